Background: an optimization exercise with open tools, aiming at small area and a short achievable clock period. Do not read the settings as production practice.
In this exercise RTL edits were held to simulation tests only and were not proved equivalent to the original.
Runs are listed by start time; runs that overlapped did not see each other's results, and the first one shown may already differ from the original design.
The series may have gaps, and a smaller design here may also do less where the tests do not look.
The flow treats the clock pin as an ideal source, which a real chip does not have.
Power figures rest on the tool's default switching activity, not on a simulated workload.

### flow/constraint.sdc
create_clock -name core_clock -period 6.0 [get_ports {clk}]
set_input_delay 1.2000 -clock core_clock [delete_from_list [all_inputs] [get_ports {clk}]]
set_output_delay 1.2000 -clock core_clock [all_outputs]
set_load 0.01 [all_outputs]
### flow/design.v
package kiwi_pkg;
	localparam int XLEN = 64;
	localparam logic [3:0] FUNC_ADD  = 4'd0;
	localparam logic [3:0] FUNC_SUB  = 4'd1;
	localparam logic [3:0] FUNC_AND  = 4'd2;
	localparam logic [3:0] FUNC_OR   = 4'd3;
	localparam logic [3:0] FUNC_XOR  = 4'd4;
	localparam logic [3:0] FUNC_SLL  = 4'd5;
	localparam logic [3:0] FUNC_SRL  = 4'd6;
	localparam logic [3:0] FUNC_SRA  = 4'd7;
	localparam logic [3:0] FUNC_SLT  = 4'd8;
	localparam logic [3:0] FUNC_SLTU = 4'd9;
	localparam int ISSUE_W = 38;
	localparam int RESULT_W = 75;
endpackage
module operand_read (
	input  logic         clk,
	input  logic         rst_n_i,
	input  logic [75:0]  issue_i,
	input  logic [1:0]   wr_en_i,
	input  logic [9:0]   wr_rd_i,
	input  logic [127:0] wr_value_i,
	output logic [1:0]   op_valid_o,
	output logic [7:0]   op_sid_o,
	output logic [7:0]   op_func_o,
	output logic [1:0]   op_use_imm_o,
	output logic [23:0]  op_imm_o,
	output logic [9:0]   op_rd_o,
	output logic [1:0]   op_rd_valid_o,
	output logic [127:0] op_rs1_value_o,
	output logic [127:0] op_rs2_value_o
);
	logic [63:0] regfile [0:31];
	logic [31:0] reg_written;
	logic [127:0] rs1_value_d;
	logic [127:0] rs2_value_d;
	function automatic logic [63:0] read_reg(
		input logic [4:0]   idx,
		input logic [31:0]  written,
		input logic [63:0]  entry,
		input logic [1:0]   wen,
		input logic [9:0]   wrd,
		input logic [127:0] wvalue
	);
		logic [63:0] value;
		value = written[idx] ? entry : 64'd0;
		for (int w = 0; w < 2; w++) begin
			if (wen[w] && wrd[5*w +: 5] == idx) begin
				value = wvalue[64*w +: 64];
			end
		end
		if (idx == 5'd0) begin
			value = 64'd0;
		end
		read_reg = value;
	endfunction
	always_ff @(posedge clk) begin
		for (int w = 0; w < 2; w++) begin
			if (wr_en_i[w]) begin
				regfile[wr_rd_i[5*w +: 5]] <= wr_value_i[64*w +: 64];
			end
		end
	end
	always_ff @(posedge clk or negedge rst_n_i) begin
		if (!rst_n_i) begin
			reg_written <= '0;
		end else begin
			for (int w = 0; w < 2; w++) begin
				if (wr_en_i[w]) begin
					reg_written[wr_rd_i[5*w +: 5]] <= 1'b1;
				end
			end
		end
	end
	always_comb begin
		for (int k = 0; k < 2; k++) begin
			rs1_value_d[64*k +: 64] = read_reg(issue_i[38*k + 24 +: 5], reg_written,
				regfile[issue_i[38*k + 24 +: 5]], wr_en_i, wr_rd_i, wr_value_i);
			rs2_value_d[64*k +: 64] = read_reg(issue_i[38*k + 19 +: 5], reg_written,
				regfile[issue_i[38*k + 19 +: 5]], wr_en_i, wr_rd_i, wr_value_i);
		end
	end
	always_ff @(posedge clk or negedge rst_n_i) begin
		if (!rst_n_i) begin
			op_valid_o <= '0;
		end else begin
			for (int k = 0; k < 2; k++) begin
				op_valid_o[k] <= issue_i[38*k + 37];
			end
		end
	end
	always_ff @(posedge clk) begin
		for (int k = 0; k < 2; k++) begin
			if (issue_i[38*k + 37]) begin
				op_sid_o[4*k +: 4]        <= issue_i[38*k + 33 +: 4];
				op_func_o[4*k +: 4]       <= issue_i[38*k + 29 +: 4];
				op_use_imm_o[k]           <= issue_i[38*k + 18];
				op_imm_o[12*k +: 12]      <= issue_i[38*k + 6 +: 12];
				op_rd_o[5*k +: 5]         <= issue_i[38*k + 1 +: 5];
				op_rd_valid_o[k]          <= issue_i[38*k];
				op_rs1_value_o[64*k +: 64] <= rs1_value_d[64*k +: 64];
				op_rs2_value_o[64*k +: 64] <= rs2_value_d[64*k +: 64];
			end
		end
	end
endmodule
module alu_lane (
	input  logic         clk,
	input  logic         rst_n_i,
	input  logic         valid_i,
	input  logic [3:0]   sid_i,
	input  logic [3:0]   func_i,
	input  logic         use_imm_i,
	input  logic [11:0]  imm_i,
	input  logic [4:0]   rd_i,
	input  logic         rd_valid_i,
	input  logic [63:0]  rs1_value_i,
	input  logic [63:0]  rs2_value_i,
	output logic [74:0]  result_o
);
	logic [63:0] op_a;
	logic [63:0] op_b;
	logic [63:0] imm_ext;
	logic [5:0]  shamt;
	logic [63:0] alu_out;
	logic        valid_q;
	logic [73:0] result_q;
	assign imm_ext = {{52{imm_i[11]}}, imm_i};
	assign op_a  = rs1_value_i;
	assign op_b  = use_imm_i ? imm_ext : rs2_value_i;
	assign shamt = op_b[5:0];
	always_comb begin
		case (func_i)
			kiwi_pkg::FUNC_ADD: begin
				alu_out = op_a + op_b;
			end
			kiwi_pkg::FUNC_SUB: begin
				alu_out = op_a - op_b;
			end
			kiwi_pkg::FUNC_AND: begin
				alu_out = op_a & op_b;
			end
			kiwi_pkg::FUNC_OR: begin
				alu_out = op_a | op_b;
			end
			kiwi_pkg::FUNC_XOR: begin
				alu_out = op_a ^ op_b;
			end
			kiwi_pkg::FUNC_SLL: begin
				alu_out = op_a << shamt;
			end
			kiwi_pkg::FUNC_SRL: begin
				alu_out = op_a >> shamt;
			end
			kiwi_pkg::FUNC_SRA: begin
				alu_out = $unsigned($signed(op_a) >>> shamt);
			end
			kiwi_pkg::FUNC_SLT: begin
				alu_out = {63'd0, ($signed(op_a) < $signed(op_b))};
			end
			kiwi_pkg::FUNC_SLTU: begin
				alu_out = {63'd0, (op_a < op_b)};
			end
			default: begin
				alu_out = '0;
			end
		endcase
	end
	always_ff @(posedge clk or negedge rst_n_i) begin
		if (!rst_n_i) begin
			valid_q <= 1'b0;
		end else begin
			valid_q <= valid_i;
		end
	end
	always_ff @(posedge clk) begin
		if (valid_i) begin
			result_q <= {sid_i, rd_i, rd_valid_i, alu_out};
		end
	end
	assign result_o = {valid_q, result_q};
endmodule
module write_back (
	input  logic         clk,
	input  logic         rst_n_i,
	input  logic [149:0] lane_result_i,
	output logic [1:0]   wr_en_o,
	output logic [9:0]   wr_rd_o,
	output logic [127:0] wr_value_o,
	output logic [149:0] retire_o
);
	logic [1:0]   valid;
	logic [1:0]   rd_valid;
	logic [9:0]   rd;
	logic [1:0]   wants_write;
	logic [1:0]   overridden;
	logic [1:0]   retire_valid_q;
	logic [147:0] retire_q;
	always_comb begin
		for (int k = 0; k < 2; k++) begin
			valid[k]         = lane_result_i[75*k + 74];
			rd[5*k +: 5]     = lane_result_i[75*k + 65 +: 5];
			rd_valid[k]      = lane_result_i[75*k + 64];
			wants_write[k]   = valid[k] && rd_valid[k] && rd[5*k +: 5] != 5'd0;
		end
	end
	always_comb begin
		overridden = '0;
		for (int k = 0; k < 2; k++) begin
			for (int j = k + 1; j < 2; j++) begin
				if (wants_write[j] && rd[5*j +: 5] == rd[5*k +: 5]) begin
					overridden[k] = 1'b1;
				end
			end
		end
	end
	always_comb begin
		for (int k = 0; k < 2; k++) begin
			wr_en_o[k]          = wants_write[k] && !overridden[k];
			wr_rd_o[5*k +: 5]   = rd[5*k +: 5];
			wr_value_o[64*k +: 64] = lane_result_i[75*k +: 64];
		end
	end
	always_ff @(posedge clk or negedge rst_n_i) begin
		if (!rst_n_i) begin
			retire_valid_q <= '0;
		end else begin
			retire_valid_q <= valid;
		end
	end
	always_ff @(posedge clk) begin
		for (int k = 0; k < 2; k++) begin
			if (valid[k]) begin
				retire_q[74*k +: 74] <= lane_result_i[75*k +: 74];
			end
		end
	end
	always_comb begin
		for (int k = 0; k < 2; k++) begin
			retire_o[75*k +: 75] = {retire_valid_q[k], retire_q[74*k +: 74]};
		end
	end
endmodule
module kiwi_backend (
	input  logic         clk,
	input  logic         rst_n_i,
	input  logic [75:0]  issue_i,
	output logic [149:0] retire_o
);
	logic [1:0]   op_valid;
	logic [7:0]   op_sid;
	logic [7:0]   op_func;
	logic [1:0]   op_use_imm;
	logic [23:0]  op_imm;
	logic [9:0]   op_rd;
	logic [1:0]   op_rd_valid;
	logic [127:0] op_rs1_value;
	logic [127:0] op_rs2_value;
	logic [149:0] lane_result;
	logic [1:0]   wr_en;
	logic [9:0]   wr_rd;
	logic [127:0] wr_value;
	operand_read operand_read_i (
		.clk(clk),
		.rst_n_i(rst_n_i),
		.issue_i(issue_i),
		.wr_en_i(wr_en),
		.wr_rd_i(wr_rd),
		.wr_value_i(wr_value),
		.op_valid_o(op_valid),
		.op_sid_o(op_sid),
		.op_func_o(op_func),
		.op_use_imm_o(op_use_imm),
		.op_imm_o(op_imm),
		.op_rd_o(op_rd),
		.op_rd_valid_o(op_rd_valid),
		.op_rs1_value_o(op_rs1_value),
		.op_rs2_value_o(op_rs2_value)
	);
	genvar k;
	generate
		for (k = 0; k < 2; k++) begin : g_lane
			alu_lane alu_lane_i (
				.clk(clk),
				.rst_n_i(rst_n_i),
				.valid_i(op_valid[k]),
				.sid_i(op_sid[4*k +: 4]),
				.func_i(op_func[4*k +: 4]),
				.use_imm_i(op_use_imm[k]),
				.imm_i(op_imm[12*k +: 12]),
				.rd_i(op_rd[5*k +: 5]),
				.rd_valid_i(op_rd_valid[k]),
				.rs1_value_i(op_rs1_value[64*k +: 64]),
				.rs2_value_i(op_rs2_value[64*k +: 64]),
				.result_o(lane_result[75*k +: 75])
			);
		end
	endgenerate
	write_back write_back_i (
		.clk(clk),
		.rst_n_i(rst_n_i),
		.lane_result_i(lane_result),
		.wr_en_o(wr_en),
		.wr_rd_o(wr_rd),
		.wr_value_o(wr_value),
		.retire_o(retire_o)
	);
endmodule
### flow/run.sh
#!/bin/bash
# synth_recipe.tcl (not shown) runs the flow's synth.tcl, then flattens the netlist and writes it again
# the make line also repeats each setting of config.mk as NAME=value (left out here)
make -C /OpenROAD-flow-scripts/flow DESIGN_CONFIG=/design/flow/config.mk WORK_HOME=/design/flow/orfs CLKGATE_MAP_FILE= SYNTH_SCRIPT=/design/flow/synth_recipe.tcl finish
### flow/config.mk
export PLATFORM = sky130hd
export DESIGN_NAME = kiwi_backend
export DESIGN_NICKNAME = kiwi_backend
export VERILOG_FILES = /design/flow/design.v
export SDC_FILE = /design/flow/constraint.sdc
export NUM_CORES = 8
export LEC_CHECK = 0
export CAP_MARGIN = 20
export CORE_MARGIN = 2
export CORE_UTILIZATION = 40
export SLEW_MARGIN = 20
==> key figures, run 1 <==
Synth
  – Asr flop ratio synth: 0.0141
  – Register area share after synthesis: 0.373
  – Synthesized Nets: 17.0k
  – Synth cell types: around 100
  – Top cells by area, synth: edfxtp_1 37%, mux4_2 27%, mux2_2 12%
  – Post-synth EDFFs: about 2.7k
  – Post-Syn Instances: between 15k and 20k
  – Synth Flop Type: edfxtp_1
  – Post-synth top area cell: edfxtp_1
  – Commonest cells post-synth: 2654 x edfxtp_1, 2615 x mux4_2, 2328 x mux2_2
  – Syn. warnings: 3
  – Avg Inst Size Synth: 13.1 um^2
  – Yosys top cell area share: 0.369
  – Synth Register Bits: around 2.7k
  – Top-count cell post-synth: edfxtp_1
  – Synthesized cell area: 216000 um^2

STA
  – Final Max Tran Viols: 0
  – Max Fclk: 0.171 GHz
  – Tcrit/Tclk final: 0.974
  – Final setup fails: 0
  – Hold Vio Cnt, Final: 0
  – Final worst slack: between 0.15 and 0.2 ns
  – Crit path time final: roughly 5.8 ns
  – Clock skew: 0.0958 ns
  – Slew HR: 0.0803
  – RSZ-0062 raised after global routing: false
  – Slew of the pin with the lowest slew margin: about 1.4 ns
  – WHS: 0.224 ns

Drt
  – DRT Pass-1 Iters: 14
  – DR WL/cell: about 47 um
  – Final wirelength: between 1000 and 1500 mm
  – Routed Antenna Nets: 0
  – Initial DRC count: ~32k
  – Vias per cell: 7.52
  – Routed vias: around 180k
  – DRC: 0

Power
  – P per Cell Area: between 300 and 400 nW/um^2
  – Worst VDD drop: between 200 and 300 uV
  – Combinational share of power: 0.405
  – Reg power frac: 0.319
  – Leak: 0.0810 uW
  – Switching power: approximately 31000 uW
  – Internal Power: 44600 uW
  – Clock power share: 0.276
  – Switching share of total power: 0.409

Worst hold path
  – Hold Crit Class: input port to asynchronous set/reset pin

Floorplan
  – Die area: 546000 um^2
  – Rows: 269
  – Initial Util: 0.402
  – Core Region: roughly 540000 um^2
  – Die Y-Extent: between 700 and 800 um
  – Die Span X: approximately 740 um
  – Top Ports: 228

Placement
  – GPL Wtd Cong: roughly 1.0
  – Port bufs: approximately 230
  – Post-DP HPWL: 719 mm
  – Pre-CTS setup slack: a little over 0.4 ns

Worst setup path
  – CP most frequent cell: buf_4
  – CP max stage delay: between 0.6 and 0.7 ns
  – Arrival time worst endpoint: 6.62 ns
  – Maximum fanout along the worst path: 36
  – CP required: 6.78 ns
  – Startpoint Class: register
  – Slowest CP cell: nor3_1
  – CP Capture Type: register
  – Worst path cell trace: inv_2 > buf_4 > a21oi_1 > ha_1 > buf_4 > nor2_1 > nand2_1 > nor3_1 > nand2_1 > a211o_1 > a31oi_1 > buf_4 > o21ai_1 > nor4b_1 > nor3_1 > a21oi_1 > o211a_1 > o21ai_1
  – Critical Setup Path Class: register to register

Global route
  – Largest net degree at the start of global routing: 133
  – Vias in the first global route: 166k
  – First-pass GRT wire length: between 1000 and 1500 mm
  – Initial antenna violation count: 136
  – Total global-route track usage: 0.386
  – Total grt overflow: 0

Run status
  – Outcome: finished clean

Clock network
  – CTS max path bufs: 4
  – CTS clk-pin slew, worst paths: approximately 0.07 ns
  – Clock latency on the worst-skew pair: approximately 1.1 ns
  – CTS Buf Count: roughly 320
  – TritonCTS clock tree: built
  – Post-CTS setup buffers: 0
  – Hold buffers post-CTS: 0
  – Clock sinks: about 2.7k
  – # H-tree levels: 5
  – Clock Root Buffer: clkbuf_16
  – Post-CTS resize count: 0

Final layout
  – Share of cells above drive strength 1: 0.401
  – Area Overhead vs Synth: 11.1%
  – Layout net count: approximately 16k

Run
  – Max_cap viols: 0
layer usage:
metal  share of wire  global-route usage  vias to the layer above
met1            0.33               0.463                    89817
met5          0.0012             0.00131                        -
met4           0.090               0.277                       90
met2            0.42               0.559                    15946
li1                -                   -                    65916
met3            0.16               0.162                     3987
power groups by stage:
stage               sequential [uW]  clock, uW  combinational, uW
finish                        24100      20800              30600
floorplan                     23700          0              17000
global placement              24300          0              28900
CTS                           24000      20800              29000
detailed placement            24300          0              28900
global route                  24100      21500              31200
path summary, 6_finish.rpt:
kind,from,endpoint,slack (ns),cells after the start
max,operand_read_i.op_use_imm_o[1],g_lane[1].alu_lane_i.result_q[49],0.16,18
min,rst_n_i,g_lane[1].alu_lane_i.valid_q,0.22,1
max reg2reg,operand_read_i.op_use_imm_o[1],g_lane[1].alu_lane_i.result_q[49],0.16,18
min reg2reg,g_lane[1].alu_lane_i.result_q[73],write_back_i.retire_q[147],0.40,0
max in group asynchronous,rst_n_i,g_lane[0].alu_lane_i.valid_q,5.31,1
min in group core_clock,g_lane[1].alu_lane_i.result_q[73],write_back_i.retire_q[147],0.40,0
cell type report:
cell class | count | area, um^2
multi-input combinational | 11401 | 127000
antenna | 57 | 143
clock buffer | 385 | 8450
timing repair buffer | 1049 | 10600
clock inverter | 204 | 2280
inverter | 410 | 1550
sequential | 2692 | 80700
fill | 48614 | 298000
tap | 7181 | 8980
stage by stage:
| stage | util | power, uW | setup TNS, ns | cells | instance area (um^2) |
|---|---|---|---|---|---|
| 6_report | 0.447 | 75500 | 0 | 23379 | 240000 |
| 5_1_grt | 0.446 | 76800 | 0 | 23328 | 240000 |
| 4_1_cts | 0.446 | 73800 | 0 | 23319 | 240000 |
| 3_5_place_dp | 0.426 | 53200 | 0 | 22730 | 229000 |
| 3_3_place_gp | 0.426 | 53200 | 0 | 22727 | 229000 |
| 2_1_floorplan | - | 40600 | -216.98 | 16494 | 216000 |
worst max-delay path, delay by kind of cell (launching register included):
kind	cells	cell delay, ns
compound gates	7	1.69
fa+ha+maj	1	0.33
buf+inv	4	1.32
flops	1	0.55
simple gates	6	1.68
state kept, by name (all words and copies together) (netlist names), 10 cells and up:
name,count
write_back_i.retire_q,148
operand_read_i.op_rd_o,10
operand_read_i.regfile,2048
operand_read_i.op_rs1_value_o,128
operand_read_i.reg_written,32
g_lane.alu_lane_i.result_q,148
operand_read_i.op_imm_o,24
operand_read_i.op_rs2_value_o,128
cells in the final DEF (no fill, tap or decap), types with 329 or more instances in the layout:
cell type / instances
mux2_2: 2328
o21ai_0: 546
ha_1: 401
buf_4: 656
inv_1: 382
edfxtp_1: 2654
mux4_2: 2615
nor2_1: 1088
clkbuf_16: 329
mux2i_1: 440
a21oi_1: 730
nand2_1: 631
logic make-up after synthesis:
kind of cell / after synthesis / share of synthesized area
AOI/OAI and AO/OA: 3040 / 0.0918
xor gates and xnor gates: 118 / 0.00478
adders and majority gates: 405 / 0.0236
buffers and inverters: 2401 / 0.0425
DFF: 2692 / 0.373
muxes: 5395 / 0.415
and+or+nand+nor: 2443 / 0.0491
==> run 2: too many edits to list; what changed since run 1 <==
flow/design.v: 308 -> 1537 lines; modules unchanged: 0
  rf_wsel_all: new, 13 lines
  rf_core: new, 12 lines
  rd_oai: new, 25 lines
  rd_port: new, 20 lines
  rd_comb: new, 18 lines
  operand_read: edited, 91 -> 136 lines
  ks_node_n: new, 11 lines
  ks_gnode_n: new, 8 lines
  ks_node_p: new, 11 lines
  ks_gnode_p: new, 8 lines
  late_mux: new, 8 lines
  late_lt: new, 10 lines
  ks_carry: new, 1002 lines, shown in part
  alu_lane: edited, 76 -> 140 lines
  write_back: edited, 61 -> 32 lines
  kiwi_backend: edited, 65 -> 68 lines
==> module rf_wsel_all as of run 2 <==
module rf_wsel_all (
	input  logic [31:1]      s1_n,
	input  logic [31:1]      s0_n,
	input  logic [63:0]      w1_n,
	input  logic [63:0]      w0_n,
	output logic [64*31-1:0] t
);
	always_comb begin
		for (int r = 0; r < 31; r++) begin
			t[64*r +: 64] = ~(({64{s1_n[r + 1]}} | w1_n) & ({64{s0_n[r + 1]}} | w0_n));
		end
	end
endmodule
==> module rf_core as of run 2 <==
module rf_core (
	input  logic             clk,
	input  logic [31:1]      h,
	input  logic [64*31-1:0] t,
	output logic [64*31-1:0] q
);
	always_ff @(posedge clk) begin
		for (int r = 0; r < 31; r++) begin
			q[64*r +: 64] <= ~(t[64*r +: 64] | ({64{h[r + 1]}} & q[64*r +: 64]));
		end
	end
endmodule
==> module rd_oai as of run 2 <==
module rd_oai #(
	parameter bit HAS_X = 1'b0
) (
	input  logic [31:1]      sel_n,
	input  logic [1:0]       sel_w_n,
	input  logic             sel_x_n,
	input  logic [64*32-1:0] rf,
	input  logic [127:0]     w_n,
	input  logic [63:0]      x_n,
	output logic [64*17-1:0] part
);
	always_comb begin
		for (int g = 0; g < 15; g++) begin
			part[64*g +: 64] = ~(({64{sel_n[2*g + 1]}} | rf[64*(2*g + 1) +: 64])
				& ({64{sel_n[2*g + 2]}} | rf[64*(2*g + 2) +: 64]));
		end
		part[64*15 +: 64] = ~(({64{sel_n[31]}} | rf[64*31 +: 64])
			& ({64{sel_w_n[0]}} | w_n[63:0]));
		if (HAS_X) begin
			part[64*16 +: 64] = ~(({64{sel_w_n[1]}} | w_n[127:64]) & ({64{sel_x_n}} | x_n));
		end else begin
			part[64*16 +: 64] = ~({64{sel_w_n[1]}} | w_n[127:64]);
		end
	end
endmodule
==> module rd_port as of run 2 <==
module rd_port #(
	parameter bit HAS_X = 1'b0
) (
	input  logic [31:1]      sel_n,
	input  logic [1:0]       sel_w_n,
	input  logic             sel_x_n,
	input  logic [64*32-1:0] rf,
	input  logic [127:0]     w_n,
	input  logic [63:0]      x_n,
	input  logic             flip,
	output logic [63:0]      y
);
	localparam int NG = 17;
	logic [64*NG-1:0] part;
	rd_oai #(.HAS_X(HAS_X)) oai_i (
		.sel_n(sel_n), .sel_w_n(sel_w_n), .sel_x_n(sel_x_n),
		.rf(rf), .w_n(w_n), .x_n(x_n), .part(part)
	);
	rd_comb #(.NG(NG)) comb_i (.part(part), .flip(flip), .y(y));
endmodule
==> module rd_comb as of run 2 <==
module rd_comb #(
	parameter int NG = 17
) (
	input  logic [64*NG-1:0] part,
	input  logic             flip,
	output logic [63:0]      y
);
	always_comb begin
		for (int i = 0; i < 64; i++) begin
			logic any;
			any = 1'b0;
			for (int g = 0; g < NG; g++) begin
				any = any | part[64*g + i];
			end
			y[i] = any ^ flip;
		end
	end
endmodule
==> module operand_read as of run 2 <==
module operand_read (
	input  logic         clk,
	input  logic         rst_n_i,
	input  logic [75:0]  issue_i,
	input  logic [73:0]  iss_i,
	input  logic [1:0]   wb_en_i,
	input  logic [9:0]   wb_rd_i,
	input  logic [1:0]   wr_en_i,
	input  logic [9:0]   wr_rd_i,
	input  logic [127:0] wr_value_n_i,
	output logic [127:0] a_o,
	output logic [127:0] b_o
);
	logic [64*32-1:0] rf_flat;    
	logic [31:1] written_q;
	logic [31:1] ph_q;
	logic [31:1] s1_n;
	logic [31:1] s0_n;
	logic [31:1] h;
	logic [31:1] ph_d;
	logic [31:1] written_d;
	logic [31:1] s1_d;
	logic [31:1] s0_d;
	always_comb begin
		for (int r = 1; r < 32; r++) begin
			s1_d[r] = wb_en_i[1] && wb_rd_i[9:5] == 5'(r);
			s0_d[r] = wb_en_i[0] && wb_rd_i[4:0] == 5'(r) && !s1_d[r];
		end
	end
	always_ff @(posedge clk) begin
		s1_n <= ~s1_d;
		s0_n <= ~s0_d;
		h    <= ~(s1_d | s0_d);
	end
	assign rf_flat[63:0] = '0;
	logic [64*32-1:0] t_all;
	assign t_all[63:0] = '0;
	rf_wsel_all wsel_i (
		.s1_n(s1_n),
		.s0_n(s0_n),
		.w1_n(wr_value_n_i[127:64]),
		.w0_n(wr_value_n_i[63:0]),
		.t(t_all[64*32-1:64])
	);
	rf_core core_i (
		.clk(clk),
		.h(h),
		.t(t_all[64*32-1:64]),
		.q(rf_flat[64*32-1:64])
	);
	assign ph_d      = ~(ph_q & h);
	assign written_d = written_q | ~h;
	always_ff @(posedge clk) begin
		ph_q <= ph_d;
	end
	always_ff @(posedge clk or negedge rst_n_i) begin
		if (!rst_n_i) begin
			written_q <= '0;
		end else begin
			written_q <= written_d;
		end
	end
	function automatic logic wr_hit(
		input logic [4:0] rs,
		input logic [1:0] en,
		input logic [9:0] rd
	);
		wr_hit = (en[1] && rd[9:5] == rs) || (en[0] && rd[4:0] == rs);
	endfunction
	logic [1:0][31:1] sel_a_d;
	logic [1:0][31:1] sel_b_d;
	logic [1:0][1:0]  sel_wa_d;
	logic [1:0][1:0]  sel_wb_d;
	logic [1:0]       flip_a_d;
	logic [1:0]       flip_b_d;
	logic [1:0][31:1] sel_a_n_q;
	logic [1:0][31:1] sel_b_n_q;
	logic [1:0][1:0]  sel_wa_n_q;
	logic [1:0][1:0]  sel_wb_n_q;
	logic [1:0]       flip_a_q;
	logic [1:0]       flip_b_q;
	always_comb begin
		for (int k = 0; k < 2; k++) begin
			logic [4:0] rs1;
			logic [4:0] rs2;
			logic       use_imm;
			logic [3:0] func;
			logic [1:0] hit_a;
			logic [1:0] hit_b;
			rs1     = issue_i[38*k + 24 +: 5];
			rs2     = issue_i[38*k + 19 +: 5];
			use_imm = issue_i[38*k + 18];
			func    = issue_i[38*k + 29 +: 4];
			for (int w = 0; w < 2; w++) begin
				hit_a[w] = wb_en_i[w] && wb_rd_i[5*w +: 5] == rs1;
				hit_b[w] = wb_en_i[w] && wb_rd_i[5*w +: 5] == rs2 && !use_imm;
			end
			sel_wa_d[k] = {hit_a[1], hit_a[0] && !hit_a[1]};
			sel_wb_d[k] = {hit_b[1], hit_b[0] && !hit_b[1]};
			for (int r = 1; r < 32; r++) begin
				sel_a_d[k][r] = rs1 == 5'(r) && written_d[r] && hit_a == 2'b00;
				sel_b_d[k][r] = rs2 == 5'(r) && written_d[r] && !use_imm && hit_b == 2'b00;
			end
			flip_a_d[k] = rs1 != 5'd0 && hit_a == 2'b00 && !wr_hit(rs1, wr_en_i, wr_rd_i)
				&& written_q[rs1] && ph_q[rs1];
			flip_b_d[k] = (rs2 != 5'd0 && !use_imm && hit_b == 2'b00
				&& !wr_hit(rs2, wr_en_i, wr_rd_i) && written_q[rs2] && ph_q[rs2])
				^ (func == kiwi_pkg::FUNC_SUB || func == kiwi_pkg::FUNC_SLT
				|| func == kiwi_pkg::FUNC_SLTU);
		end
	end
	always_ff @(posedge clk) begin
		sel_a_n_q  <= ~sel_a_d;
		sel_b_n_q  <= ~sel_b_d;
		sel_wa_n_q <= ~sel_wa_d;
		sel_wb_n_q <= ~sel_wb_d;
		flip_a_q   <= flip_a_d;
		flip_b_q   <= flip_b_d;
	end
	genvar k;
	generate
		for (k = 0; k < 2; k++) begin : g_slot
			rd_port #(.HAS_X(1'b0)) port_a (
				.sel_n(sel_a_n_q[k]), .sel_w_n(sel_wa_n_q[k]), .sel_x_n(1'b1),
				.rf(rf_flat), .w_n(wr_value_n_i), .x_n(64'd0),
				.flip(flip_a_q[k]), .y(a_o[64*k +: 64])
			);
			rd_port #(.HAS_X(1'b1)) port_b (
				.sel_n(sel_b_n_q[k]), .sel_w_n(sel_wb_n_q[k]), .sel_x_n(!iss_i[37*k + 18]),
				.rf(rf_flat), .w_n(wr_value_n_i),
				.x_n(~{{52{iss_i[37*k + 17]}}, iss_i[37*k + 6 +: 12]}),
				.flip(flip_b_q[k]), .y(b_o[64*k +: 64])
			);
		end
	endgenerate
endmodule
==> module ks_node_n as of run 2 <==
module ks_node_n (
	input  logic g_hi,
	input  logic p_hi,
	input  logic g_lo,
	input  logic p_lo,
	output logic g_n,
	output logic p_n
);
	assign g_n = ~(g_hi | (p_hi & g_lo));
	assign p_n = ~(p_hi & p_lo);
endmodule
==> module ks_gnode_n as of run 2 <==
module ks_gnode_n (
	input  logic g_hi,
	input  logic p_hi,
	input  logic g_lo,
	output logic g_n
);
	assign g_n = ~(g_hi | (p_hi & g_lo));
endmodule
==> module ks_node_p as of run 2 <==
module ks_node_p (
	input  logic g_hi_n,
	input  logic p_hi_n,
	input  logic g_lo_n,
	input  logic p_lo_n,
	output logic g,
	output logic p
);
	assign g = ~(g_hi_n & (p_hi_n | g_lo_n));
	assign p = ~(p_hi_n | p_lo_n);
endmodule
==> module ks_gnode_p as of run 2 <==
module ks_gnode_p (
	input  logic g_hi_n,
	input  logic p_hi_n,
	input  logic g_lo_n,
	output logic g
);
	assign g = ~(g_hi_n & (p_hi_n | g_lo_n));
endmodule
==> module late_mux as of run 2 <==
module late_mux (
	input  logic s,
	input  logic d1,
	input  logic d0,
	output logic y
);
	assign y = s ? d1 : d0;
endmodule
==> module late_lt as of run 2 <==
module late_lt (
	input  logic c1,
	input  logic c0,
	input  logic en1,
	input  logic en0,
	input  logic e,
	output logic y
);
	assign y = (en1 & ~c1) | (en0 & ~c0) | e;
endmodule
==> module ks_carry as of run 2, first 106 of 1002 lines <==
module ks_carry (
	input  logic [63:0] p_q,
	input  logic [63:0] g_q,
	output logic [63:0] c
);
	logic ks_g1_1;
	logic ks_g1_2;
	logic ks_p1_2;
	logic ks_g1_3;
	logic ks_p1_3;
	logic ks_g1_4;
	logic ks_p1_4;
	logic ks_g1_5;
	logic ks_p1_5;
	logic ks_g1_6;
	logic ks_p1_6;
	logic ks_g1_7;
	logic ks_p1_7;
	logic ks_g1_8;
	logic ks_p1_8;
	logic ks_g1_9;
	logic ks_p1_9;
	logic ks_g1_10;
	logic ks_p1_10;
	logic ks_g1_11;
	logic ks_p1_11;
	logic ks_g1_12;
	logic ks_p1_12;
	logic ks_g1_13;
	logic ks_p1_13;
	logic ks_g1_14;
	logic ks_p1_14;
	logic ks_g1_15;
	logic ks_p1_15;
	logic ks_g1_16;
	logic ks_p1_16;
	logic ks_g1_17;
	logic ks_p1_17;
	logic ks_g1_18;
	logic ks_p1_18;
	logic ks_g1_19;
	logic ks_p1_19;
	logic ks_g1_20;
	logic ks_p1_20;
	logic ks_g1_21;
	logic ks_p1_21;
	logic ks_g1_22;
	logic ks_p1_22;
	logic ks_g1_23;
	logic ks_p1_23;
	logic ks_g1_24;
	logic ks_p1_24;
	logic ks_g1_25;
	logic ks_p1_25;
	logic ks_g1_26;
	logic ks_p1_26;
	logic ks_g1_27;
	logic ks_p1_27;
	logic ks_g1_28;
	logic ks_p1_28;
	logic ks_g1_29;
	logic ks_p1_29;
	logic ks_g1_30;
	logic ks_p1_30;
	logic ks_g1_31;
	logic ks_p1_31;
	logic ks_g1_32;
	logic ks_p1_32;
	logic ks_g1_33;
	logic ks_p1_33;
	logic ks_g1_34;
	logic ks_p1_34;
	logic ks_g1_35;
	logic ks_p1_35;
	logic ks_g1_36;
	logic ks_p1_36;
	logic ks_g1_37;
	logic ks_p1_37;
	logic ks_g1_38;
	logic ks_p1_38;
	logic ks_g1_39;
	logic ks_p1_39;
	logic ks_g1_40;
	logic ks_p1_40;
	logic ks_g1_41;
	logic ks_p1_41;
	logic ks_g1_42;
	logic ks_p1_42;
	logic ks_g1_43;
	logic ks_p1_43;
	logic ks_g1_44;
	logic ks_p1_44;
	logic ks_g1_45;
	logic ks_p1_45;
	logic ks_g1_46;
	logic ks_p1_46;
	logic ks_g1_47;
	logic ks_p1_47;
	logic ks_g1_48;
	logic ks_p1_48;
	logic ks_g1_49;
	logic ks_p1_49;
	logic ks_g1_50;
	logic ks_p1_50;
	logic ks_g1_51;
	logic ks_p1_51;
==> module alu_lane as of run 2 <==
module alu_lane (
	input  logic         clk,
	input  logic         rst_n_i,
	input  logic         valid_i,
	input  logic [36:0]  iss_i,
	input  logic [63:0]  a_i,
	input  logic [63:0]  b_i,
	output logic         wb_en_o,
	output logic [4:0]   wb_rd_o,
	output logic         valid_o,
	output logic [73:0]  payload_o
);
	localparam logic [63:0] CPOL = 64'h00000000ffff00f2;
	logic [3:0] func;
	logic       cin_d;
	logic       sll_d;
	assign func  = iss_i[32:29];
	assign cin_d = func == kiwi_pkg::FUNC_SUB || func == kiwi_pkg::FUNC_SLT
		|| func == kiwi_pkg::FUNC_SLTU;
	assign sll_d = func == kiwi_pkg::FUNC_SLL;
	logic        valid_q;
	logic [3:0]  sid_q;
	logic [4:0]  rd_q;
	logic        rd_valid_q;
	logic [63:0] p_q;        
	logic [63:0] g_q;        
	logic [63:0] sh_q;       
	logic        cin_q;
	logic [5:0]  shamt_q;    
	logic        f_arith_q;
	logic        f_and_q;
	logic        f_or_q;
	logic        f_xor_q;
	logic        f_sll_q;
	logic        f_sr_q;
	logic        f_sra_q;
	logic        f_slt_q;
	logic        f_sltu_q;
	always_ff @(posedge clk or negedge rst_n_i) begin
		if (!rst_n_i) begin
			valid_q <= 1'b0;
		end else begin
			valid_q <= valid_i;
		end
	end
	always_ff @(posedge clk) begin
		sid_q      <= iss_i[36:33];
		rd_q       <= iss_i[5:1];
		rd_valid_q <= iss_i[0];
		p_q        <= a_i ^ b_i;
		g_q        <= (a_i & b_i) | {63'd0, (a_i[0] ^ b_i[0]) & cin_d};
		for (int i = 0; i < 64; i++) begin
			sh_q[i] <= sll_d ? a_i[63 - i] : a_i[i];
		end
		shamt_q    <= (func == kiwi_pkg::FUNC_SLL || func == kiwi_pkg::FUNC_SRL
			|| func == kiwi_pkg::FUNC_SRA) ? b_i[5:0] : 6'd0;
		cin_q      <= cin_d;
		f_arith_q  <= func == kiwi_pkg::FUNC_ADD || func == kiwi_pkg::FUNC_SUB;
		f_and_q    <= func == kiwi_pkg::FUNC_AND;
		f_or_q     <= func == kiwi_pkg::FUNC_OR;
		f_xor_q    <= func == kiwi_pkg::FUNC_XOR;
		f_sll_q    <= sll_d;
		f_sr_q     <= func == kiwi_pkg::FUNC_SRL || func == kiwi_pkg::FUNC_SRA;
		f_sra_q    <= func == kiwi_pkg::FUNC_SRA;
		f_slt_q    <= func == kiwi_pkg::FUNC_SLT;
		f_sltu_q   <= func == kiwi_pkg::FUNC_SLTU;
	end
	logic [63:0] c;
	ks_carry carry_i (.p_q(p_q), .g_q(g_q), .c(c));
	logic [63:0] sh_out;
	logic [63:0] sh_rev;
	logic [63:0] sh_1;
	logic [63:0] sh_2;
	logic        fill;
	assign fill = f_sra_q & sh_q[63];
	always_comb begin
		for (int i = 0; i < 64; i++) begin
			case (shamt_q[1:0])
				2'd0: sh_1[i] = sh_q[i];
				2'd1: sh_1[i] = (i + 1 < 64) ? sh_q[(i + 1) % 64] : fill;
				2'd2: sh_1[i] = (i + 2 < 64) ? sh_q[(i + 2) % 64] : fill;
				default: sh_1[i] = (i + 3 < 64) ? sh_q[(i + 3) % 64] : fill;
			endcase
		end
		for (int i = 0; i < 64; i++) begin
			case (shamt_q[3:2])
				2'd0: sh_2[i] = sh_1[i];
				2'd1: sh_2[i] = (i + 4 < 64) ? sh_1[(i + 4) % 64] : fill;
				2'd2: sh_2[i] = (i + 8 < 64) ? sh_1[(i + 8) % 64] : fill;
				default: sh_2[i] = (i + 12 < 64) ? sh_1[(i + 12) % 64] : fill;
			endcase
		end
		for (int i = 0; i < 64; i++) begin
			case (shamt_q[5:4])
				2'd0: sh_out[i] = sh_2[i];
				2'd1: sh_out[i] = (i + 16 < 64) ? sh_2[(i + 16) % 64] : fill;
				2'd2: sh_out[i] = (i + 32 < 64) ? sh_2[(i + 32) % 64] : fill;
				default: sh_out[i] = (i + 48 < 64) ? sh_2[(i + 48) % 64] : fill;
			endcase
		end
		for (int i = 0; i < 64; i++) begin
			sh_rev[i] = sh_out[63 - i];
		end
	end
	logic [63:0] other;
	logic [63:0] x1;         
	logic [63:0] x0;         
	logic [63:0] result;
	assign other = ({64{f_and_q}} & g_q)
		| ({64{f_or_q}}  & (p_q | g_q))
		| ({64{f_xor_q}} & p_q)
		| ({64{f_sr_q}}  & sh_out)
		| ({64{f_sll_q}} & sh_rev);
	assign x1 = ({64{f_arith_q}} & ~p_q) | other;
	assign x0 = ({64{f_arith_q}} & p_q) | other;
	genvar i;
	generate
		for (i = 1; i < 64; i++) begin : g_res
			if (CPOL[i - 1]) begin : g_inv
				late_mux sel_i (.s(c[i - 1]), .d1(x0[i]), .d0(x1[i]), .y(result[i]));
			end else begin : g_true
				late_mux sel_i (.s(c[i - 1]), .d1(x1[i]), .d0(x0[i]), .y(result[i]));
			end
		end
	endgenerate
	logic e0;
	assign e0 = (cin_q ? x1[0] : x0[0]) | (f_slt_q & !p_q[63] & sh_q[63]);
	late_lt lt_i (
		.c1(CPOL[63] ? ~c[63] : c[63]),
		.c0(CPOL[62] ? ~c[62] : c[62]),
		.en1(f_sltu_q),
		.en0(f_slt_q & p_q[63]),
		.e(e0),
		.y(result[0])
	);
	assign wb_en_o   = valid_q && rd_valid_q && rd_q != 5'd0;
	assign wb_rd_o   = rd_q;
	assign valid_o   = valid_q;
	assign payload_o = {sid_q, rd_q, rd_valid_q, result};
endmodule
==> module write_back as of run 2 <==
module write_back (
	input  logic         clk,
	input  logic         rst_n_i,
	input  logic [1:0]   valid_i,
	input  logic [147:0] payload_i,
	output logic [1:0]   wr_en_o,
	output logic [9:0]   wr_rd_o,
	output logic [127:0] wr_value_n_o,
	output logic [149:0] retire_o
);
	logic [1:0]   retire_valid_q;
	logic [147:0] retire_q;
	always_ff @(posedge clk or negedge rst_n_i) begin
		if (!rst_n_i) begin
			retire_valid_q <= '0;
		end else begin
			retire_valid_q <= valid_i;
		end
	end
	always_ff @(posedge clk) begin
		retire_q <= payload_i;
	end
	always_comb begin
		for (int k = 0; k < 2; k++) begin
			wr_rd_o[5*k +: 5]      = retire_q[74*k + 65 +: 5];
			wr_en_o[k]             = retire_valid_q[k] && retire_q[74*k + 64]
				&& retire_q[74*k + 65 +: 5] != 5'd0;
			wr_value_n_o[64*k +: 64] = ~retire_q[74*k +: 64];
		end
	end
	assign retire_o = {retire_valid_q[1], retire_q[147:74], retire_valid_q[0], retire_q[73:0]};
endmodule
==> module kiwi_backend as of run 2 <==
module kiwi_backend (
	input  logic         clk,
	input  logic         rst_n_i,
	input  logic [75:0]  issue_i,
	output logic [149:0] retire_o
);
	logic [1:0]  iss_valid;
	logic [73:0] iss_q;      
	always_ff @(posedge clk or negedge rst_n_i) begin
		if (!rst_n_i) begin
			iss_valid <= '0;
		end else begin
			iss_valid <= {issue_i[75], issue_i[37]};
		end
	end
	always_ff @(posedge clk) begin
		iss_q <= {issue_i[74:38], issue_i[36:0]};
	end
	logic [1:0]   wr_en;
	logic [9:0]   wr_rd;
	logic [127:0] wr_value_n;
	logic [127:0] rd_a;
	logic [127:0] rd_b;
	logic [1:0]   wb_en;
	logic [9:0]   wb_rd;
	operand_read operand_read_i (
		.clk(clk),
		.rst_n_i(rst_n_i),
		.issue_i(issue_i),
		.iss_i(iss_q),
		.wb_en_i(wb_en),
		.wb_rd_i(wb_rd),
		.wr_en_i(wr_en),
		.wr_rd_i(wr_rd),
		.wr_value_n_i(wr_value_n),
		.a_o(rd_a),
		.b_o(rd_b)
	);
	logic [1:0]   lane_valid;
	logic [147:0] lane_payload;
	genvar k;
	generate
		for (k = 0; k < 2; k++) begin : g_lane
			alu_lane alu_lane_i (
				.clk(clk),
				.rst_n_i(rst_n_i),
				.valid_i(iss_valid[k]),
				.iss_i(iss_q[37*k +: 37]),
				.a_i(rd_a[64*k +: 64]),
				.b_i(rd_b[64*k +: 64]),
				.wb_en_o(wb_en[k]),
				.wb_rd_o(wb_rd[5*k +: 5]),
				.valid_o(lane_valid[k]),
				.payload_o(lane_payload[74*k +: 74])
			);
		end
	endgenerate
	write_back write_back_i (
		.clk(clk),
		.rst_n_i(rst_n_i),
		.valid_i(lane_valid),
		.payload_i(lane_payload),
		.wr_en_o(wr_en),
		.wr_rd_o(wr_rd),
		.wr_value_n_o(wr_value_n),
		.retire_o(retire_o)
	);
endmodule
removed: flow/run.sh
==> flow/flow/run.sh (new file) <==
#!/bin/bash
# The standard layout (standard.sh) in two calls:
#  1. synthesis to clock tree synthesis, with the hook flow/pre_cts.tcl,
#     which upsizes the port buffers and the registers that drive the output
#     ports before CTS, and a timing repair after CTS that works on every
#     violating endpoint;
#  2. global route to the final layout, with up to 10 rounds of antenna
#     repair after detailed routing (ORFS stops at 5).
# Each call's full make output goes to its own log here; ORFS keeps each
# step's log under orfs/logs.
set -euo pipefail
bash standard.sh PRE_CTS_TCL="$PWD/flow/pre_cts.tcl" SETUP_SLACK_MARGIN=2.8 TNS_END_PERCENT=100 cts > "$PWD/flow_make_cts.log" 2>&1
bash standard.sh PRE_CTS_TCL="$PWD/flow/pre_cts.tcl" MAX_REPAIR_ANTENNAS_ITER_DRT=10 finish > "$PWD/flow_make_finish.log" 2>&1
==> flow/flow/pre_cts.tcl (new file) <==
# Upsize the buffers that buffer_ports put on the ports (it picks a slow delay
# buffer) and the registers that drive the output port buffers. Every port
# keeps its own buffer; the clock port has none and is left alone.
set own_db [ord::get_db]
set own_block [ord::get_db_block]
set own_buf [$own_db findMaster sky130_fd_sc_hd__buf_4]
set own_n 0
foreach bterm [$own_block getBTerms] {
  set net [$bterm getNet]
  if {$net == "NULL" || [$net getSigType] != "SIGNAL"} continue
  foreach it [$net getITerms] {
    set inst [$it getInst]
    set m [[$inst getMaster] getName]
    if {![string match "sky130_fd_sc_hd__clkdlybuf4s*" $m] && ![string match "sky130_fd_sc_hd__buf_*" $m]} continue
    $inst swapMaster $own_buf
    incr own_n
    if {[$bterm getIoType] != "OUTPUT"} continue
    # the register behind an output port buffer
    foreach it2 [$inst getITerms] {
      if {![$it2 isInputSignal]} continue
      set n2 [$it2 getNet]
      if {$n2 == "NULL"} continue
      foreach it3 [$n2 getITerms] {
        if {![$it3 isOutputSignal]} continue
        set d [$it3 getInst]
        set dm [[$d getMaster] getName]
        if {[regexp {^(sky130_fd_sc_hd__df[a-z]+)_[12]$} $dm -> base]} {
          $d swapMaster [$own_db findMaster ${base}_4]
          incr own_n
        }
      }
    }
  }
}
puts "pre_cts: resized $own_n port buffers and output registers"
==> flow/standard.sh (new file) <==
#!/bin/bash
# synth_recipe.tcl (not shown) runs the flow's synth.tcl, then flattens the netlist and writes it again
# the make line also repeats each setting of config.mk as NAME=value (left out here)
make -C /OpenROAD-flow-scripts/flow DESIGN_CONFIG=/design/flow/config.mk WORK_HOME=/design/flow/orfs CLKGATE_MAP_FILE= SYNTH_SCRIPT=/design/flow/synth_recipe.tcl "${@:-finish}"
--- a/flow/config.mk
+++ b/flow/config.mk
@@ -6,6 +6,11 @@
 export NUM_CORES = 8
 export LEC_CHECK = 0
-export CAP_MARGIN = 20
+export CAP_MARGIN = 30
+export CELL_PAD_IN_SITES_DETAIL_PLACEMENT = 2
 export CORE_MARGIN = 2
-export CORE_UTILIZATION = 40
-export SLEW_MARGIN = 20
+export CORE_UTILIZATION = 22
+export PLACE_DENSITY = 0.32
+export SETUP_SLACK_MARGIN = 2.5
+export SLEW_MARGIN = 40
+export SYNTH_HIERARCHICAL = 1
+export TNS_END_PERCENT = 30
==> key figures, run 2 <==
STA
  – Final setup fails: 0 (unchanged)
  – Slew of the pin with the lowest slew margin: 1.19 ns (-0.190 ns)
  – Max Fclk: 0.255 GHz (+49%)
  – RSZ-0062 raised after global routing: true
  – Slew HR: 0.209 (+0.129)
  – Hold Vio Cnt, Final: 0 (unchanged)
  – Tcrit/Tclk final: 0.654 (-0.320)
  – Clock skew: 0.101 ns (+0.00526 ns)
  – Crit path time final: 3.92 ns (-1.92 ns)
  – Final Max Tran Viols: 0 (unchanged)
  – Final TNS setup: 0 ns (unchanged)

Final layout
  – Layout net count: 19.7k (+20%)
  – Most frequent cells in the layout: 5802 x o22ai_1, 2485 x dfxtp_1, 1896 x a21oi_1, 1334 x buf_4, 733 x nand2_1
  – Commonest non-fill, non-tap cell in the layout: o22ai_1
  – Max reg flops: 1984 (-3.1%)
  – Fin cells: 30.7k (+31%)
  – Share of cells above drive strength 1: 0.278 (-0.122)
  – Fillers: 88.6k (+82%)
  – Area Overhead vs Synth: 21.1%

Worst setup path
  – R2R cell count: 9 (-9)
  – CP required: 7.04 ns (+0.26 ns)
  – Arrival time worst endpoint: 4.96 ns (-1.66 ns)
  – Critical Setup Path Class: register to register
  – Critical R2R Launch: operand_read_i.sel_b_n_q[4]
  – CP Capture Type: register
  – Reg-to-Reg End: g_lane[0].alu_lane_i.p_q[9]
  – Crit path from: operand_read_i.sel_b_n_q[4]
  – Maximum fanout along the worst path: 10 (-72%)
  – Startpoint Class: register
  – FF-to-FF setup slack: 2.08 ns (+1.92 ns)

Floorplan
  – Die area: 804000 um^2 (+47%)
  – Die Y-Extent: 897 um (+21%)
  – Initial Util: 0.221 (-0.181)
  – Core Region: 794000 um^2 (+48%)
  – Rows: 327 (+22%)
  – Top Ports: 228 (unchanged)
  – Die Span X: 897 um (+21%)

Synth
  – Synthesized Nets: 19.8k (+16%)
  – Synthesized cell area: 175000 um^2 (-19%)
  – Avg Inst Size Synth: 8.98 um^2 (-31%)
  – Syn. warnings: 15 (+12)
  – Post-Syn Instances: 19.5k (+18%)

Drt
  – Routed Antenna Nets: 0 (unchanged)
  – DRC: 0 (unchanged)
  – Routed vias: 226k (+29%)
  – Initial DRC count: 43.1k (+34%)
  – DR WL/cell: 57.4 um (+23%)
  – Vias per cell: 7.38 (-1.9%)
  – DRT Pass-1 Iters: 10 (-4)
  – Final wirelength: 1760 mm (+62%)

Global route
  – Vias in the first global route: 206k (+24%)
  – Largest net degree at the start of global routing: 66 (-50%)
  – Initial antenna violation count: 281 (+110%)
  – First-pass GRT wire length: 2220 mm (+52%)
  – Total global-route track usage: 0.415 (+0.0290)
  – Total grt overflow: 0 (unchanged)

Power
  – Worst VDD drop: 311 uV (+13%)
  – Leak: 0.0736 uW (-9.1%)
  – P per Cell Area: 494 nW/um^2 (+57%)

Worst hold path
  – Hold Crit Class: input port to asynchronous set/reset pin

Clock network
  – Hold buffers post-CTS: 0 (unchanged)
  – CTS Buf Count: 394 (+23%)
  – Clock sinks: 2919 (+8.4%)
  – TritonCTS clock tree: built
  – Clock latency on the worst-skew pair: 1.20 ns (+0.12 ns)
  – CTS clk-pin slew, worst paths: 0.07 ns (about the same)

Run status
  – Outcome: finished clean

Placement
  – Cells after DPL: 29.0k (+28%)
  – GPL Wtd Cong: 1.01 (-1.8%)
  – Post-DP HPWL: 1150 mm (+60%)
  – Port bufs: 227 (unchanged)

Run
  – Max_cap viols: 0 (unchanged)
-- run 2: changes by cell type in the layout (fill, tap and decap cells not counted), moves of 678 or more --
cell	change
o22ai_1	+5720
edfxtp_1	-2654
dfxtp_1	+2485
mux4_2	-2409
mux2_2	-2143
a21oi_1	+1166
buf_4	+678
-- run 2: worst max-delay path by stage --
stage                              endpoint  slack (ns)  depth (start not counted)
2_1_floorplan    operand_read_i.flip_a_q[0]        2.79                          9
3_3_place_gp      write_back_i.retire_q[36]        1.13                          9
3_5_place_dp   operand_read_i.sel_a_n_q[33]        1.73                          8
4_1_cts           write_back_i.retire_q[19]        2.67                          9
5_1_grt         g_lane[0].alu_lane_i.p_q[9]        2.36                          9
6_report        g_lane[0].alu_lane_i.p_q[9]        2.08                          9
-- run 2: area by class of cell --
class                      count  area (um^2)  area share
timing repair buffer        1970        22000       0.104
inverter                     244         1040     0.00492
tap                        10528        13200      0.0620
timing repair inverter         2         22.5    0.000106
clock buffer                 568        11600      0.0544
multi-input combinational  13950       102000       0.479
clock inverter               152         1880     0.00885
sequential                  2919        60100       0.283
antenna                      367          918     0.00432
-- run 2: layer usage --
layer,GRT usage,vias to the layer above,wire length (um)
met5,0.0524,-,7140
met2,0.522,23961,640000
li1,-,78283,-
met3,0.244,7899,273000
met1,0.487,116137,652000
met4,0.354,152,189000
-- run 2: metrics by stage --
stage / power (uW) / setup WS [ns] / area (um^2) / hold WS (ns) / util
final: 105000 / 2.08 / 212000 / 0.0175 / 0.268
after detailed placement: 74100 / 1.73 / 186000 / 0.314 / 0.235
after floorplan: 52800 / 2.79 / 175000 / 0.310 / -
after global placement: 73100 / 1.13 / 183000 / 0.310 / 0.231
after global routing: 106000 / 2.36 / 212000 / 0.0656 / 0.267
after CTS: 101000 / 2.67 / 211000 / 0.0227 / 0.266
-- run 2: repair_timing --
item                                    CTS  global route
pin swaps                               160             2
gates cloned                             37             0
gates resized for setup                 755             2
endpoints found under the setup margin  548            11
setup buffers                           520             0
-- run 2: critical path, stage by stage, from the launching register on --
cell and delay [ns]:
dfxtp_4 0.42, buf_4 0.44, buf_4 0.27, o22ai_1 0.12, nor4_1 0.59, nand4_1 0.45, nor4_4 0.77, buf_8 0.29
xnor2_1 0.15, ha_1 0.24
-- run 2: report_power, final --
group / leakage, uW / switching, uW / internal, uW / total, uW
logic: 0.0420 / 27600 / 13300 / 40900
clock network: 0.00658 / 11200 / 14600 / 25800
registers: 0.0251 / 12600 / 25700 / 38300
==> run 3, diff against run 2 <==
==> flow/run.sh (new file) <==
#!/bin/bash
# synth_recipe.tcl (not shown) runs the flow's synth.tcl, then flattens the netlist and writes it again
# the make line also repeats each setting of config.mk as NAME=value (left out here)
make -C /OpenROAD-flow-scripts/flow DESIGN_CONFIG=/design/flow/config.mk WORK_HOME=/design/flow/orfs CLKGATE_MAP_FILE= SYNTH_SCRIPT=/design/flow/synth_recipe.tcl finish
removed: flow/flow/run.sh
removed: flow/flow/pre_cts.tcl
removed: flow/standard.sh
==> key figures, run 3 <==
Run status
  – Outcome: finished clean

Drt
  – Initial DRC count: 40.9k (-5.1%)
  – M1 wire length: 643 mm (-1.4%)
  – DRT Pass-1 Iters: 10 (unchanged)
  – DRC: 0 (unchanged)
  – Routed vias: 219k (-3.4%)
  – WL met3: 251 mm (-8.3%)
  – Routed Antenna Nets: 0 (unchanged)
  – Vias per cell: 7.21 (-2.3%)
  – Met2 WL: 636 mm (-0.59%)
  – Final wirelength: 1710 mm (-2.8%)
  – DR WL/cell: 56.5 um (-1.6%)
  – Top layer in use: met5

STA
  – Final Max Tran Viols: 0 (unchanged)
  – Max Fclk: 0.256 GHz (+0.44%)
  – Crit path time final: 3.91 ns (-0.0173 ns)
  – Slew of the pin with the lowest slew margin: 1.24 ns (+0.0505 ns)
  – Final setup fails: 0 (unchanged)
  – Tcrit/Tclk final: 0.651 (-0.00289)
  – RSZ-0062 raised after global routing: true
  – Clock skew: 0.116 ns (+0.0146 ns)
  – Final worst slack: 2.09 ns (+0.0173 ns)
  – Slew HR: 0.175 (-0.0337)
  – Final TNS setup: 0 ns (unchanged)
  – Hold Vio Cnt, Final: 0 (unchanged)

Worst setup path
  – CP required: 7.03 ns (about the same)
  – Startpoint Class: register
  – Reg-to-Reg End: g_lane[0].alu_lane_i.p_q[48]
  – Critical Setup Path Class: register to register
  – Critical R2R Launch: operand_read_i.sel_b_n_q[22]
  – Worst path cell trace: buf_4 > buf_12 > o22ai_1 > nor4_1 > nand4_1 > nor4_2 > xnor2_1 > ha_1
  – CP max stage delay: 0.85 ns (+0.08 ns)
  – CP Capture Type: register
  – WP buf/inv: 2 (-1)
  – Top delay family on crit path: simple AND/OR/NAND/NOR gates
  – R2R cell count: 8 (-1)
  – Arrival time worst endpoint: 4.94 ns (-0.02 ns)
  – Maximum fanout along the worst path: 32 (+22)
  – FF-to-FF setup slack: 2.09 ns (+0.02 ns)
  – Slowest CP cell: nor4_1

Final layout
  – Most frequent cells in the layout: 5806 x o22ai_1, 2574 x dfxtp_1, 1907 x a21oi_1, 1017 x buf_4, 737 x nand2_1
  – Share of cells above drive strength 1: 0.247 (-0.0311)
  – Layout net count: 19.5k (-1.1%)
  – Max reg flops: 1984 (unchanged)
  – Commonest non-fill, non-tap cell in the layout: o22ai_1
  – Finished Cell Area: 208000 um^2 (-2.1%)
  – Area Overhead vs Synth: 18.6%

Placement
  – Post-DP HPWL: 1150 mm (+0.20%)
  – Placement Cell Area: 186000 um^2 (about the same)
  – GPL Wtd Cong: 1.02 (+0.84%)
  – Port bufs: 227 (unchanged)
  – Pre-CTS setup slack: 1.26 ns (-0.466 ns)

Clock network
  – Hold buffers post-CTS: 0 (unchanged)
  – # H-tree levels: 5
  – TritonCTS clock tree: built
  – Clock Root Buffer: clkbuf_16
  – Clock latency on the worst-skew pair: 1.20 ns (about the same)
  – CTS clk-pin slew, worst paths: 0.07 ns (about the same)
  – CTS Buf Count: 397 (+0.76%)
  – CTS max path bufs: 4
  – Clock sinks: 2919 (unchanged)

Power
  – Worst VDD drop: 276 uV (-11%)
  – Combinational share of power: 0.384 (-0.006)
  – Switching power: 50800 uW (-1.3%)
  – Reg power frac: 0.361 (-0.004)
  – Switching share of total power: 0.486 (-0.00404)
  – P per Cell Area: 502 nW/um^2 (+1.6%)
  – Leak: 0.0714 uW (-3.0%)
  – Clock power share: 0.256 (+0.010)
  – Internal Power: 53700 uW (+0.28%)

Synth
  – Avg Inst Size Synth: 8.98 um^2 (unchanged)
  – Syn. warnings: 15 (unchanged)
  – Synthesized Nets: 19.8k (unchanged)
  – Post-Syn Instances: 19.5k (unchanged)
  – Synthesized cell area: 175000 um^2 (unchanged)

Run
  – Max_cap viols: 0 (unchanged)

Floorplan
  – Die area: 804000 um^2 (unchanged)
  – Top Ports: 228 (unchanged)
  – Core Region: 794000 um^2 (unchanged)
  – Initial Util: 0.221 (unchanged)
  – Rows: 327 (unchanged)
  – Die Y-Extent: 897 um (unchanged)
  – Die Span X: 897 um (unchanged)

Global route
  – Total global-route track usage: 0.402 (-0.0135)
  – First-pass GRT wire length: 2150 mm (-2.9%)
  – Largest net degree at the start of global routing: 67 (+1.5%)
  – Total grt overflow: 0 (unchanged)
  – Initial antenna violation count: 220 (-22%)
  – Vias in the first global route: 202k (-1.7%)

Worst hold path
  – Hold Crit Class: input port to asynchronous set/reset pin
==> run 3: worst max-delay path by stage <==
stage | from | end | slack, ns | cells after the start
floorplan | issue_i[19] | operand_read_i.flip_b_q[0] | 2.35 | 11
global placement | issue_i[57] | operand_read_i.flip_b_q[1] | 0.96 | 10
detailed placement | issue_i[24] | operand_read_i.flip_a_q[0] | 1.26 | 10
CTS | write_back_i.retire_q[27] | retire_o[27] | 2.25 | 1
global route | g_lane[0].alu_lane_i.shamt_q[1] | write_back_i.retire_q[49] | 2.34 | 8
finish | operand_read_i.sel_b_n_q[22] | g_lane[0].alu_lane_i.p_q[48] | 2.09 | 8
==> run 3: timing repair <==
| item | 4_1_cts | 5_1_grt |
|---|---|---|
| cloned | 6 | 5 |
| gates resized for setup | 277 | 166 |
| setup endpoints to repair | 593 | 374 |
| pin swaps | 42 | 39 |
| hold endpoints to repair | 0 | 0 |
| setup buffers | 295 | 71 |
==> run 3: routing by layer <==
layer  track usage  up-vias
li1              -    77608
met5        0.0128        -
met4         0.338      109
met2         0.523    21614
met1         0.482   112304
met3         0.203     6992
==> run 3: power by group through the flow <==
stage | Sequential (uW) | Clock, uW | Combinational [uW]
finish | 37700 | 26700 | 40100
global route | 37900 | 27500 | 40400
CTS | 37000 | 26700 | 37500
detailed placement | 37400 | 0 | 36900
global placement | 37300 | 0 | 35900
floorplan | 31800 | 0 | 21000
==> run 3: worst reg2reg max path, delay by kind of cell (launching register included) <==
family,cells,cell delay (ns)
flops,1,0.52
xor+xnor,1,0.25
fa+ha+maj,1,0.33
compound gates,1,0.57
simple gates,3,1.66
buf+inv,2,0.42
==> run 3: cell type report <==
cell class              instances  area, um^2
fillers                     88792      586000
multi-input cells           13951      100000
flip-flops and latches       2919       59700
repair buffers               1742       19100
well taps                   10528       13200
clock buffers                 540       11200
clock inverters               191        2680
inverters                     244        1030
diodes                        221         553
repair inverters                2        17.5
==> run 3: stage by stage <==
stage / hold WS, ns / total power (uW) / utilization / std cells
2_1_floorplan: 0.310 / 52800 / - / 19529
3_3_place_gp: 0.310 / 73200 / 0.230 / 28879
3_5_place_dp: 0.315 / 74300 / 0.235 / 28994
4_1_cts: 0.0152 / 101000 / 0.258 / 30026
5_1_grt: 0.0634 / 106000 / 0.261 / 30148
6_report: 0.0230 / 104000 / 0.262 / 30338
==> run 4, diff against run 3 <==
--- a/flow/design.v
+++ b/flow/design.v
@@ -84,4 +84,29 @@
 	rd_comb #(.NG(NG)) comb_i (.part(part), .flip(flip), .y(y));
 endmodule
+module cmb_nor2 (
+	input  logic [63:0] a,
+	input  logic [63:0] b,
+	output logic [63:0] y
+);
+	assign y = ~(a | b);
+endmodule
+module cmb_nand4 (
+	input  logic [63:0] a,
+	input  logic [63:0] b,
+	input  logic [63:0] c,
+	input  logic [63:0] d,
+	output logic [63:0] y
+);
+	assign y = ~(a & b & c & d);
+endmodule
+module cmb_fin (
+	input  logic [63:0] a,
+	input  logic [63:0] b,
+	input  logic [63:0] c,
+	input  logic        flip,
+	output logic [63:0] y
+);
+	assign y = (a | b | c) ^ {64{flip}};
+endmodule
 module rd_comb #(
 	parameter int NG = 17
@@ -91,14 +116,19 @@
 	output logic [63:0]      y
 );
-	always_comb begin
-		for (int i = 0; i < 64; i++) begin
-			logic any;
-			any = 1'b0;
-			for (int g = 0; g < NG; g++) begin
-				any = any | part[64*g + i];
-			end
-			y[i] = any ^ flip;
+	logic [64*8-1:0] n1;
+	logic [64*2-1:0] o2;
+	genvar g;
+	generate
+		for (g = 0; g < 8; g++) begin : g_l1
+			cmb_nor2 nor_i (.a(part[64*(2*g) +: 64]), .b(part[64*(2*g + 1) +: 64]),
+				.y(n1[64*g +: 64]));
+		end
+		for (g = 0; g < 2; g++) begin : g_l2
+			cmb_nand4 nand_i (.a(n1[64*(4*g) +: 64]), .b(n1[64*(4*g + 1) +: 64]),
+				.c(n1[64*(4*g + 2) +: 64]), .d(n1[64*(4*g + 3) +: 64]),
+				.y(o2[64*g +: 64]));
 		end
-	end
+	endgenerate
+	cmb_fin fin_i (.a(o2[63:0]), .b(o2[127:64]), .c(part[64*16 +: 64]), .flip(flip), .y(y));
 endmodule
 module operand_read (
==> key figures, run 4 <==
Global route
  – Total global-route track usage: 0.354 (-0.0478)
  – Largest net degree at the start of global routing: 65 (-3.0%)
  – Vias in the first global route: 199k (-1.8%)
  – Total grt overflow: 0 (unchanged)
  – Initial antenna violation count: 100 (-55%)
  – First-pass GRT wire length: 1960 mm (-8.9%)

Power
  – Leak: 0.0691 uW (-3.1%)
  – P per Cell Area: 495 nW/um^2 (-1.5%)
  – Combinational share of power: 0.377 (-0.007)
  – Switching power: 47800 uW (-5.9%)
  – Worst VDD drop: 253 uV (-8.4%)
  – Switching share of total power: 0.479 (-0.00701)
  – Clock power share: 0.251 (-0.005)
  – Reg power frac: 0.372 (+0.011)
  – Internal Power: 51900 uW (-3.2%)

Floorplan
  – Die Y-Extent: 901 um (+0.53%)
  – Initial Util: 0.221 (about the same)
  – Core Region: 803000 um^2 (+1.1%)
  – Die area: 813000 um^2 (+1.1%)
  – Die Span X: 901 um (+0.53%)
  – Top Ports: 228 (unchanged)
  – Rows: 329 (+0.61%)

Worst setup path
  – Maximum fanout along the worst path: 25 (-22%)
  – WP buf/inv: 1 (-1)
  – Startpoint Class: register
  – Arrival time worst endpoint: 4.88 ns (-0.06 ns)
  – Worst path cell trace: buf_4 > o22ai_1 > nor2_1 > nand4_1 > nor3_1 > xnor2_1 > ha_1
  – CP required: 6.97 ns (-0.06 ns)
  – CP max stage delay: 0.89 ns (+0.04 ns)
  – Top delay family on crit path: simple AND/OR/NAND/NOR gates
  – Slowest CP cell: nor3_1
  – Critical Setup Path Class: register to register
  – CP Capture Type: register

Final layout
  – Most frequent cells in the layout: 5806 x o22ai_1, 2609 x dfxtp_1, 2515 x nor2_1, 1907 x a21oi_1, 928 x buf_4
  – Share of cells above drive strength 1: 0.199 (-0.0483)
  – Layout net count: 20.5k (+5.1%)
  – Commonest non-fill, non-tap cell in the layout: o22ai_1
  – Final core utilization: 0.251 (-0.0106)
  – Area Overhead vs Synth: 13.8%
  – Max reg flops: 1984 (unchanged)

Drt
  – Initial DRC count: 33.9k (-17%)
  – DRC: 0 (unchanged)
  – Vias per cell: 6.67 (-7.5%)
  – DRT Pass-1 Iters: 10 (unchanged)
  – Routed vias: 208k (-4.8%)
  – Final wirelength: 1530 mm (-11%)
  – DR WL/cell: 48.9 um (-13%)
  – Routed Antenna Nets: 0 (unchanged)

Clock network
  – Clock sinks: 2919 (unchanged)
  – CTS clk-pin slew, worst paths: 0.06 ns (about the same)
  – Clock latency on the worst-skew pair: 1.13 ns (-0.07 ns)
  – CTS max path bufs: 4 (unchanged)
  – # H-tree levels: 5 (unchanged)
  – TritonCTS clock tree: built
  – Clock Root Buffer: clkbuf_16
  – CTS Buf Count: 383 (-3.5%)
  – Hold buffers post-CTS: 0 (unchanged)

STA
  – Final Max Tran Viols: 0 (unchanged)
  – WHS: 0.178 ns (+0.155 ns)
  – Crit path time final: 3.90 ns (-0.00278 ns)
  – Final TNS setup: 0 ns (unchanged)
  – Clock skew: 0.0897 ns (-0.0260 ns)
  – Max Fclk: 0.256 GHz (about the same)
  – RSZ-0062 raised after global routing: true
  – Slew HR: 0.267 (+0.0919)
  – Hold Vio Cnt, Final: 0 (unchanged)
  – Final setup fails: 0 (unchanged)
  – Tcrit/Tclk final: 0.650 (about the same)
  – Slew of the pin with the lowest slew margin: 1.10 ns (-0.141 ns)
  – Final worst slack: 2.10 ns (+0.00278 ns)

Placement
  – GPL Wtd Cong: 0.983 (-3.9%)
  – Port bufs: 227 (unchanged)
  – Post-DP HPWL: 1050 mm (-8.5%)
  – Pre-CTS setup slack: 1.15 ns (-0.114 ns)

Synth
  – Post-Syn Instances: 20.8k (+6.6%)
  – Avg Inst Size Synth: 8.52 um^2 (-5.2%)
  – Syn. warnings: 14 (-1)
  – Synthesized Nets: 21.0k (+6.5%)
  – Synthesized cell area: 177000 um^2 (+1.1%)

Run status
  – Outcome: finished clean

Run
  – Max_cap viols: 0 (unchanged)

Worst hold path
  – Hold Crit Class: input port to asynchronous set/reset pin
run 4: stage by stage:
stage               cell area [um^2]  power [uW]  instances
finish                        202000       99800      31198
global route                  202000      102000      31135
CTS                           201000       97900      31067
detailed placement            185000       72600      30238
global placement              183000       71700      30187
floorplan                     177000       52800      20809
run 4: timing repair:
action / in CTS / in global routing
setup buffers: 156 / 42
gates resized for setup: 122 / 55
pin swaps: 44 / 10
cloned: 0 / 2
setup endpoints to repair: 472 / 239
run 4: worst register-to-register path, stage by stage (launching register included):
cell and delay, ns:
dfxtp_4 0.86, buf_4 0.55, o22ai_1 0.12, nor2_1 0.15, nand4_1 0.72, nor3_1 0.90, xnor2_1 0.21, ha_1 0.25
run 4: worst paths after layout:
| kind | slack (ns) | startpoint | cells after the start | end |
|---|---|---|---|---|
| max | 2.10 | operand_read_i.sel_b_n_q[56] | 7 | g_lane[1].alu_lane_i.p_q[22] |
| min | 0.18 | rst_n_i | 2 | iss_valid[1] |
| max reg2reg | 2.10 | operand_read_i.sel_b_n_q[56] | 7 | g_lane[1].alu_lane_i.p_q[22] |
| min reg2reg | 0.32 | iss_q[33] | 0 | g_lane[0].alu_lane_i.sid_q[0] |
| max in group asynchronous | 5.35 | rst_n_i | 2 | operand_read_i.written_q[6] |
| min in group core_clock | 0.32 | iss_q[33] | 0 | g_lane[0].alu_lane_i.sid_q[0] |
run 4: area by class of cell:
type | count | area [um^2]
Antenna cell | 68 | 170
Clock buffer | 526 | 10900
Clock inverter | 147 | 2030
Fill cell | 91208 | 601000
Inverter | 244 | 968
Multi-Input combinational cell | 15231 | 99600
Sequential cell | 2919 | 59600
Tap cell | 10592 | 13300
Timing Repair Buffer | 1471 | 15200
run 4: power groups by stage:
stage               Clock, uW  Combinational [uW]  Sequential (uW)
floorplan                   0               21000            31800
finish                  25000               37600            37200
detailed placement          0               35600            36900
CTS                     25200               36100            36600
global placement            0               34900            36800
global route            25900               38300            37600
run 4: per-layer routing:
metal	part of all wire	wire [um]	up-vias	global-route usage
met5	0.00024	370	-	0
met4	0.10	156000	54	0.295
met3	0.12	178000	3914	0.108
met2	0.37	571000	15984	0.464
met1	0.41	620000	108751	0.468
li1	-	-	79362	-
==> run 5, diff against run 4 <==
--- a/flow/config.mk
+++ b/flow/config.mk
@@ -9,6 +9,6 @@
 export CELL_PAD_IN_SITES_DETAIL_PLACEMENT = 2
 export CORE_MARGIN = 2
-export CORE_UTILIZATION = 22
-export PLACE_DENSITY = 0.32
+export CORE_UTILIZATION = 25
+export PLACE_DENSITY = 0.36
 export SETUP_SLACK_MARGIN = 2.5
 export SLEW_MARGIN = 40
==> key figures, run 5 <==
Worst setup path
  – FF-to-FF setup slack: 2.13 ns (+0.03 ns)
  – Arrival time worst endpoint: 4.84 ns (-0.04 ns)
  – Maximum fanout along the worst path: 23 (-8.0%)
  – Reg-to-Reg End: g_lane[0].alu_lane_i.p_q[61]
  – R2R cell count: 8 (+1)
  – CP max stage delay: 0.77 ns (-0.12 ns)
  – CP required: 6.97 ns (about the same)
  – WP buf/inv: 2 (+1)
  – Slowest CP cell: nand4_1
  – Critical R2R Launch: operand_read_i.sel_b_n_q[5]
  – Worst path cell trace: buf_12 > buf_4 > o22ai_1 > nor2_1 > nand4_1 > nor3_2 > xnor2_1 > ha_1
  – Top delay family on crit path: simple AND/OR/NAND/NOR gates
  – Critical Setup Path Class: register to register
  – Startpoint Class: register
  – CP Capture Type: register

Power
  – P per Cell Area: 500 nW/um^2 (+1.0%)
  – Worst VDD drop: 247 uV (-2.3%)
  – Leak: 0.0688 uW (-0.44%)

Drt
  – Final wirelength: 1450 mm (-4.6%)
  – DRT Pass-1 Iters: 9 (-1)
  – DR WL/cell: 48.7 um (-0.34%)
  – Routed vias: 209k (+0.39%)
  – DRC: 0 (unchanged)
  – Routed Antenna Nets: 0 (unchanged)
  – Initial DRC count: 36.5k (+7.6%)
  – Vias per cell: 7.00 (+4.9%)

Global route
  – Total grt overflow: 0 (unchanged)
  – Largest net degree at the start of global routing: 65 (unchanged)
  – Total global-route track usage: 0.382 (+0.0284)
  – Initial antenna violation count: 75 (-25%)
  – First-pass GRT wire length: 1880 mm (-4.2%)
  – Vias in the first global route: 198k (-0.35%)

STA
  – Final Max Tran Viols: 0 (unchanged)
  – RSZ-0062 raised after global routing: true
  – Final TNS setup: 0 ns (unchanged)
  – Slew HR: 0.258 (-0.00933)
  – WHS: 0.221 ns (+0.0427 ns)
  – Hold Vio Cnt, Final: 0 (unchanged)
  – Slew of the pin with the lowest slew margin: 1.11 ns (+0.0139 ns)
  – Tcrit/Tclk final: 0.645 (-0.00526)
  – Max Fclk: 0.258 GHz (+0.82%)
  – Crit path time final: 3.87 ns (-0.0316 ns)
  – Clock skew: 0.0854 ns (-0.00428 ns)
  – Final setup fails: 0 (unchanged)

Clock network
  – Hold buffers post-CTS: 0 (unchanged)
  – Clock latency on the worst-skew pair: 1.13 ns (about the same)
  – TritonCTS clock tree: built
  – CTS max path bufs: 4 (unchanged)
  – Clock Root Buffer: clkbuf_16
  – CTS clk-pin slew, worst paths: 0.06 ns (about the same)
  – # H-tree levels: 5 (unchanged)
  – Clock sinks: 2919 (unchanged)
  – CTS Buf Count: 379 (-1.0%)

Synth
  – Avg Inst Size Synth: 8.52 um^2 (unchanged)
  – Syn. warnings: 14 (unchanged)
  – Synthesized cell area: 177000 um^2 (unchanged)
  – Post-Syn Instances: 20.8k (unchanged)
  – Synthesized Nets: 21.0k (unchanged)

Floorplan
  – Initial Util: 0.251 (+0.0298)
  – Die Span X: 846 um (-6.2%)
  – Die Y-Extent: 846 um (-6.2%)
  – Core Region: 707000 um^2 (-12%)
  – Die area: 716000 um^2 (-12%)
  – Rows: 309 (-6.1%)
  – Top Ports: 228 (unchanged)

Placement
  – Post-DP HPWL: 1010 mm (-4.2%)
  – Port bufs: 227 (unchanged)
  – GPL Wtd Cong: 1.02 (+3.4%)

Run
  – Max_cap viols: 0 (unchanged)

Final layout
  – Share of cells above drive strength 1: 0.196 (-0.00260)
  – Most frequent cells in the layout: 5806 x o22ai_1, 2622 x dfxtp_1, 2511 x nor2_1, 1906 x a21oi_1, 896 x buf_4
  – Layout net count: 20.4k (-0.38%)
  – Area Overhead vs Synth: 12.6%
  – Max reg flops: 1984 (unchanged)
  – Commonest non-fill, non-tap cell in the layout: o22ai_1
  – Fillers: 79.8k (-13%)

Run status
  – Outcome: finished clean

Worst hold path
  – Hold Crit Class: input port to asynchronous set/reset pin
## run 5: cell types whose count changed in the layout (fill, tap and decap cells not counted), sizes merged
cell	previous run	this run
buf	1243	1173
bufinv	36	41
clkbuf	528	534
clkdlybuf4s50	217	221
clkinv	107	97
clkinvlp	19	20
diode	68	44
dlygate4sd2	7	3
dlymetal6s2s	2	1
inv	229	239
## run 5: timing repair
action | in CTS | in global routing
resized for setup | 99 | 54
pin swaps | 20 | 29
cloned | 0 | 1
endpoints found under the setup margin | 451 | 287
setup buffers | 109 | 84
## run 5: report_power, final
part           switching (uW)  leakage (uW)  internal, uW
clock network           10700       0.00657         14800
registers               11300        0.0250         25500
logic                   25200        0.0373         12100
total                   47300        0.0688         52400
## run 5: how the worst max path moves through the flow
stage | end | slack [ns] | depth (start not counted) | start
after floorplan | operand_read_i.flip_b_q[0] | 2.35 | 11 | issue_i[19]
after global placement | operand_read_i.flip_b_q[1] | 1.16 | 10 | issue_i[57]
after detailed placement | operand_read_i.flip_b_q[0] | 1.37 | 12 | issue_i[19]
after CTS | retire_o[81] | 2.29 | 1 | write_back_i.retire_q[80]
after global routing | g_lane[0].alu_lane_i.p_q[58] | 2.39 | 8 | operand_read_i.sel_a_n_q[10]
final | g_lane[0].alu_lane_i.p_q[61] | 2.13 | 8 | operand_read_i.sel_b_n_q[5]
## run 5: final cells by class
type                    count  area [um^2]  area share
flip-flops and latches   2919        59600       0.299
clock inverters           153         2130      0.0107
inverters                 244          965     0.00484
repair buffers           1398        14300      0.0716
clock buffers             534        11200      0.0562
diodes                     44          110    0.000552
multi-input cells       15231        99600       0.499
well taps                9330        11700      0.0585
## run 5: routing by layer
| layer | share of wire | routed length (um) | up-vias | GRT usage |
|---|---|---|---|---|
| met1 | 0.40 | 576000 | 107891 | 0.498 |
| met2 | 0.37 | 540000 | 17513 | 0.497 |
| li1 | - | - | 79197 | - |
| met3 | 0.13 | 190000 | 4259 | 0.135 |
| met5 | 0.00016 | 233 | - | 0.00119 |
| met4 | 0.10 | 149000 | 26 | 0.318 |
## run 5: through the flow
step	area (um^2)	cells	util	total power (uW)	setup slack, ns
CTS	198000	29698	0.280	97300	2.29
global route	199000	29813	0.282	102000	2.39
finish	200000	29853	0.282	99700	2.13
detailed placement	182000	28902	0.258	71600	1.37
global placement	181000	28855	0.256	70600	1.16
floorplan	177000	20809	-	52800	2.35
==> run 6, diff against run 5 <==
==> flow/flow/run.sh (new file) <==
#!/bin/bash
# The standard layout (standard.sh), with two changes: the hook
# flow/pre_cts.tcl upsizes the port buffers and the registers that drive
# the output ports before clock tree synthesis, so that the timing repairs
# after CTS and global routing are not held up by the output paths; and up
# to 10 rounds of antenna repair after detailed routing (ORFS stops at 5).
# The full make output goes to flow_make.log here; ORFS keeps each step's
# log under orfs/logs.
set -euo pipefail
bash standard.sh PRE_CTS_TCL="$PWD/flow/pre_cts.tcl" MAX_REPAIR_ANTENNAS_ITER_DRT=10 finish > "$PWD/flow_make.log" 2>&1
==> flow/flow/pre_cts.tcl (new file) <==
# Upsize the buffers that buffer_ports put on the ports (it picks a slow delay
# buffer) and the registers that drive the output port buffers. Every port
# keeps its own buffer; the clock port has none and is left alone.
set own_db [ord::get_db]
set own_block [ord::get_db_block]
set own_buf [$own_db findMaster sky130_fd_sc_hd__buf_4]
set own_n 0
foreach bterm [$own_block getBTerms] {
  set net [$bterm getNet]
  if {$net == "NULL" || [$net getSigType] != "SIGNAL"} continue
  foreach it [$net getITerms] {
    set inst [$it getInst]
    set m [[$inst getMaster] getName]
    if {![string match "sky130_fd_sc_hd__clkdlybuf4s*" $m] && ![string match "sky130_fd_sc_hd__buf_*" $m]} continue
    $inst swapMaster $own_buf
    incr own_n
    if {[$bterm getIoType] != "OUTPUT"} continue
    # the register behind an output port buffer
    foreach it2 [$inst getITerms] {
      if {![$it2 isInputSignal]} continue
      set n2 [$it2 getNet]
      if {$n2 == "NULL"} continue
      foreach it3 [$n2 getITerms] {
        if {![$it3 isOutputSignal]} continue
        set d [$it3 getInst]
        set dm [[$d getMaster] getName]
        if {[regexp {^(sky130_fd_sc_hd__df[a-z]+)_[12]$} $dm -> base]} {
          $d swapMaster [$own_db findMaster ${base}_4]
          incr own_n
        }
      }
    }
  }
}
puts "pre_cts: resized $own_n port buffers and output registers"
==> flow/standard.sh (new file) <==
#!/bin/bash
# synth_recipe.tcl (not shown) runs the flow's synth.tcl, then flattens the netlist and writes it again
# the make line also repeats each setting of config.mk as NAME=value (left out here)
make -C /OpenROAD-flow-scripts/flow DESIGN_CONFIG=/design/flow/config.mk WORK_HOME=/design/flow/orfs CLKGATE_MAP_FILE= SYNTH_SCRIPT=/design/flow/synth_recipe.tcl "${@:-finish}"
--- a/flow/config.mk
+++ b/flow/config.mk
@@ -9,6 +9,6 @@
 export CELL_PAD_IN_SITES_DETAIL_PLACEMENT = 2
 export CORE_MARGIN = 2
-export CORE_UTILIZATION = 25
-export PLACE_DENSITY = 0.36
+export CORE_UTILIZATION = 22
+export PLACE_DENSITY = 0.32
 export SETUP_SLACK_MARGIN = 2.5
 export SLEW_MARGIN = 40
removed: flow/run.sh
==> key figures, run 6 <==
Run status
  – Outcome: finished clean

Power
  – Switching power: 47800 uW (+1.1%)
  – Clock power share: 0.249 (-0.007)
  – Total design power: 99600 uW (-0.11%)
  – Leak: 0.0695 uW (+0.91%)
  – P per Cell Area: 494 nW/um^2 (-1.1%)
  – Switching share of total power: 0.480 (+0.00590)
  – Combinational share of power: 0.376 (about the same)
  – Worst VDD drop: 257 uV (+4.1%)
  – Internal Power: 51800 uW (-1.2%)
  – Reg power frac: 0.374 (+0.005)

Worst setup path
  – Stages on worst setup path: 7 (-1)
  – Arrival time worst endpoint: 4.90 ns (+0.06 ns)
  – Critical R2R Launch: operand_read_i.sel_b_n_q[51]
  – Slowest CP cell: nor3_4
  – R2R cell count: 7 (-1)
  – Top delay family on crit path: simple AND/OR/NAND/NOR gates
  – Worst path cell trace: buf_4 > o22ai_1 > nor2_1 > nand4_1 > nor3_4 > xnor2_1 > ha_1
  – Critical Setup Path Class: register to register
  – Maximum fanout along the worst path: 14 (-39%)
  – CP required: 6.98 ns (about the same)
  – Crit path from: operand_read_i.sel_b_n_q[51]
  – Startpoint Class: register
  – CP Capture Type: register
  – CP max stage delay: 0.97 ns (+0.20 ns)
  – WP buf/inv: 1 (-1)

STA
  – Hold Vio Cnt, Final: 0 (unchanged)
  – Clock skew: 0.0885 ns (+0.00309 ns)
  – Tcrit/Tclk final: 0.654 (+0.00914)
  – RSZ-0062 raised after global routing: true
  – Final TNS setup: 0 ns (unchanged)
  – Final Max Tran Viols: 0 (unchanged)
  – Final setup fails: 0 (unchanged)
  – Slew of the pin with the lowest slew margin: 1.10 ns (-0.00573 ns)
  – Slew HR: 0.262 (+0.00383)
  – Max Fclk: 0.255 GHz (-1.4%)
  – Crit path time final: 3.93 ns (+0.0548 ns)

Global route
  – Total global-route track usage: 0.354 (-0.0283)
  – Initial antenna violation count: 102 (+36%)
  – Largest net degree at the start of global routing: 65 (unchanged)
  – Vias in the first global route: 199k (+0.53%)
  – First-pass GRT wire length: 1960 mm (+4.4%)
  – Total grt overflow: 0 (unchanged)

Final layout
  – Most frequent cells in the layout: 5806 x o22ai_1, 2515 x nor2_1, 2498 x dfxtp_1, 1907 x a21oi_1, 1157 x buf_4
  – Max reg flops: 1984 (unchanged)
  – Share of cells above drive strength 1: 0.215 (+0.0187)
  – Final core utilization: 0.251 (-0.0310)
  – Area Overhead vs Synth: 13.8%
  – Commonest non-fill, non-tap cell in the layout: o22ai_1
  – Layout net count: 20.5k (+0.40%)

Drt
  – Vias per cell: 6.68 (-4.5%)
  – DRT Pass-1 Iters: 9 (unchanged)
  – Routed Antenna Nets: 0 (unchanged)
  – DRC: 0 (unchanged)
  – Initial DRC count: 34.3k (-5.9%)
  – Routed vias: 208k (-0.19%)
  – DR WL/cell: 48.9 um (+0.38%)
  – Final wirelength: 1530 mm (+4.9%)

Floorplan
  – Initial Util: 0.221 (-0.0298)
  – Top Ports: 228 (unchanged)
  – Die Span X: 901 um (+6.6%)
  – Die area: 813000 um^2 (+14%)
  – Core Region: 803000 um^2 (+14%)
  – Die Y-Extent: 901 um (+6.6%)
  – Rows: 329 (+6.5%)

Worst hold path
  – Hold path cells: 1
  – Hold Crit Class: input port to register
  – Hold_sp: issue_i[74]

Placement
  – Port bufs: 227 (unchanged)
  – Post-DP HPWL: 1050 mm (+4.4%)
  – GPL Wtd Cong: 0.983 (-3.3%)

Clock network
  – CTS Buf Count: 383 (+1.1%)
  – Clock sinks: 2919 (unchanged)
  – Clock latency on the worst-skew pair: 1.13 ns (about the same)
  – TritonCTS clock tree: built
  – CTS clk-pin slew, worst paths: 0.06 ns (about the same)

Synth
  – Synthesized cell area: 177000 um^2 (unchanged)
  – Synthesized Nets: 21.0k (unchanged)
  – Syn. warnings: 14 (unchanged)
  – Avg Inst Size Synth: 8.52 um^2 (unchanged)
  – Post-Syn Instances: 20.8k (unchanged)

Run
  – Max_cap viols: 0 (unchanged)
[run 6: cell types whose count changed in the layout (fill, tap and decap cells not counted), moves of 12 or more]
cell             change
buf_4              +261
clkdlybuf4s50_1    -221
dfxtp_4            +135
dfxtp_1            -124
clkbuf_8            -35
clkbuf_1            +32
diode_2             +24
buf_6               +21
buf_12              +13
bufinv_16           -12
[run 6: path summary, 6_finish.rpt]
| check | endpoint | slack (ns) |
|---|---|---|
| setup / recovery | g_lane[1].alu_lane_i.p_q[57] | 2.07 |
| hold / removal | iss_q[73] | 0.17 |
| setup reg to reg | g_lane[1].alu_lane_i.p_q[57] | 2.07 |
| hold reg to reg | g_lane[1].alu_lane_i.sid_q[1] | 0.32 |
| max in group asynchronous | operand_read_i.written_q[11] | 5.36 |
| min in group asynchronous | iss_valid[1] | 0.18 |
[run 6: what timing repair did]
item,CTS,global route
hold buffers,0,0
gates resized for setup,76,45
pin swaps,43,9
endpoints found under the setup margin,390,191
setup buffers,152,50
cloned,0,1
[run 6: power groups by stage]
stage               sequential (uW)  clock [uW]  combinational, uW
floorplan                     31800           0              21000
global placement              36800           0              34900
detailed placement            36900           0              35600
CTS                           36700       25100              35900
global route                  37800       25800              38200
finish                        37300       24800              37500
[run 6: final cells by class]
cell class                      instances  area [um^2]
Antenna cell                           68          170
Inverter                              244          957
Fill cell                           91228       601000
Clock buffer                          536        11000
Tap cell                            10592        13300
Multi-Input combinational cell      15230        99600
Sequential cell                      2919        60100
Clock inverter                        147         1840
Timing Repair Buffer                 1476        14700
[run 6: routing by layer]
metal | GRT usage | vias up | share of wire
met5 | 0 | - | 0.00013
met2 | 0.465 | 16253 | 0.37
met4 | 0.294 | 28 | 0.10
li1 | - | 79397 | -
met3 | 0.108 | 3977 | 0.12
met1 | 0.467 | 108832 | 0.41
[run 6: stage by stage]
| step | hold WS, ns | std cells | instance area [um^2] | setup slack (ns) |
|---|---|---|---|---|
| 2_1_floorplan | 0.310 | 20809 | 177000 | 2.35 |
| 3_3_place_gp | 0.310 | 30187 | 183000 | 1.06 |
| 3_5_place_dp | 0.313 | 30238 | 185000 | 1.15 |
| 4_1_cts | 0.114 | 31073 | 200000 | 2.29 |
| 5_1_grt | 0.173 | 31146 | 201000 | 2.40 |
| 6_report | 0.175 | 31212 | 202000 | 2.07 |
==> run 7, diff against run 6 <==
--- a/flow/design.v
+++ b/flow/design.v
@@ -44,4 +44,6 @@
 	input  logic [31:1]      sel_n,
 	input  logic [1:0]       sel_w_n,
+	input  logic [31:1]      sel_hi_n,
+	input  logic [1:0]       sel_w_hi_n,
 	input  logic             sel_x_n,
 	input  logic [64*32-1:0] rf,
@@ -51,14 +53,21 @@
 );
 	always_comb begin
-		for (int g = 0; g < 15; g++) begin
-			part[64*g +: 64] = ~(({64{sel_n[2*g + 1]}} | rf[64*(2*g + 1) +: 64])
-				& ({64{sel_n[2*g + 2]}} | rf[64*(2*g + 2) +: 64]));
-		end
-		part[64*15 +: 64] = ~(({64{sel_n[31]}} | rf[64*31 +: 64])
-			& ({64{sel_w_n[0]}} | w_n[63:0]));
-		if (HAS_X) begin
-			part[64*16 +: 64] = ~(({64{sel_w_n[1]}} | w_n[127:64]) & ({64{sel_x_n}} | x_n));
-		end else begin
-			part[64*16 +: 64] = ~({64{sel_w_n[1]}} | w_n[127:64]);
+		for (int hb = 0; hb < 2; hb++) begin
+			logic [31:1] s;
+			logic [1:0]  sw;
+			s  = hb ? sel_hi_n : sel_n;
+			sw = hb ? sel_w_hi_n : sel_w_n;
+			for (int g = 0; g < 15; g++) begin
+				part[64*g + 32*hb +: 32] = ~(({32{s[2*g + 1]}} | rf[64*(2*g + 1) + 32*hb +: 32])
+					& ({32{s[2*g + 2]}} | rf[64*(2*g + 2) + 32*hb +: 32]));
+			end
+			part[64*15 + 32*hb +: 32] = ~(({32{s[31]}} | rf[64*31 + 32*hb +: 32])
+				& ({32{sw[0]}} | w_n[32*hb +: 32]));
+			if (HAS_X) begin
+				part[64*16 + 32*hb +: 32] = ~(({32{sw[1]}} | w_n[64 + 32*hb +: 32])
+					& ({32{sel_x_n}} | x_n[32*hb +: 32]));
+			end else begin
+				part[64*16 + 32*hb +: 32] = ~({32{sw[1]}} | w_n[64 + 32*hb +: 32]);
+			end
 		end
 	end
@@ -69,4 +78,6 @@
 	input  logic [31:1]      sel_n,
 	input  logic [1:0]       sel_w_n,
+	input  logic [31:1]      sel_hi_n,
+	input  logic [1:0]       sel_w_hi_n,
 	input  logic             sel_x_n,
 	input  logic [64*32-1:0] rf,
@@ -79,5 +90,6 @@
 	logic [64*NG-1:0] part;
 	rd_oai #(.HAS_X(HAS_X)) oai_i (
-		.sel_n(sel_n), .sel_w_n(sel_w_n), .sel_x_n(sel_x_n),
+		.sel_n(sel_n), .sel_w_n(sel_w_n), .sel_hi_n(sel_hi_n), .sel_w_hi_n(sel_w_hi_n),
+		.sel_x_n(sel_x_n),
 		.rf(rf), .w_n(w_n), .x_n(x_n), .part(part)
 	);
@@ -132,4 +144,22 @@
 	cmb_fin fin_i (.a(o2[63:0]), .b(o2[127:64]), .c(part[64*16 +: 64]), .flip(flip), .y(y));
 endmodule
+module rd_sel_hi (
+	input  logic             clk,
+	input  logic [1:0][31:1] sel_a_d,
+	input  logic [1:0][31:1] sel_b_d,
+	input  logic [1:0][1:0]  sel_wa_d,
+	input  logic [1:0][1:0]  sel_wb_d,
+	output logic [1:0][31:1] sel_a_hi_n_q,
+	output logic [1:0][31:1] sel_b_hi_n_q,
+	output logic [1:0][1:0]  sel_wa_hi_n_q,
+	output logic [1:0][1:0]  sel_wb_hi_n_q
+);
+	always_ff @(posedge clk) begin
+		sel_a_hi_n_q  <= ~sel_a_d;
+		sel_b_hi_n_q  <= ~sel_b_d;
+		sel_wa_hi_n_q <= ~sel_wa_d;
+		sel_wb_hi_n_q <= ~sel_wb_d;
+	end
+endmodule
 module operand_read (
 	input  logic         clk,
@@ -211,4 +241,8 @@
 	logic [1:0][1:0]  sel_wa_n_q;
 	logic [1:0][1:0]  sel_wb_n_q;
+	logic [1:0][31:1] sel_a_hi_n_q;
+	logic [1:0][31:1] sel_b_hi_n_q;
+	logic [1:0][1:0]  sel_wa_hi_n_q;
+	logic [1:0][1:0]  sel_wb_hi_n_q;
 	logic [1:0]       flip_a_q;
 	logic [1:0]       flip_b_q;
@@ -251,14 +285,23 @@
 		flip_b_q   <= flip_b_d;
 	end
+	rd_sel_hi sel_hi_i (
+		.clk(clk),
+		.sel_a_d(sel_a_d), .sel_b_d(sel_b_d), .sel_wa_d(sel_wa_d), .sel_wb_d(sel_wb_d),
+		.sel_a_hi_n_q(sel_a_hi_n_q), .sel_b_hi_n_q(sel_b_hi_n_q),
+		.sel_wa_hi_n_q(sel_wa_hi_n_q), .sel_wb_hi_n_q(sel_wb_hi_n_q)
+	);
 	genvar k;
 	generate
 		for (k = 0; k < 2; k++) begin : g_slot
 			rd_port #(.HAS_X(1'b0)) port_a (
-				.sel_n(sel_a_n_q[k]), .sel_w_n(sel_wa_n_q[k]), .sel_x_n(1'b1),
+				.sel_n(sel_a_n_q[k]), .sel_w_n(sel_wa_n_q[k]),
+				.sel_hi_n(sel_a_hi_n_q[k]), .sel_w_hi_n(sel_wa_hi_n_q[k]), .sel_x_n(1'b1),
 				.rf(rf_flat), .w_n(wr_value_n_i), .x_n(64'd0),
 				.flip(flip_a_q[k]), .y(a_o[64*k +: 64])
 			);
 			rd_port #(.HAS_X(1'b1)) port_b (
-				.sel_n(sel_b_n_q[k]), .sel_w_n(sel_wb_n_q[k]), .sel_x_n(!iss_i[37*k + 18]),
+				.sel_n(sel_b_n_q[k]), .sel_w_n(sel_wb_n_q[k]),
+				.sel_hi_n(sel_b_hi_n_q[k]), .sel_w_hi_n(sel_wb_hi_n_q[k]),
+				.sel_x_n(!iss_i[37*k + 18]),
 				.rf(rf_flat), .w_n(wr_value_n_i),
 				.x_n(~{{52{iss_i[37*k + 17]}}, iss_i[37*k + 6 +: 12]}),
==> flow/run.sh (new file) <==
#!/bin/bash
# synth_recipe.tcl (not shown) runs the flow's synth.tcl, then flattens the netlist and writes it again
# the make line also repeats each setting of config.mk as NAME=value (left out here)
make -C /OpenROAD-flow-scripts/flow DESIGN_CONFIG=/design/flow/config.mk WORK_HOME=/design/flow/orfs CLKGATE_MAP_FILE= SYNTH_SCRIPT=/design/flow/synth_recipe.tcl finish
removed: flow/flow/run.sh
removed: flow/flow/pre_cts.tcl
removed: flow/standard.sh
==> key figures, run 7 <==
STA
  – Final TNS setup: 0 ns (unchanged)
  – Hold Vio Cnt, Final: 0 (unchanged)
  – Slew HR: 0.270 (+0.00825)
  – Clock skew: 0.0966 ns (+0.00807 ns)
  – WHS: 0.324 ns (+0.149 ns)
  – RSZ-0062 raised after global routing: true
  – Final setup fails: 0 (unchanged)
  – Final Max Tran Viols: 0 (unchanged)
  – Slew of the pin with the lowest slew margin: 1.09 ns (-0.0169 ns)
  – Tcrit/Tclk final: 0.656 (+0.00160)
  – Max Fclk: 0.254 GHz (-0.24%)
  – Crit path time final: 3.94 ns (+0.00962 ns)

Drt
  – DRT Pass-1 Iters: 7 (-2)
  – Routed Antenna Nets: 0 (unchanged)
  – DRC: 0 (unchanged)
  – Final wirelength: 1550 mm (+1.4%)
  – DR WL/cell: 49.2 um (+0.51%)
  – Routed vias: 208k (-0.055%)
  – Initial DRC count: 33.3k (-3.1%)
  – Vias per cell: 6.62 (-0.94%)

Worst hold path
  – Hold path cells: 0 (-1)
  – Hold Crit Class: register to register

Power
  – Worst VDD drop: 267 uV (+3.7%)
  – Clock power share: 0.260 (+0.011)
  – Internal Power: 54400 uW (+5.0%)
  – P per Cell Area: 514 nW/um^2 (+4.0%)
  – Combinational share of power: 0.379 (+0.003)
  – Reg power frac: 0.360 (-0.014)
  – Leak: 0.0696 uW (+0.14%)
  – Switching share of total power: 0.476 (-0.00424)
  – Switching power: 49400 uW (+3.3%)

Worst setup path
  – Startpoint Class: register
  – Critical Setup Path Class: register to register
  – CP max stage delay: 0.83 ns (-0.14 ns)
  – WP buf/inv: 1 (unchanged)
  – Top delay family on crit path: simple AND/OR/NAND/NOR gates
  – Maximum fanout along the worst path: 16 (+2)
  – Worst path cell trace: buf_4 > o22ai_1 > nor2_1 > nand4_1 > nor3_2 > xnor2_1 > ha_1
  – CP required: 6.99 ns (about the same)
  – CP Capture Type: register
  – R2R cell count: 7 (unchanged)
  – Stages on worst setup path: 7 (unchanged)
  – Slowest CP cell: dfxtp_2
  – Arrival time worst endpoint: 4.93 ns (+0.03 ns)

Final layout
  – Max reg flops: 1984 (unchanged)
  – Commonest non-fill, non-tap cell in the layout: o22ai_1
  – Most frequent cells in the layout: 6205 x o22ai_1, 2609 x dfxtp_1, 2517 x nor2_1, 1909 x a21oi_1, 933 x buf_4
  – Fillers: 90.5k (-0.76%)
  – Area Overhead vs Synth: 14.6%
  – Share of cells above drive strength 1: 0.183 (-0.0322)
  – Layout net count: 20.8k (+1.3%)

Placement
  – GPL Wtd Cong: 1.01 (+3.1%)
  – Post-DP HPWL: 1090 mm (+3.4%)
  – Port bufs: 227 (unchanged)

Global route
  – Vias in the first global route: 200k (+0.25%)
  – First-pass GRT wire length: 1990 mm (+1.2%)
  – Total grt overflow: 0 (unchanged)
  – Total global-route track usage: 0.361 (+0.00692)
  – Initial antenna violation count: 147 (+44%)
  – Largest net degree at the start of global routing: 66 (+1.5%)

Floorplan
  – Core Region: 798000 um^2 (-0.56%)
  – Die Span X: 899 um (-0.23%)
  – Die Y-Extent: 899 um (-0.23%)
  – Top Ports: 228 (unchanged)
  – Initial Util: 0.221 (+0.000228)
  – Die area: 809000 um^2 (-0.46%)
  – Rows: 328 (-0.30%)

Clock network
  – Clock Root Buffer: clkbuf_16
  – TritonCTS clock tree: built
  – CTS clk-pin slew, worst paths: 0.06 ns (about the same)
  – CTS max path bufs: 4
  – CTS Buf Count: 407 (+6.3%)
  – # H-tree levels: 5
  – Clock sinks: 3051 (+4.5%)
  – Clock latency on the worst-skew pair: 1.15 ns (+0.02 ns)

Synth
  – Syn. warnings: 15 (+1)
  – Post-Syn Instances: 21.1k (+1.4%)
  – Synthesized Nets: 21.3k (+1.4%)
  – Avg Inst Size Synth: 8.36 um^2 (-1.8%)
  – Synthesized cell area: 176000 um^2 (-0.46%)

Run
  – Max_cap viols: 0 (unchanged)

Run status
  – Outcome: finished clean
==> run 7: worst reg2reg max path: stages (launching register included) <==
cell	delay, ns
dfxtp_2	0.83
buf_4	0.53
o22ai_1	0.19
nor2_1	0.12
nand4_1	0.60
nor3_2	0.74
xnor2_1	0.40
ha_1	0.36
==> run 7: stage by stage <==
stage	instances	cell area (um^2)	total power [uW]	utilization	setup slack, ns
2_1_floorplan	21094	176000	53400	-	2.47
3_3_place_gp	30586	184000	73600	0.231	1.35
3_5_place_dp	30608	186000	74700	0.233	1.33
4_1_cts	31378	201000	102000	0.252	2.24
5_1_grt	31438	202000	106000	0.253	2.33
6_report	31490	202000	104000	0.253	2.06
==> run 7: final timing paths <==
| path | from | to | slack [ns] |
|---|---|---|---|
| hold / removal | iss_q[36] | g_lane[0].alu_lane_i.sid_q[3] | 0.32 |
| max in group asynchronous | rst_n_i | operand_read_i.written_q[22] | 4.37 |
| min in group asynchronous | rst_n_i | operand_read_i.written_q[8] | 0.50 |
| setup / recovery | operand_read_i.sel_b_n_q[8] | g_lane[0].alu_lane_i.p_q[21] | 2.06 |
| hold reg to reg | iss_q[36] | g_lane[0].alu_lane_i.sid_q[3] | 0.32 |
| setup reg to reg | operand_read_i.sel_b_n_q[8] | g_lane[0].alu_lane_i.p_q[21] | 2.06 |
==> run 7: power by group through the flow <==
stage	Clock [uW]	Combinational (uW)	Sequential (uW)
after floorplan	0	20900	32500
after global placement	0	36400	37200
after detailed placement	0	37400	37300
after CTS	27300	37700	36900
after global routing	28100	40000	38000
final	27000	39400	37400
==> run 7: timing repair <==
item                                   CTS  global route
gates resized for setup                162            87
hold buffers                             1             0
setup endpoints to repair              521           261
endpoints found under the hold margin    5             0
setup buffers                           15            21
pin swaps                               28            21
==> run 7: area by class of cell <==
cell class | instances | area, um^2 | share of cell area
Tap cell | 10560 | 13200 | 0.0654
Inverter | 408 | 1570 | 0.00778
Antenna cell | 59 | 148 | 0.000731
Clock buffer | 581 | 11800 | 0.0586
Multi-Input combinational cell | 15319 | 98200 | 0.486
Clock inverter | 173 | 2380 | 0.0118
Sequential cell | 3051 | 62300 | 0.309
Timing Repair Buffer | 1339 | 12300 | 0.0611
==> run 7: metal layers <==
layer | track usage | vias to the layer above | share of wire
li1 | - | 80276 | -
met1 | 0.469 | 108160 | 0.40
met2 | 0.488 | 15893 | 0.38
met3 | 0.112 | 3975 | 0.12
met4 | 0.288 | 68 | 0.098
met5 | 0 | - | 0.00031
==> run 8, diff against run 7 <==
==> flow/design.v: back to that of run 4 <==
--- a/flow/config.mk
+++ b/flow/config.mk
@@ -9,6 +9,8 @@
 export CELL_PAD_IN_SITES_DETAIL_PLACEMENT = 2
 export CORE_MARGIN = 2
-export CORE_UTILIZATION = 22
-export PLACE_DENSITY = 0.32
+export CORE_UTILIZATION = 25
+export CTS_CLUSTER_DIAMETER = 100
+export CTS_CLUSTER_SIZE = 16
+export PLACE_DENSITY = 0.36
 export SETUP_SLACK_MARGIN = 2.5
 export SLEW_MARGIN = 40
==> key figures, run 8 <==
Worst setup path
  – Critical Setup Path Class: register to register
  – Critical R2R Launch: operand_read_i.sel_wb_n_q[2]
  – CP required: 6.97 ns (-0.02 ns)
  – Arrival time worst endpoint: 4.83 ns (-0.10 ns)
  – CP Capture Type: register
  – Startpoint Class: register
  – FF-to-FF setup slack: 2.15 ns (+0.08 ns)
  – R2R cell count: 7 (unchanged)
  – Maximum fanout along the worst path: 22 (+6)
  – Reg-to-Reg End: g_lane[1].alu_lane_i.p_q[63]

STA
  – Final TNS setup: 0 ns (unchanged)
  – Hold Vio Cnt, Final: 0 (unchanged)
  – RSZ-0062 raised after global routing: true
  – Final Max Tran Viols: 0 (unchanged)
  – Tcrit/Tclk final: 0.642 (-0.0135)
  – Crit path time final: 3.85 ns (-0.0808 ns)
  – Slew HR: 0.280 (+0.00992)
  – Max Fclk: 0.259 GHz (+2.1%)
  – Clock skew: 0.114 ns (+0.0178 ns)
  – WHS: 0.244 ns (-0.0802 ns)
  – Slew of the pin with the lowest slew margin: 1.08 ns (-0.00706 ns)
  – Final setup fails: 0 (unchanged)

Final layout
  – Area Overhead vs Synth: 8.90%
  – Share of cells above drive strength 1: 0.182 (-0.000370)
  – Max reg flops: 1984 (unchanged)
  – Layout net count: 20.2k (-2.5%)
  – Fin cells: 29.5k (-6.3%)
  – Commonest non-fill, non-tap cell in the layout: o22ai_1
  – Multi-input gate area in the final layout: 99600 um^2 (+1.4%)
  – Finished Cell Area: 193000 um^2 (-4.5%)
  – Fillers: 80.2k (-11%)
  – Reg area: 59600 um^2 (-4.5%)
  – Most frequent cells in the layout: 5806 x o22ai_1, 2625 x dfxtp_1, 2510 x nor2_1, 1907 x a21oi_1, 891 x buf_4

Global route
  – Total global-route track usage: 0.380 (+0.0192)
  – Initial antenna violation count: 86 (-41%)
  – Vias in the first global route: 196k (-1.8%)
  – Total grt overflow: 0 (unchanged)
  – Largest net degree at the start of global routing: 65 (-1.5%)
  – First-pass GRT wire length: 1870 mm (-6.0%)

Drt
  – Final wirelength: 1450 mm (-6.6%)
  – DR WL/cell: 49.0 um (-0.36%)
  – Routed vias: 207k (-0.88%)
  – Routed Antenna Nets: 0 (unchanged)
  – DRC: 0 (unchanged)
  – DRT Pass-1 Iters: 9 (+2)
  – Vias per cell: 7.00 (+5.7%)
  – Initial DRC count: 35.5k (+6.7%)

Power
  – P per Cell Area: 470 nW/um^2 (-8.5%)
  – Worst VDD drop: 305 uV (+15%)
  – Leak: 0.0655 uW (-5.8%)

Synth
  – Avg Inst Size Synth: 8.52 um^2 (+1.8%)
  – Post-Syn Instances: 20.8k (-1.4%)
  – Syn. warnings: 14 (-1)
  – Synthesized Nets: 21.0k (-1.3%)
  – Synthesized cell area: 177000 um^2 (+0.46%)

Clock network
  – Clock latency on the worst-skew pair: 1.12 ns (-0.03 ns)
  – TritonCTS clock tree: built
  – CTS Buf Count: 226 (-44%)
  – CTS clk-pin slew, worst paths: 0.08 ns (+0.02 ns)
  – Clock Root Buffer: clkbuf_16
  – Hold buffers post-CTS: 0 (-1)
  – CTS max path bufs: 4 (unchanged)
  – # H-tree levels: 4 (-1)
  – Clock sinks: 2919 (-4.3%)

Run
  – Max_cap viols: 0 (unchanged)

Floorplan
  – Die Span X: 846 um (-6.0%)
  – Die Y-Extent: 846 um (-6.0%)
  – Initial Util: 0.251 (+0.0296)
  – Rows: 309 (-5.8%)
  – Core Region: 707000 um^2 (-11%)
  – Die area: 716000 um^2 (-12%)
  – Top Ports: 228 (unchanged)

Run status
  – Outcome: finished clean

Placement
  – Cells after DPL: 28.9k (-5.6%)
  – Post-DP HPWL: 1010 mm (-7.4%)
  – GPL Wtd Cong: 1.02 (+0.27%)
  – Placement Cell Area: 182000 um^2 (-1.8%)
  – Port bufs: 227 (unchanged)

Worst hold path
  – Hold Crit Class: input port to asynchronous set/reset pin
==> run 8: layer usage <==
layer | vias up | GRT usage | routed length [um]
met5 | - | 0.00198 | 488
met3 | 3984 | 0.136 | 191000
met4 | 42 | 0.318 | 146000
li1 | 78659 | - | -
met2 | 17101 | 0.493 | 537000
met1 | 106745 | 0.494 | 572000
==> run 8: worst max-delay path, cell delays in order (launching register included) <==
cell and delay [ns]:
dfxtp_4 0.88, buf_4 0.35, o22ai_1 0.09, nor2_1 0.14, nand4_1 0.66, nor3_2 1.01
xnor2_1 0.22, ha_1 0.32
==> run 8: stage by stage <==
stage                     utilization  setup WS [ns]  power [uW]
after CTS                       0.270           2.28       88300
after global routing            0.273           2.37       92500
after global placement          0.256           1.16       70600
after floorplan                     -           2.35       52800
after detailed placement        0.258           1.37       71600
final                           0.273           2.15       90700
==> run 8: what timing repair did <==
item,4_1_cts,5_1_grt
resized for setup,96,51
setup buffers,105,77
cloned,0,1
endpoints found under the setup margin,440,274
endpoints found under the hold margin,0,0
pin swaps,18,26
==> run 8: where the power goes <==
part / internal, uW / switching (uW)
sequential: 25400 / 11300
clock: 7530 / 9100
combinational: 12200 / 25100
==> run 8: layout make-up <==
class                      instances  share of cell area
inverter                         244             0.00501
tap                             9330              0.0605
clock buffer                     273              0.0309
multi-input combinational      15231               0.516
sequential                      2919               0.309
antenna                           74            0.000960
clock inverter                    55             0.00435
timing repair buffer            1391              0.0735
==> run 8: worst max-delay path by stage <==
stage | slack [ns] | end | from
after floorplan | 2.35 | operand_read_i.flip_b_q[0] | issue_i[19]
after global placement | 1.16 | operand_read_i.flip_b_q[1] | issue_i[57]
after detailed placement | 1.37 | operand_read_i.flip_b_q[0] | issue_i[19]
after CTS | 2.28 | g_lane[1].alu_lane_i.p_q[1] | operand_read_i.sel_b_n_q[50]
after global routing | 2.37 | retire_o[35] | write_back_i.retire_q[35]
final | 2.15 | g_lane[1].alu_lane_i.p_q[63] | operand_read_i.sel_wb_n_q[2]
==> run 9, diff against run 8 <==
--- a/flow/config.mk
+++ b/flow/config.mk
@@ -6,5 +6,5 @@
 export NUM_CORES = 8
 export LEC_CHECK = 0
-export CAP_MARGIN = 30
+export CAP_MARGIN = 20
 export CELL_PAD_IN_SITES_DETAIL_PLACEMENT = 2
 export CORE_MARGIN = 2
@@ -14,5 +14,5 @@
 export PLACE_DENSITY = 0.36
 export SETUP_SLACK_MARGIN = 2.5
-export SLEW_MARGIN = 40
+export SLEW_MARGIN = 30
 export SYNTH_HIERARCHICAL = 1
 export TNS_END_PERCENT = 30
==> key figures, run 9 <==
Worst setup path
  – Crit path from: operand_read_i.sel_a_n_q[48]
  – Maximum fanout along the worst path: 17 (-23%)
  – Critical Setup Path Class: register to register
  – Startpoint Class: register
  – Arrival time worst endpoint: 4.85 ns (+0.02 ns)
  – WP buf/inv: 1 (unchanged)
  – R2R cell count: 7 (unchanged)
  – Reg-to-Reg End: g_lane[1].alu_lane_i.p_q[27]
  – CP required: 6.99 ns (+0.02 ns)
  – FF-to-FF setup slack: 2.13 ns (about the same)
  – Critical R2R Launch: operand_read_i.sel_a_n_q[48]
  – Top delay family on crit path: simple AND/OR/NAND/NOR gates
  – Slowest CP cell: nor3_1
  – CP max stage delay: 1.05 ns (+0.04 ns)
  – Worst path cell trace: buf_4 > o22ai_1 > nor2_1 > nand4_1 > nor3_1 > xnor2_1 > ha_1
  – CP Capture Type: register

Global route
  – Total grt overflow: 0 (unchanged)
  – First-pass GRT wire length: 1880 mm (+0.51%)
  – Vias in the first global route: 197k (+0.34%)
  – Initial antenna violation count: 95 (+10%)
  – Total global-route track usage: 0.382 (+0.00239)
  – Largest net degree at the start of global routing: 65 (unchanged)

Drt
  – DRC: 0 (unchanged)
  – Routed Antenna Nets: 0 (unchanged)
  – Vias per cell: 7.03 (+0.42%)
  – DRT Pass-1 Iters: 9 (unchanged)
  – Final wirelength: 1460 mm (+0.78%)
  – Routed vias: 207k (+0.45%)
  – Initial DRC count: 35.0k (-1.3%)
  – DR WL/cell: 49.4 um (+0.75%)

Worst hold path
  – Hold Crit Class: input port to asynchronous set/reset pin

Floorplan
  – Initial Util: 0.251 (unchanged)
  – Core Region: 707000 um^2 (unchanged)
  – Die Span X: 846 um (unchanged)
  – Top Ports: 228 (unchanged)
  – Rows: 309 (unchanged)
  – Die area: 716000 um^2 (unchanged)
  – Die Y-Extent: 846 um (unchanged)

STA
  – Tcrit/Tclk final: 0.645 (+0.00228)
  – Slew HR: 0.150 (-0.130)
  – Final TNS setup: 0 ns (unchanged)
  – RSZ-0062 raised after global routing: true
  – Crit path time final: 3.87 ns (+0.0137 ns)
  – Final Max Tran Viols: 0 (unchanged)
  – Final setup fails: 0 (unchanged)
  – Max Fclk: 0.258 GHz (-0.35%)
  – Slew of the pin with the lowest slew margin: 1.27 ns (+0.191 ns)
  – Clock skew: 0.150 ns (+0.0359 ns)
  – WHS: 0.116 ns (-0.128 ns)
  – Hold Vio Cnt, Final: 0 (unchanged)

Final layout
  – Max reg flops: 1984 (unchanged)
  – Most frequent cells in the layout: 5806 x o22ai_1, 2624 x dfxtp_1, 2518 x nor2_1, 1906 x a21oi_1, 927 x buf_4
  – Commonest non-fill, non-tap cell in the layout: o22ai_1
  – Layout net count: 20.3k (+0.089%)
  – Fin cells: 29.5k (+0.030%)
  – Finished Cell Area: 193000 um^2 (about the same)
  – Share of cells above drive strength 1: 0.182 (-0.000664)
  – Area Overhead vs Synth: 8.85% (about the same)

Power
  – Leak: 0.0655 uW (about the same)
  – Reg power frac: 0.407 (+0.002)
  – Combinational share of power: 0.413 (+0.002)
  – Total design power: 90400 uW (-0.33%)
  – P per Cell Area: 469 nW/um^2 (-0.29%)
  – Switching share of total power: 0.504 (+0.00162)
  – Switching power: 45500 uW (about the same)
  – Internal Power: 44800 uW (-0.66%)
  – Worst VDD drop: 268 uV (-12%)
  – Clock power share: 0.180 (-0.003)

Clock network
  – Hold buffers post-CTS: 0 (unchanged)
  – TritonCTS clock tree: built
  – Clock latency on the worst-skew pair: 1.21 ns (+0.09 ns)
  – # H-tree levels: 4 (unchanged)
  – CTS Buf Count: 225 (-0.44%)
  – Clock sinks: 2919 (unchanged)
  – CTS clk-pin slew, worst paths: 0.09 ns (about the same)
  – CTS max path bufs: 4 (unchanged)
  – Clock Root Buffer: clkbuf_16

Placement
  – Port bufs: 227 (unchanged)
  – Post-DP HPWL: 1000 mm (-0.51%)
  – Placement Cell Area: 182000 um^2 (-0.48%)
  – GPL Wtd Cong: 1.02 (unchanged)
  – Cells after DPL: 28.9k (-0.11%)

Synth
  – Avg Inst Size Synth: 8.52 um^2 (unchanged)
  – Post-Syn Instances: 20.8k (unchanged)
  – Syn. warnings: 14 (unchanged)
  – Synthesized Nets: 21.0k (unchanged)
  – Synthesized cell area: 177000 um^2 (unchanged)

Run
  – Max_cap viols: 0 (unchanged)

Run status
  – Outcome: finished clean
-- run 9: cell count changes in the layout (fill, tap and decap cells not counted), moves of 7 or more --
cell,delta
nor2_1,+8
buf_6,-10
nor2_2,-7
buf_16,+18
nor3_1,+7
buf_12,-26
inv_2,-8
nor3_2,-9
clkinv_2,-7
buf_4,+36
inv_1,+12
-- run 9: layout make-up --
cell class,instances,area [um^2]
antenna,70,175
clock buffer,275,5960
clock inverter,47,669
fill,80230,514000
inverter,244,958
multi-input combinational,15231,99500
sequential,2919,59500
tap,9330,11700
timing repair buffer,1410,14400
-- run 9: worst max path at each step --
| stage | end | slack, ns | depth (start not counted) |
|---|---|---|---|
| 2_1_floorplan | operand_read_i.flip_b_q[0] | 2.35 | 11 |
| 3_3_place_gp | operand_read_i.flip_b_q[1] | 1.16 | 10 |
| 3_5_place_dp | operand_read_i.flip_b_q[1] | 1.20 | 10 |
| 4_1_cts | g_lane[1].alu_lane_i.p_q[55] | 2.24 | 8 |
| 5_1_grt | retire_o[35] | 2.34 | 1 |
| 6_report | g_lane[1].alu_lane_i.p_q[27] | 2.13 | 7 |
-- run 9: worst register-to-register path: stages, from the launching register on --
cell and delay, ns:
dfxtp_4 0.86, buf_4 0.43, o22ai_1 0.12, nor2_1 0.15, nand4_1 0.55, nor3_1 1.05, xnor2_1 0.24, ha_1 0.35
-- run 9: layer usage --
layer  vias to the layer above  GRT usage  routed length [um]
li1                      78730          -                   -
met1                    107523      0.495              576000
met2                     17119      0.494              539000
met3                      4046      0.142              193000
met4                        52      0.323              149000
met5                         -    0.00112                 424
-- run 9: power groups by stage --
stage	logic [uW]	clock network (uW)	registers [uW]
2_1_floorplan	21000	0	31800
3_3_place_gp	34300	0	36400
3_5_place_dp	34900	0	36600
4_1_cts	35500	16300	36200
5_1_grt	37900	17000	37200
6_report	37300	16200	36800
-- run 9: timing repair --
| item | in CTS | in global routing |
|---|---|---|
| endpoints found under the setup margin | 492 | 289 |
| gates cloned | 0 | 2 |
| setup buffers | 175 | 72 |
| resized for setup | 142 | 84 |
| pin swaps | 32 | 25 |
-- run 9: through the flow --
| step | worst slack, ns | utilization |
|---|---|---|
| 5_1_grt | 2.34 | 0.273 |
| 4_1_cts | 2.24 | 0.270 |
| 2_1_floorplan | 2.35 | - |
| 6_report | 2.13 | 0.273 |
| 3_3_place_gp | 1.16 | 0.256 |
| 3_5_place_dp | 1.20 | 0.257 |
==> run 10, diff against run 9 <==
--- a/flow/config.mk
+++ b/flow/config.mk
@@ -6,13 +6,13 @@
 export NUM_CORES = 8
 export LEC_CHECK = 0
-export CAP_MARGIN = 20
+export CAP_MARGIN = 30
 export CELL_PAD_IN_SITES_DETAIL_PLACEMENT = 2
 export CORE_MARGIN = 2
 export CORE_UTILIZATION = 25
-export CTS_CLUSTER_DIAMETER = 100
-export CTS_CLUSTER_SIZE = 16
+export CTS_CLUSTER_DIAMETER = 120
+export CTS_CLUSTER_SIZE = 20
 export PLACE_DENSITY = 0.36
 export SETUP_SLACK_MARGIN = 2.5
-export SLEW_MARGIN = 30
+export SLEW_MARGIN = 40
 export SYNTH_HIERARCHICAL = 1
 export TNS_END_PERCENT = 30
==> key figures, run 10 <==
Worst hold path
  – Hold Crit Class: input port to asynchronous set/reset pin

Power
  – Switching share of total power: 0.507 (+0.00357)
  – Combinational share of power: 0.420 (+0.007)
  – P per Cell Area: 463 nW/um^2 (-1.1%)
  – Total design power: 89000 uW (-1.6%)
  – Leak: 0.0651 uW (-0.57%)
  – Reg power frac: 0.413 (+0.006)
  – Clock power share: 0.167 (-0.013)
  – Switching power: 45200 uW (-0.85%)
  – Internal Power: 43800 uW (-2.3%)
  – Worst VDD drop: 257 uV (-4.2%)

STA
  – RSZ-0062 raised after global routing: true
  – WHS: 0.269 ns (+0.153 ns)
  – Clock skew: 0.0895 ns (-0.0607 ns)
  – Final setup fails: 0 (unchanged)
  – Tcrit/Tclk final: 0.627 (-0.0177)
  – Final Max Tran Viols: 0 (unchanged)
  – Slew of the pin with the lowest slew margin: 1.09 ns (-0.184 ns)
  – Max Fclk: 0.266 GHz (+2.8%)
  – Final TNS setup: 0 ns (unchanged)
  – Crit path time final: 3.76 ns (-0.106 ns)
  – Hold Vio Cnt, Final: 0 (unchanged)
  – Slew HR: 0.273 (+0.123)
  – Final worst slack: 2.24 ns (+0.106 ns)

Floorplan
  – Top Ports: 228 (unchanged)
  – Die Y-Extent: 846 um (unchanged)
  – Core Region: 707000 um^2 (unchanged)
  – Rows: 309 (unchanged)
  – Die area: 716000 um^2 (unchanged)
  – Die Span X: 846 um (unchanged)
  – Initial Util: 0.251 (unchanged)

Clock network
  – TritonCTS clock tree: built
  – Clock latency on the worst-skew pair: 1.08 ns (-0.13 ns)
  – Clock sinks: 2919 (unchanged)
  – CTS clk-pin slew, worst paths: 0.09 ns (about the same)
  – CTS Buf Count: 186 (-17%)
  – # H-tree levels: 4 (unchanged)
  – Clock Root Buffer: clkbuf_16
  – CTS max path bufs: 4 (unchanged)

Final layout
  – Fillers: 80.3k (+0.074%)
  – Commonest non-fill, non-tap cell in the layout: o22ai_1
  – Most frequent cells in the layout: 5806 x o22ai_1, 2626 x dfxtp_1, 2510 x nor2_1, 1906 x a21oi_1, 917 x buf_4
  – Area Overhead vs Synth: 8.35%
  – Reg area: 59500 um^2 (about the same)
  – Multi-input gate area in the final layout: 99600 um^2 (about the same)
  – Share of cells above drive strength 1: 0.182 (about the same)
  – Layout net count: 20.2k (-0.14%)
  – Max reg flops: 1984 (unchanged)

Global route
  – Initial antenna violation count: 77 (-19%)
  – Total grt overflow: 0 (unchanged)
  – First-pass GRT wire length: 1880 mm (-0.22%)
  – Vias in the first global route: 195k (-0.69%)
  – Largest net degree at the start of global routing: 65 (unchanged)
  – Total global-route track usage: 0.381 (-0.00102)

Worst setup path
  – Critical Setup Path Class: register to register
  – CP Capture Type: register
  – Maximum fanout along the worst path: 23 (+6)
  – Critical R2R Launch: operand_read_i.sel_b_n_q[7]
  – CP required: 6.90 ns (-0.09 ns)
  – Crit path from: operand_read_i.sel_b_n_q[7]
  – Startpoint Class: register
  – Arrival time worst endpoint: 4.66 ns (-0.19 ns)

Synth
  – Syn. warnings: 14 (unchanged)
  – Post-Syn Instances: 20.8k (unchanged)
  – Synthesized Nets: 21.0k (unchanged)
  – Avg Inst Size Synth: 8.52 um^2 (unchanged)
  – Synthesized cell area: 177000 um^2 (unchanged)

Placement
  – Port bufs: 227 (unchanged)
  – Post-DP HPWL: 1010 mm (+0.51%)
  – GPL Wtd Cong: 1.02 (unchanged)
  – Pre-CTS setup slack: 1.37 ns (+0.168 ns)

Drt
  – DRT Pass-1 Iters: 8 (-1)
  – Routed Antenna Nets: 0 (unchanged)
  – DRC: 0 (unchanged)
  – Vias per cell: 7.01 (-0.23%)
  – Final wirelength: 1450 mm (-0.62%)
  – Initial DRC count: 35.8k (+2.3%)
  – DR WL/cell: 49.1 um (-0.50%)
  – Routed vias: 207k (-0.35%)

Run
  – Max_cap viols: 0 (unchanged)

Run status
  – Outcome: finished clean
-- run 10: cell type report --
type / count / share of cell area
multi-input cells: 15230 / 0.519
flip-flops and latches: 2919 / 0.310
repair buffers: 1422 / 0.0751
well taps: 9330 / 0.0608
clock buffers: 224 / 0.0259
inverters: 244 / 0.00502
clock inverters: 48 / 0.00345
diodes: 74 / 0.000964
-- run 10: final timing paths --
kind	to	slack, ns	depth (start not counted)
worst max register to register	g_lane[0].alu_lane_i.p_q[27]	2.24	8
max in group asynchronous	g_lane[0].alu_lane_i.valid_q	5.24	2
worst min-delay path	operand_read_i.written_q[7]	0.27	2
worst max-delay path	g_lane[0].alu_lane_i.p_q[27]	2.24	8
min in group core_clock	g_lane[1].alu_lane_i.rd_q[4]	0.33	0
worst min register to register	g_lane[1].alu_lane_i.rd_q[4]	0.33	0
-- run 10: worst max-delay path: stages (launching register included) --
cell and delay, ns:
dfxtp_4 0.67, buf_12 0.37, buf_4 0.34, o22ai_1 0.12, nor2_1 0.11, nand4_1 0.50
nor3_1 0.94, xnor2_1 0.20, ha_1 0.24
-- run 10: repair_timing --
action | in CTS | in global routing
pin swaps | 20 | 20
resized for setup | 88 | 61
setup buffers | 127 | 76
hold buffers | 0 | 0
endpoints found under the setup margin | 454 | 254
-- run 10: metal layers --
metal	share of wire	track usage	up-vias
li1	-	-	78645
met3	0.13	0.131	3770
met4	0.098	0.308	36
met1	0.40	0.502	107274
met2	0.37	0.497	17028
met5	0.00033	0.000793	-
-- run 10: power by group through the flow --
| stage | registers [uW] | clock network [uW] | logic [uW] |
|---|---|---|---|
| finish | 36700 | 14900 | 37300 |
| global route | 37200 | 15700 | 38000 |
| CTS | 36100 | 15000 | 35500 |
| detailed placement | 36600 | 0 | 35000 |
| global placement | 36400 | 0 | 34300 |
| floorplan | 31800 | 0 | 21000 |
-- run 10: metrics by stage --
step | instances | area, um^2 | utilization
2_1_floorplan | 20809 | 177000 | -
3_3_place_gp | 28855 | 181000 | 0.256
3_5_place_dp | 28902 | 182000 | 0.258
4_1_cts | 29301 | 190000 | 0.269
5_1_grt | 29421 | 192000 | 0.271
6_report | 29491 | 192000 | 0.272

==> static timing again, ports no longer ideal <==
Ports are ideal in the flow. The routed layouts listed here were re-timed in OpenROAD. Step 1: set_driving_cell puts a clkbuf_16 on clk and a buf_2 on each other input, an assumption about the parent block. Step 2 times the ports against the registers' clock, not the clock port: input delays grow and output delays shrink by t, the midpoint of the rising clock arrivals with the driver on. Three values: ideal ports, drivers, drivers and shift; two values: the first two.
run	t, ns	slack for setup (ns)	worst hold slack (ns)	slew at the worst register clock pin (ns)	pins driven straight from the clock port
run 1	1.165	0.158 / 0.158 / 0.158	0.224 / 0.355 / 0.400	0.08 / 0.08	1
run 2	1.303	2.077 / 2.077 / 2.048	0.017 / -0.116 / 0.319	0.08 / 0.08	1
run 3	1.300	2.094 / 2.094 / 1.546	0.023 / -0.109 / 0.305	0.07 / 0.07	1
run 4	1.237	2.097 / 2.097 / 1.535	0.178 / 0.052 / 0.322	0.08 / 0.08	1
run 5	1.233	2.129 / 2.129 / 1.432	0.221 / 0.105 / 0.284	0.07 / 0.07	1
run 6	1.236	2.074 / 2.074 / 1.747	0.175 / 0.049 / 0.319	0.08 / 0.08	1
run 7	1.256	2.064 / 2.064 / 1.273	0.324 / 0.324 / 0.324	0.08 / 0.08	1
run 8	1.200	2.145 / 2.145 / 1.583	0.244 / 0.133 / 0.326	0.09 / 0.09	1
run 9	1.246	2.131 / 2.131 / 1.573	0.116 / 0.031 / 0.309	0.10 / 0.10	1
run 10	1.177	2.238 / 2.191 / 1.565	0.269 / 0.151 / 0.325	0.11 / 0.11	1
After both steps every run listed still meets setup and hold. The setup slack of run 7, which loses most, moves by 0.000 ns with the drivers and by -0.791 ns with both steps.
